From an optimization exercise on the open Yosys and OpenROAD flow, aimed at small area, a short achievable clock period and few clock cycles per item; shortcuts taken in it are not production practice. RTL that was checked went through simulation tests only; none was proved equivalent to the original. Order is by start time. A run may have started before the one above it ended, and the first run may already hold edits. The series may have gaps, and a smaller design here may also do less where the tests do not look. Function not checked in runs 3 and 4: the RTL went through the layout flow alone. Power figures rest on the tool's default switching activity, not on a simulated workload.

==> flow/design.v <==
`timescale 1ns / 1ps
`default_nettype none
package les_pkg;
    localparam int COORD_WIDTH = 32;
    localparam int COUNT_WIDTH = 20;
    localparam int FRAC_BITS   = 24;
    localparam int MUL_WIDTH   = COORD_WIDTH + 1;
    localparam int DIV_WIDTH   = COUNT_WIDTH + 8;
    localparam int CFG_WIDTH   = 32;
    localparam int DT_WIDTH    = 24;
    localparam int INDEX_WIDTH = 3;
    localparam int SEGMENTS    = 6;
    typedef logic signed [COORD_WIDTH-1:0] t_coord;
    typedef logic signed [MUL_WIDTH-1:0]   t_mop;
    typedef logic [COUNT_WIDTH-1:0]        t_count;
    typedef logic [DIV_WIDTH-1:0]          t_dword;
    typedef logic [23:0]                   t_rgb;
    localparam logic [INDEX_WIDTH-1:0] CFG_SIGMA = 3'd0;
    localparam logic [INDEX_WIDTH-1:0] CFG_RHO   = 3'd1;
    localparam logic [INDEX_WIDTH-1:0] CFG_BETA  = 3'd2;
    localparam logic [INDEX_WIDTH-1:0] CFG_DT    = 3'd3;
    localparam logic [INDEX_WIDTH-1:0] CFG_LIMIT = 3'd4;
    localparam logic [INDEX_WIDTH-1:0] CFG_W     = 3'd5;
    localparam logic [31:0]          SIGMA_RST = 32'd167772160;
    localparam logic [31:0]          RHO_RST   = 32'd469762048;
    localparam logic [31:0]          BETA_RST  = 32'd44738124;
    localparam logic [DT_WIDTH-1:0]  DT_RST    = 24'd16777;
    localparam logic [COUNT_WIDTH-1:0] LIMIT_RST = 20'd50000;
    localparam logic [31:0]          W_RST     = 32'd16777216;
    localparam t_coord COORD_MAX = {1'b0, {(COORD_WIDTH-1){1'b1}}};
    localparam t_coord COORD_MIN = {1'b1, {(COORD_WIDTH-1){1'b0}}};
    localparam t_coord COORD_ONE = 32'sh0100_0000;
    function automatic t_coord sat_add(input t_coord a, input t_coord b, input logic sub);
        logic signed [COORD_WIDTH:0] s;
        if (sub) begin
            s = {a[COORD_WIDTH-1], a} - {b[COORD_WIDTH-1], b};
        end else begin
            s = {a[COORD_WIDTH-1], a} + {b[COORD_WIDTH-1], b};
        end
        if (s[COORD_WIDTH] != s[COORD_WIDTH-1]) begin
            sat_add = s[COORD_WIDTH] ? COORD_MIN : COORD_MAX;
        end else begin
            sat_add = s[COORD_WIDTH-1:0];
        end
    endfunction
    function automatic t_coord coeff_to_coord(input logic [31:0] v);
        coeff_to_coord = v;
    endfunction
    function automatic t_mop to_mop(input t_coord v);
        to_mop = {v[COORD_WIDTH-1], v};
    endfunction
    function automatic t_rgb colour_of(input logic [2:0] seg, input logic [7:0] v);
        t_rgb c;
        case (seg)
            3'd0:    c = {8'hFF, v, 8'h00};
            3'd1:    c = {~v, 8'hFF, 8'h00};
            3'd2:    c = {8'h00, 8'hFF, v};
            3'd3:    c = {8'h00, ~v, 8'hFF};
            3'd4:    c = {v, 8'h00, 8'hFF};
            default: c = {8'hFF, 8'h00, ~v};
        endcase
        colour_of = c;
    endfunction
endpackage
`default_nettype wire
`timescale 1ns / 1ps
`default_nettype none
module les_ser_mul (
    input  wire logic   i_clk,
    input  wire logic   i_rst_n,
    input  wire logic   i_start,
    input  les_pkg::t_mop   i_a,
    input  les_pkg::t_mop   i_b,
    output logic        o_done,
    output les_pkg::t_coord      o_result
);
    localparam int CNT_W  = $clog2(les_pkg::MUL_WIDTH + 1);
    localparam int PROD_W = 2 * les_pkg::MUL_WIDTH;
    localparam int MAG_W  = PROD_W - les_pkg::FRAC_BITS;
    logic                 r_busy, r_fin, r_done;
    logic [CNT_W-1:0]     r_cnt;
    logic                 r_neg;
    logic [les_pkg::MUL_WIDTH-1:0] r_mcand, r_hi, r_lo;
    les_pkg::t_coord               r_result;
    logic [les_pkg::MUL_WIDTH-1:0] mag_a, mag_b;
    logic [les_pkg::MUL_WIDTH:0]   sum;
    logic [PROD_W-1:0]    prod;
    logic [MAG_W-1:0]     mag;
    logic                 over;
    les_pkg::t_coord               res;
    always_comb begin
        mag_a = i_a[les_pkg::MUL_WIDTH-1] ? -i_a : i_a;
        mag_b = i_b[les_pkg::MUL_WIDTH-1] ? -i_b : i_b;
        sum   = {1'b0, r_hi} + (r_lo[0] ? {1'b0, r_mcand} : {(les_pkg::MUL_WIDTH+1){1'b0}});
        prod  = {r_hi, r_lo};
        mag   = prod[PROD_W-1:les_pkg::FRAC_BITS];
        over  = |mag[MAG_W-1:les_pkg::COORD_WIDTH-1];
        if (over) begin
            res = r_neg ? les_pkg::COORD_MIN : les_pkg::COORD_MAX;
        end else if (r_neg) begin
            res = -mag[les_pkg::COORD_WIDTH-1:0];
        end else begin
            res = mag[les_pkg::COORD_WIDTH-1:0];
        end
    end
    always_ff @(posedge i_clk) begin
        if (!i_rst_n) begin
            r_busy <= 1'b0;
            r_fin  <= 1'b0;
            r_done <= 1'b0;
            r_cnt  <= '0;
        end else begin
            r_done <= 1'b0;
            if (i_start) begin
                r_busy <= 1'b1;
                r_cnt  <= '0;
            end else if (r_busy) begin
                r_cnt <= r_cnt + 1'b1;
                if (r_cnt == les_pkg::MUL_WIDTH - 1) begin
                    r_busy <= 1'b0;
                    r_fin  <= 1'b1;
                end
            end else if (r_fin) begin
                r_fin  <= 1'b0;
                r_done <= 1'b1;
            end
        end
    end
    always_ff @(posedge i_clk) begin
        if (i_start) begin
            r_mcand <= mag_a;
            r_hi    <= '0;
            r_lo    <= mag_b;
            r_neg   <= i_a[les_pkg::MUL_WIDTH-1] ^ i_b[les_pkg::MUL_WIDTH-1];
        end else if (r_busy) begin
            r_hi <= sum[les_pkg::MUL_WIDTH:1];
            r_lo <= {sum[0], r_lo[les_pkg::MUL_WIDTH-1:1]};
        end
        if (r_fin) begin
            r_result <= res;
        end
    end
    assign o_done   = r_done;
    assign o_result = r_result;
endmodule
`default_nettype wire
`timescale 1ns / 1ps
`default_nettype none
module les_ser_div (
    input  wire logic   i_clk,
    input  wire logic   i_rst_n,
    input  wire logic   i_start,
    input  les_pkg::t_dword i_dividend,
    input  les_pkg::t_count i_divisor,
    output logic        o_done,
    output les_pkg::t_dword      o_quotient,
    output les_pkg::t_count      o_remainder
);
    localparam int CNT_W = $clog2(les_pkg::DIV_WIDTH + 1);
    logic             r_busy, r_done;
    logic [CNT_W-1:0] r_cnt;
    les_pkg::t_dword           r_quo;
    les_pkg::t_count           r_rem, r_div;
    logic [les_pkg::COUNT_WIDTH:0] trial, diff;
    logic                 ge;
    always_comb begin
        trial = {r_rem, r_quo[les_pkg::DIV_WIDTH-1]};
        ge    = trial >= {1'b0, r_div};
        diff  = trial - {1'b0, r_div};
    end
    always_ff @(posedge i_clk) begin
        if (!i_rst_n) begin
            r_busy <= 1'b0;
            r_done <= 1'b0;
            r_cnt  <= '0;
        end else begin
            r_done <= 1'b0;
            if (i_start) begin
                r_busy <= 1'b1;
                r_cnt  <= '0;
            end else if (r_busy) begin
                r_cnt <= r_cnt + 1'b1;
                if (r_cnt == les_pkg::DIV_WIDTH - 1) begin
                    r_busy <= 1'b0;
                    r_done <= 1'b1;
                end
            end
        end
    end
    always_ff @(posedge i_clk) begin
        if (i_start) begin
            r_quo <= i_dividend;
            r_rem <= '0;
            r_div <= i_divisor;
        end else if (r_busy) begin
            r_rem <= ge ? diff[les_pkg::COUNT_WIDTH-1:0] : trial[les_pkg::COUNT_WIDTH-1:0];
            r_quo <= {r_quo[les_pkg::DIV_WIDTH-2:0], ge};
        end
    end
    assign o_done      = r_done;
    assign o_quotient  = r_quo;
    assign o_remainder = r_rem;
endmodule
`default_nettype wire
`timescale 1ns / 1ps
`default_nettype none
module lorenz_euler_stepper (
    input  wire logic                   i_clk,
    input  wire logic                   i_rst_n,
    input  wire logic                   i_cfg_we,
    input  wire logic [les_pkg::INDEX_WIDTH-1:0] i_cfg_index,
    input  wire logic [les_pkg::CFG_WIDTH-1:0]   i_cfg_data,
    input  wire logic                   i_in_valid,
    output logic                        o_in_ready,
    input  wire logic                   i_restart,
    output logic                        o_out_valid,
    input  wire logic                   i_out_ready,
    output les_pkg::t_coord                      o_x_pos,
    output les_pkg::t_coord                      o_y_pos,
    output les_pkg::t_coord                      o_z_pos,
    output logic [31:0]                 o_w_out,
    output logic [7:0]                  o_red,
    output logic [7:0]                  o_green,
    output logic [7:0]                  o_blue,
    output les_pkg::t_count                      o_step_index,
    output logic                        o_last_step
);
    localparam logic [2:0] S_IDLE  = 3'd0;
    localparam logic [2:0] S_MGO   = 3'd1;
    localparam logic [2:0] S_MWAIT = 3'd2;
    localparam logic [2:0] S_DGO   = 3'd3;
    localparam logic [2:0] S_DWAIT = 3'd4;
    localparam logic [2:0] S_OUT   = 3'd5;
    localparam logic [2:0] OP_DX = 3'd0;
    localparam logic [2:0] OP_DY = 3'd1;
    localparam logic [2:0] OP_XY = 3'd2;
    localparam logic [2:0] OP_BZ = 3'd3;
    localparam logic [2:0] OP_UX = 3'd4;
    localparam logic [2:0] OP_UY = 3'd5;
    localparam logic [2:0] OP_UZ = 3'd6;
    localparam logic [1:0] DV_PER  = 2'd0;
    localparam logic [1:0] DV_SEG  = 2'd1;
    localparam logic [1:0] DV_RAMP = 2'd2;
    logic [31:0]          r_sigma, r_rho, r_beta, r_w;
    logic [les_pkg::DT_WIDTH-1:0]  r_dt;
    les_pkg::t_count               r_limit;
    logic [2:0] r_state, n_state;
    logic [2:0] r_op, n_op;
    logic [1:0] r_dop, n_dop;
    les_pkg::t_coord     r_x, r_y, r_z, n_x, n_y, n_z;
    les_pkg::t_coord     r_dx, r_dy, r_dz, n_dx, n_dy, n_dz;
    les_pkg::t_count     r_count, n_count;
    les_pkg::t_count     r_idx, n_idx;
    les_pkg::t_count     r_per, n_per;
    les_pkg::t_count     r_pos, n_pos;
    logic [2:0] r_seg, n_seg;
    les_pkg::t_rgb       r_held, n_held;
    les_pkg::t_rgb       r_col, n_col;
    logic        r_out_valid, n_out_valid;
    les_pkg::t_coord      r_ox, r_oy, r_oz;
    logic [31:0] r_ow;
    les_pkg::t_rgb        r_ocol;
    les_pkg::t_count      r_oidx;
    logic        r_olast;
    logic        load_out;
    logic   mul_start, mul_done;
    les_pkg::t_mop   mul_a, mul_b;
    les_pkg::t_coord mul_res;
    logic   div_start, div_done;
    les_pkg::t_dword div_dividend, div_quo;
    les_pkg::t_count div_divisor, div_rem;
    les_pkg::t_coord sigma_c, rho_c, beta_c;
    les_pkg::t_count eff_count;
    logic   accept;
    les_ser_mul u_mul (
        .i_clk    (i_clk),
        .i_rst_n  (i_rst_n),
        .i_start  (mul_start),
        .i_a      (mul_a),
        .i_b      (mul_b),
        .o_done   (mul_done),
        .o_result (mul_res)
    );
    les_ser_div u_div (
        .i_clk       (i_clk),
        .i_rst_n     (i_rst_n),
        .i_start     (div_start),
        .i_dividend  (div_dividend),
        .i_divisor   (div_divisor),
        .o_done      (div_done),
        .o_quotient  (div_quo),
        .o_remainder (div_rem)
    );
    assign sigma_c    = les_pkg::coeff_to_coord(r_sigma);
    assign rho_c      = les_pkg::coeff_to_coord(r_rho);
    assign beta_c     = les_pkg::coeff_to_coord(r_beta);
    assign o_in_ready = (r_state == S_IDLE);
    assign accept     = i_in_valid && o_in_ready;
    assign mul_start  = (r_state == S_MGO);
    assign div_start  = (r_state == S_DGO);
    always_comb begin
        case (r_op)
            OP_DX: begin
                mul_a = les_pkg::to_mop(sigma_c);
                mul_b = les_pkg::to_mop(les_pkg::sat_add(r_y, r_x, 1'b1));
            end
            OP_DY: begin
                mul_a = les_pkg::to_mop(r_x);
                mul_b = les_pkg::to_mop(les_pkg::sat_add(rho_c, r_z, 1'b1));
            end
            OP_XY: begin
                mul_a = les_pkg::to_mop(r_x);
                mul_b = les_pkg::to_mop(r_y);
            end
            OP_BZ: begin
                mul_a = les_pkg::to_mop(beta_c);
                mul_b = les_pkg::to_mop(r_z);
            end
            OP_UX: begin
                mul_a = {{(les_pkg::MUL_WIDTH-les_pkg::DT_WIDTH){1'b0}}, r_dt};
                mul_b = les_pkg::to_mop(r_dx);
            end
            OP_UY: begin
                mul_a = {{(les_pkg::MUL_WIDTH-les_pkg::DT_WIDTH){1'b0}}, r_dt};
                mul_b = les_pkg::to_mop(r_dy);
            end
            default: begin
                mul_a = {{(les_pkg::MUL_WIDTH-les_pkg::DT_WIDTH){1'b0}}, r_dt};
                mul_b = les_pkg::to_mop(r_dz);
            end
        endcase
    end
    always_comb begin
        case (r_dop)
            DV_PER: begin
                div_dividend = {{(les_pkg::DIV_WIDTH-les_pkg::COUNT_WIDTH){1'b0}}, r_limit};
                div_divisor  = les_pkg::SEGMENTS;
            end
            DV_SEG: begin
                div_dividend = {{(les_pkg::DIV_WIDTH-les_pkg::COUNT_WIDTH){1'b0}}, r_idx};
                div_divisor  = r_per;
            end
            default: begin
                div_dividend = {r_pos, 8'd0} - {8'd0, r_pos};
                div_divisor  = r_per;
            end
        endcase
    end
    always_comb begin
        n_state     = r_state;
        n_op        = r_op;
        n_dop       = r_dop;
        n_x         = r_x;
        n_y         = r_y;
        n_z         = r_z;
        n_dx        = r_dx;
        n_dy        = r_dy;
        n_dz        = r_dz;
        n_count     = r_count;
        n_idx       = r_idx;
        n_per       = r_per;
        n_pos       = r_pos;
        n_seg       = r_seg;
        n_held      = r_held;
        n_col       = r_col;
        load_out    = 1'b0;
        eff_count   = i_restart ? '0 : r_count;
        n_out_valid = r_out_valid && !i_out_ready;
        case (r_state)
            S_IDLE: begin
                if (accept) begin
                    if (i_restart) begin
                        n_x     = les_pkg::COORD_ONE;
                        n_y     = les_pkg::COORD_ONE;
                        n_z     = les_pkg::COORD_ONE;
                        n_count = '0;
                        n_held  = '0;
                    end
                    if (eff_count < r_limit) begin
                        n_idx   = eff_count;
                        n_op    = OP_DX;
                        n_state = S_MGO;
                    end
                end
            end
            S_MGO: begin
                n_state = S_MWAIT;
            end
            S_MWAIT: begin
                if (mul_done) begin
                    case (r_op)
                        OP_DX:   n_dx = mul_res;
                        OP_DY:   n_dy = les_pkg::sat_add(mul_res, r_y, 1'b1);
                        OP_XY:   n_dz = mul_res;
                        OP_BZ:   n_dz = les_pkg::sat_add(r_dz, mul_res, 1'b1);
                        OP_UX:   n_x  = les_pkg::sat_add(r_x, mul_res, 1'b0);
                        OP_UY:   n_y  = les_pkg::sat_add(r_y, mul_res, 1'b0);
                        default: n_z  = les_pkg::sat_add(r_z, mul_res, 1'b0);
                    endcase
                    if (r_op == OP_UZ) begin
                        n_dop   = DV_PER;
                        n_state = S_DGO;
                    end else begin
                        n_op    = r_op + 1'b1;
                        n_state = S_MGO;
                    end
                end
            end
            S_DGO: begin
                n_state = S_DWAIT;
            end
            S_DWAIT: begin
                if (div_done) begin
                    case (r_dop)
                        DV_PER: begin
                            n_per = div_quo[les_pkg::COUNT_WIDTH-1:0];
                            if (div_quo == '0) begin
                                n_col   = '0;
                                n_held  = '0;
                                n_state = S_OUT;
                            end else begin
                                n_dop   = DV_SEG;
                                n_state = S_DGO;
                            end
                        end
                        DV_SEG: begin
                            if (div_quo >= les_pkg::SEGMENTS) begin
                                n_col   = r_held;
                                n_state = S_OUT;
                            end else begin
                                n_seg   = div_quo[2:0];
                                n_pos   = div_rem;
                                n_dop   = DV_RAMP;
                                n_state = S_DGO;
                            end
                        end
                        default: begin
                            n_col   = les_pkg::colour_of(r_seg, div_quo[7:0]);
                            n_held  = les_pkg::colour_of(r_seg, div_quo[7:0]);
                            n_state = S_OUT;
                        end
                    endcase
                end
            end
            S_OUT: begin
                if (!r_out_valid || i_out_ready) begin
                    load_out    = 1'b1;
                    n_out_valid = 1'b1;
                    n_count     = r_idx + 1'b1;
                    n_state     = S_IDLE;
                end
            end
            default: begin
                n_state = S_IDLE;
            end
        endcase
    end
    always_ff @(posedge i_clk) begin
        if (!i_rst_n) begin
            r_sigma     <= les_pkg::SIGMA_RST;
            r_rho       <= les_pkg::RHO_RST;
            r_beta      <= les_pkg::BETA_RST;
            r_dt        <= les_pkg::DT_RST;
            r_limit     <= les_pkg::LIMIT_RST;
            r_w         <= les_pkg::W_RST;
            r_state     <= S_IDLE;
            r_op        <= OP_DX;
            r_dop       <= DV_PER;
            r_x         <= les_pkg::COORD_ONE;
            r_y         <= les_pkg::COORD_ONE;
            r_z         <= les_pkg::COORD_ONE;
            r_count     <= '0;
            r_held      <= '0;
            r_out_valid <= 1'b0;
        end else begin
            if (i_cfg_we) begin
                case (i_cfg_index)
                    les_pkg::CFG_SIGMA: r_sigma <= i_cfg_data[31:0];
                    les_pkg::CFG_RHO:   r_rho   <= i_cfg_data[31:0];
                    les_pkg::CFG_BETA:  r_beta  <= i_cfg_data[31:0];
                    les_pkg::CFG_DT:    r_dt    <= i_cfg_data[les_pkg::DT_WIDTH-1:0];
                    les_pkg::CFG_LIMIT: r_limit <= i_cfg_data[les_pkg::COUNT_WIDTH-1:0];
                    les_pkg::CFG_W:     r_w     <= i_cfg_data[31:0];
                    default:   ;
                endcase
            end
            r_state     <= n_state;
            r_op        <= n_op;
            r_dop       <= n_dop;
            r_x         <= n_x;
            r_y         <= n_y;
            r_z         <= n_z;
            r_count     <= n_count;
            r_held      <= n_held;
            r_out_valid <= n_out_valid;
        end
    end
    always_ff @(posedge i_clk) begin
        r_dx  <= n_dx;
        r_dy  <= n_dy;
        r_dz  <= n_dz;
        r_idx <= n_idx;
        r_per <= n_per;
        r_pos <= n_pos;
        r_seg <= n_seg;
        r_col <= n_col;
        if (load_out) begin
            r_ox    <= r_x;
            r_oy    <= r_y;
            r_oz    <= r_z;
            r_ow    <= r_w;
            r_ocol  <= r_col;
            r_oidx  <= r_idx;
            r_olast <= ({1'b0, r_idx} + 1'b1) == {1'b0, r_limit};
        end
    end
    assign o_out_valid  = r_out_valid;
    assign o_x_pos      = r_ox;
    assign o_y_pos      = r_oy;
    assign o_z_pos      = r_oz;
    assign o_w_out      = r_ow;
    assign o_red        = r_ocol[23:16];
    assign o_green      = r_ocol[15:8];
    assign o_blue       = r_ocol[7:0];
    assign o_step_index = r_oidx;
    assign o_last_step  = r_olast;
endmodule
`default_nettype wire
==> flow/run.sh <==
#!/bin/bash
# synth_recipe.tcl (not shown) runs the flow's synth.tcl, then flattens the netlist and writes it again
# the make line also repeats each setting of config.mk as NAME=value (left out here)
make -C /OpenROAD-flow-scripts/flow DESIGN_CONFIG=/design/flow/config.mk WORK_HOME=/design/flow/orfs CLKGATE_MAP_FILE= SYNTH_SCRIPT=/design/flow/synth_recipe.tcl finish
==> flow/config.mk <==
export PLATFORM = sky130hd
export DESIGN_NAME = lorenz_euler_stepper
export DESIGN_NICKNAME = lorenz_euler_stepper
export VERILOG_FILES = /design/flow/design.v
export SDC_FILE = /design/flow/constraint.sdc
export NUM_CORES = 4
export LEC_CHECK = 0
export CAP_MARGIN = 20
export CORE_MARGIN = 2
export CORE_UTILIZATION = 40
export SLEW_MARGIN = 20
==> flow/constraint.sdc <==
create_clock -name core_clock -period 6.5 [get_ports {i_clk}]
set_input_delay 1.3000 -clock core_clock [delete_from_list [all_inputs] [get_ports {i_clk}]]
set_output_delay 1.3000 -clock core_clock [all_outputs]
set_load 0.01 [all_outputs]
==> results.sh, run 1 <==
export IMPL_grt_pass1_wl_mm=292.1
export IMPL_seq_area_frac_synth=0.4353
export IMPL_synthCells=5861
export IMPL_crit_path_top_delay_cell="a2111o_1"
export IMPL_power_leakage_nw=24.08
export IMPL_cp_num_buf_inv=3
export IMPL_dp_hpwl_mm=151.9
export IMPL_yosysWarnings=3
export IMPL_multi_input_area_um2=27670
export IMPL_cts_hold_buf=0
export IMPL_area_delta_synth_final_pct=16.97
export IMPL_startpoint_type="register"
export IMPL_drive_above_1_share=0.07945
export IMPL_crit_arrival_ns=6.67
export IMPL_grt_overflow=0
export IMPL_synth_most_common_cell="nand2_1"
export IMPL_routed_wl_mm=201.0
export IMPL_run_status="finished clean"
export IMPL_final_setup_worst_slack_ns=0.3015
export IMPL_skew_ns=0.04025
export IMPL_viasPerCell=5.796
export IMPL_avgSynthCellArea_um2=8.980
export IMPL_ctsLongestPathBuffers=3
export IMPL_wl_met3_mm=15.97
export IMPL_critPathMaxStageDelay_ns=0.49
export IMPL_post_cts_buffers=0
export IMPL_fillers=12570
export IMPL_holdPathStages=0
export IMPL_r2r_cells=24
export IMPL_setup_viol=0
export IMPL_peakVddDrop_mv=0.2501
export IMPL_numCtsBuffers=101
export IMPL_clkTransAtPathRegs_ns=0.06
export IMPL_final_setup_tns_ns=0
export IMPL_start_util=0.4019
export IMPL_cts_resized=0
export IMPL_coreArea_um2=131000
export IMPL_synthArstFlopShare=0
export IMPL_yosys_cell_types_count=100
export IMPL_ys_seq_elements=893
export IMPL_wl_met1_mm=87.91
export IMPL_firstDrtPassIters=9
export IMPL_synthTopCellsByArea="edfxtp_1 29%, dfxtp_1 15%, ha_1 7.7%, nand2_1 5.9%, a21oi_1 5.3%"
export IMPL_synth_common_cells="822 x nand2_1, 560 x a21oi_1, 503 x edfxtp_1, 457 x nor2_1, 392 x o21ai_0"
export IMPL_rsz0062_at_grt="false"
export IMPL_io_pins=216
export IMPL_cp_required_ns=6.97
export IMPL_crit_path_end_kind="register"
export IMPL_top_layer="met5"
export IMPL_portBuffers=215
export IMPL_hold_viol_final=0
export IMPL_vias=46230
export IMPL_fmax_mhz=161.3
export IMPL_finalInstanceArea_um2=61560
export IMPL_synth_fp_nets=6236
export IMPL_timing_final_crit_share=0.9536
export IMPL_antenna_found_initial=16
export IMPL_setup_worst_path_class="register to register"
export IMPL_dpl_instance_area_um2=57860
export IMPL_die_y_um=366.7
export IMPL_insertion_delay_ns=0.76
export IMPL_path_depth=24
export IMPL_final_nets=6505
export IMPL_worst_pin_slew_ns=1.083
export IMPL_drv_cap=0
export IMPL_drtAntennaViolNets=0
export IMPL_die_x_um=366.7
export IMPL_mappedNetlistArea_um2=52630
export IMPL_grtUsageTotal=0.2906
export IMPL_die_area_um2=134500
export IMPL_synth_top_area_share=0.2870
export IMPL_regArea_um2=22910
export IMPL_cts_num_sinks=893
export IMPL_path_cells="inv_1 -> ha_1 -> a21oi_1 -> o21ai_0 -> a211oi_2 -> o21ai_1 -> a22o_1 -> a21oi_1 -> a21oi_1 -> a21o_1 -> a21oi_1 -> xnor2_1 -> ha_1 -> nor2_1 -> buf_4 -> a31oi_1 -> o211ai_1 -> o41a_1 -> a2111o_1 -> nor4b_1 -> buf_4 -> a31oi_1 -> xnor2_1 -> o21ai_0"
export IMPL_synth_edff_count=503
export IMPL_drv_slew=0
export IMPL_critPathTopFamily="compound AO/OA/AOI/OAI gates"
export IMPL_htreeDepth=3
export IMPL_critical_path_most_common_cell="a21oi_1"
export IMPL_yosysTopAreaCell="edfxtp_1"
export IMPL_power_density_nw_per_um2=324.0
export IMPL_hold_class="register to register"
export IMPL_pre_cts_slack_ns=0.1955
export IMPL_drc_errors=0
export IMPL_routabilityCongestion=1.034
export IMPL_grt_max_degree=92
export IMPL_dr_wl_met2_mm=87.69
export IMPL_period_needed_ns=6.198
export IMPL_rows=133
export IMPL_largestRegisters="u_mul.r_hi (33), u_mul.r_lo (33), u_mul.r_mcand (33)"
export IMPL_cts_tree="built"
export IMPL_first_global_vias=42780
export IMPL_root_buffer="clkbuf_16"
export IMPL_routedWlPerCell_um=25.21
export IMPL_drt_iter0_markers=5765
export IMPL_critPathMaxFanout=8
export IMPL_synth_ff_type="edfxtp_1"
export IMPL_slew_headroom=0.2783
## cell usage in the layout (no fill, tap or decap), types with 118 or more instances in the layout
| cell | synthesis | final |
|---|---|---|
| nor2_1 | 457 | 447 |
| ha_1 | 325 | 324 |
| edfxtp_1 | 503 | 503 |
| buf_4 | 1 | 225 |
| xnor2_1 | 211 | 210 |
| clkdlybuf4s50_1 | 0 | 214 |
| o21ai_0 | 392 | 390 |
| a21oi_1 | 560 | 558 |
| xor2_1 | 140 | 140 |
| nand2_1 | 822 | 820 |
| dfxtp_1 | 390 | 388 |
| inv_1 | 310 | 307 |
| a21o_1 | 118 | 118 |
## worst paths after layout
| path | start | endpoint | slack (ns) |
|---|---|---|---|
| worst min-delay path | r_col[17] | r_ocol[17] | 0.41 |
| worst max register to register | r_x[8] | u_mul.r_lo[30] | 0.30 |
| worst max-delay path | r_x[8] | u_mul.r_lo[30] | 0.30 |
| worst min register to register | r_col[17] | r_ocol[17] | 0.41 |
## final cells by class
class,instances,share of cell area
Tap cell,1755,0.03567
Multi-Input combinational cell,4376,0.4495
Inverter,312,0.01923
Clock buffer,123,0.04356
Clock inverter,68,0.01565
Timing Repair Buffer,446,0.06404
Sequential cell,893,0.3722
Antenna cell,3,0.0001219
## cells by family after synthesis
family	Yosys count	synth area share
AO/OA/AOI/OAI	1676	0.2001
XOR/XNOR	351	0.05841
adder cells (fa/ha/maj)	351	0.08392
buffers and inverters	592	0.04239
flip-flops	893	0.4353
multiplexers	55	0.01063
other	1	0.00007125
AND/OR/NAND/NOR	1942	0.1691
## stage by stage
step | util | hold slack (ns) | std cells | power, mW
global route | 0.4700 | 0.4167 | 7973 | 20.92
floorplan | - | 0.4003 | 5861 | 11.34
detailed placement | 0.4418 | 0.4045 | 7782 | 13.55
global placement | 0.4416 | 0.4047 | 7781 | 13.52
CTS | 0.4697 | 0.4146 | 7973 | 19.89
finish | 0.4701 | 0.4124 | 7976 | 19.95
## routing by layer
layer,vias up,GRT usage
met5,-,0
met1,22230,0.4062
met2,2032,0.4429
met3,359,0.04530
li1,21610,-
met4,6,0.1284
## power breakdown
group          leakage (nW)  internal [mW]  switching (mW)
clock network          1.75           3.72            2.60
logic                  14.4           2.61            4.05
registers              7.92           6.53           0.435
Testbench counts, summed over its fixed seeds: cycles 660,496, items 1,920.
--- run 2: outline of the changes from run 1 ---
flow/design.v: 528 -> 2071 lines; modules unchanged: 0
  les_fa: new, 10 lines
  les_ha: new, 9 lines
  les_mul_cs: new, 1691 lines, shown in part
  les_mul_sum: new, 17 lines
  les_ramp_div: new, 23 lines
  lorenz_euler_stepper: edited, 321 -> 284 lines
  removed: les_ser_mul, les_ser_div
  code outside the modules changed too, not shown
==> module les_fa as of run 2 <==
module les_fa (
    input  wire logic i_a,
    input  wire logic i_b,
    input  wire logic i_c,
    output logic      o_s,
    output logic      o_c
);
    assign o_s = i_a ^ i_b ^ i_c;
    assign o_c = (i_a & i_b) | (i_a & i_c) | (i_b & i_c);
endmodule
==> module les_ha as of run 2 <==
module les_ha (
    input  wire logic i_a,
    input  wire logic i_b,
    output logic      o_s,
    output logic      o_c
);
    assign o_s = i_a ^ i_b;
    assign o_c = i_a & i_b;
endmodule
==> module les_mul_cs as of run 2, first 96 of 1691 lines <==
module les_mul_cs (
    input  wire logic [31:0] i_a,
    input  wire logic [31:0] i_b,
    output logic [39:0]      o_s0,
    output logic [39:0]      o_s1,
    output logic             o_c
);
    logic [15:0] one, two, neg;
    logic [31:0] pp0;
    logic [31:0] pp1;
    logic [31:0] pp2;
    logic [31:0] pp3;
    logic [31:0] pp4;
    logic [31:0] pp5;
    logic [31:0] pp6;
    logic [31:0] pp7;
    logic [31:0] pp8;
    logic [31:0] pp9;
    logic [31:0] pp10;
    logic [31:0] pp11;
    logic [31:0] pp12;
    logic [31:0] pp13;
    logic [31:0] pp14;
    logic [31:0] pp15;
    logic [15:0] ppn_v;
    logic ppn0;
    logic ppn1;
    logic ppn2;
    logic ppn3;
    logic ppn4;
    logic ppn5;
    logic ppn6;
    logic ppn7;
    logic ppn8;
    logic ppn9;
    logic ppn10;
    logic ppn11;
    logic ppn12;
    logic ppn13;
    logic ppn14;
    logic ppn15;
    logic rs, rsn;
    logic [32:0] ax;
    logic [63:0] row0, row1;
    logic [23:0] lo_unused;
    logic s0_h;
    logic c0_h;
    logic s1_h;
    logic c1_h;
    logic s0_f;
    logic c0_f;
    logic s1_f;
    logic c1_f;
    logic s2_f;
    logic c2_f;
    logic s2_h;
    logic c2_h;
    logic s3_f;
    logic c3_f;
    logic s4_f;
    logic c4_f;
    logic s3_h;
    logic c3_h;
    logic s5_f;
    logic c5_f;
    logic s6_f;
    logic c6_f;
    logic s4_h;
    logic c4_h;
    logic s7_f;
    logic c7_f;
    logic s8_f;
    logic c8_f;
    logic s9_f;
    logic c9_f;
    logic s5_h;
    logic c5_h;
    logic s10_f;
    logic c10_f;
    logic s11_f;
    logic c11_f;
    logic s12_f;
    logic c12_f;
    logic s6_h;
    logic c6_h;
    logic s13_f;
    logic c13_f;
    logic s14_f;
    logic c14_f;
    logic s15_f;
    logic c15_f;
    logic s16_f;
    logic c16_f;
    logic s7_h;
    logic c7_h;
    logic s17_f;
==> module les_mul_sum as of run 2 <==
module les_mul_sum (
    input  wire logic [39:0] i_s0,
    input  wire logic [39:0] i_s1,
    input  wire logic        i_c,
    output logic [31:0]      o_r
);
    logic [39:0] q;
    logic q_unused;
    assign {q, q_unused} = {i_s0, 1'b1} + {i_s1, i_c};
    always_comb begin
        if (q[39:31] == 9'h000 || q[39:31] == 9'h1FF) begin
            o_r = q[31:0];
        end else begin
            o_r = q[39] ? les_pkg::COORD_MIN : les_pkg::COORD_MAX;
        end
    end
endmodule
==> module les_ramp_div as of run 2 <==
module les_ramp_div (
    input  wire logic [17:0] i_rem,
    input  wire logic [7:0]  i_low,
    input  wire logic [17:0] i_div,
    output logic [17:0]      o_rem,
    output logic [7:0]       o_low
);
    logic [18:0] t0, t1;
    logic [19:0] d0, d1;
    logic [17:0] r0;
    logic        g0, g1;
    always_comb begin
        t0 = {i_rem, i_low[7]};
        d0 = {1'b0, t0} - {2'b00, i_div};
        g0 = !d0[19];
        r0 = g0 ? d0[17:0] : t0[17:0];
        t1 = {r0, i_low[6]};
        d1 = {1'b0, t1} - {2'b00, i_div};
        g1 = !d1[19];
        o_rem = g1 ? d1[17:0] : t1[17:0];
        o_low = {i_low[5:0], g0, g1};
    end
endmodule
==> module lorenz_euler_stepper as of run 2 <==
module lorenz_euler_stepper (
    input  wire logic                   i_clk,
    input  wire logic                   i_rst_n,
    input  wire logic                   i_cfg_we,
    input  wire logic [les_pkg::INDEX_WIDTH-1:0] i_cfg_index,
    input  wire logic [les_pkg::CFG_WIDTH-1:0]   i_cfg_data,
    input  wire logic                   i_in_valid,
    output logic                        o_in_ready,
    input  wire logic                   i_restart,
    output logic                        o_out_valid,
    input  wire logic                   i_out_ready,
    output logic [31:0]                 o_x_pos,
    output logic [31:0]                 o_y_pos,
    output logic [31:0]                 o_z_pos,
    output logic [31:0]                 o_w_out,
    output logic [7:0]                  o_red,
    output logic [7:0]                  o_green,
    output logic [7:0]                  o_blue,
    output logic [19:0]                 o_step_index,
    output logic                        o_last_step
);
    logic [31:0] r_sigma, r_rho, r_beta, r_w;
    logic [23:0] r_dt;
    logic [19:0] r_limit;
    logic [31:0] r_x, r_y, r_z, r_t1, r_t2;
    logic [39:0] r_cs0, r_cs1;
    logic        r_csc;
    logic [6:0]  r_ph;       
    logic        r_run, r_tail, r_pend, r_pend_rst, r_out_valid;
    logic [19:0] r_count;
    logic [19:0] r_per;
    logic [2:0]  r_pcnt;
    logic [2:0]  r_prem;
    logic        r_per_busy, r_pos_busy;
    logic [19:0] r_pos;
    logic [2:0]  r_seg;
    logic [2:0]  r_cseg;
    logic [17:0] r_crem;
    logic [7:0]  r_clow;
    logic [23:0] r_held;
    logic [31:0] mul_a, mul_b, mul_p;
    logic [39:0] cs0, cs1;
    logic        csc;
    assign mul_a = ({32{r_ph[0]}} & r_beta) |
                   ({32{r_ph[1] | r_ph[4]}} & r_x) |
                   ({32{r_ph[2]}} & r_sigma) |
                   ({32{r_ph[3] | r_ph[5] | r_ph[6]}} & {8'd0, r_dt});
    assign mul_b = ({32{r_ph[0]}} & r_z) |
                   ({32{r_ph[1]}} & r_y) |
                   ({32{r_ph[2] | r_ph[5]}} & r_t2) |
                   ({32{r_ph[3] | r_ph[4] | r_ph[6]}} & r_t1);
    les_mul_cs u_mul_cs (
        .i_a  (mul_a),
        .i_b  (mul_b),
        .o_s0 (cs0),
        .o_s1 (cs1),
        .o_c  (csc)
    );
    les_mul_sum u_mul_sum (
        .i_s0 (r_cs0),
        .i_s1 (r_cs1),
        .i_c  (r_csc),
        .o_r  (mul_p)
    );
    logic [31:0] add_a, add_b, add_r;
    logic        add_sub;
    logic [32:0] add_s;
    logic add_unused;
    always_comb begin
        add_a   = r_ph[1] ? r_y : (r_ph[3] ? r_rho : mul_p);
        add_b   = ({32{r_tail | r_ph[5]}} & r_y) |
                  ({32{r_ph[1] | r_ph[6]}} & r_x) |
                  ({32{r_ph[2]}} & r_t1) |
                  ({32{r_ph[3] | r_ph[4]}} & r_z);
        add_sub = r_ph[1] | r_ph[2] | r_ph[3] | r_ph[5];
        {add_s, add_unused} = {add_a[31], add_a, 1'b1} +
                              {{add_b[31], add_b} ^ {33{add_sub}}, add_sub};
        if (add_s[32] != add_s[31]) begin
            add_r = add_s[32] ? les_pkg::COORD_MIN : les_pkg::COORD_MAX;
        end else begin
            add_r = add_s[31:0];
        end
    end
    logic        stall, adv, last_ph, slot_free, cfg_ok, out_free, deq, give;
    logic [19:0] eff;
    logic [2:0]  cur_seg, nxt_seg;
    logic [19:0] cur_pos, nxt_pos;
    logic        per_zero;
    assign per_zero  = (r_per == 20'd0);
    assign stall     = r_ph[4] && r_out_valid && !i_out_ready;
    assign adv       = r_run && !stall;
    assign last_ph   = r_ph[6];
    assign slot_free = !r_run || last_ph;
    assign cfg_ok    = !r_per_busy && !r_pos_busy;
    assign out_free  = !r_out_valid || i_out_ready;
    assign deq       = r_pend && cfg_ok &&
                       (r_pend_rst ? (!r_run && !r_tail && out_free) : slot_free);
    assign eff       = r_pend_rst ? 20'd0 : r_count;
    assign give      = eff < r_limit;
    always_comb begin
        cur_seg = r_pend_rst ? 3'd0 : r_seg;
        cur_pos = r_pend_rst ? 20'd0 : r_pos;
        if (cur_seg == 3'd6) begin
            nxt_seg = cur_seg;
            nxt_pos = cur_pos;
        end else if (cur_pos + 20'd1 == r_per) begin
            nxt_seg = cur_seg + 3'd1;
            nxt_pos = 20'd0;
        end else begin
            nxt_seg = cur_seg;
            nxt_pos = cur_pos + 20'd1;
        end
    end
    logic [25:0] ramp_n;
    logic [17:0] div_rem;
    logic [7:0]  div_low;
    assign ramp_n = {cur_pos[17:0], 8'd0} - {8'd0, cur_pos[17:0]};
    les_ramp_div u_div (
        .i_rem (r_crem),
        .i_low (r_clow),
        .i_div (r_per[17:0]),
        .o_rem (div_rem),
        .o_low (div_low)
    );
    logic [19:0] per_n;
    logic [2:0]  prem_n;
    logic [3:0]  per_t;
    always_comb begin
        per_n  = r_per;
        prem_n = r_prem;
        for (int i = 0; i < 4; i++) begin
            per_t = {prem_n, per_n[19]};
            if (per_t >= 4'd6) begin
                prem_n = per_t[2:0] - 3'd6;
                per_n  = {per_n[18:0], 1'b1};
            end else begin
                prem_n = per_t[2:0];
                per_n  = {per_n[18:0], 1'b0};
            end
        end
    end
    logic [20:0] pos_d;
    assign pos_d = {1'b0, r_pos} - {1'b0, r_per};
    always_ff @(posedge i_clk) begin
        if (!i_rst_n) begin
            r_sigma     <= les_pkg::SIGMA_RST;
            r_rho       <= les_pkg::RHO_RST;
            r_beta      <= les_pkg::BETA_RST;
            r_dt        <= les_pkg::DT_RST;
            r_limit     <= les_pkg::LIMIT_RST;
            r_w         <= les_pkg::W_RST;
            r_x         <= les_pkg::COORD_ONE;
            r_y         <= les_pkg::COORD_ONE;
            r_z         <= les_pkg::COORD_ONE;
            r_ph        <= 7'd0;
            r_run       <= 1'b0;
            r_tail      <= 1'b0;
            r_pend      <= 1'b0;
            r_pend_rst  <= 1'b0;
            r_out_valid <= 1'b0;
            r_count     <= 20'd0;
            r_per       <= les_pkg::PER_RST;
            r_per_busy  <= 1'b0;
            r_pos_busy  <= 1'b0;
            r_pos       <= 20'd0;
            r_seg       <= 3'd0;
        end else begin
            if (i_cfg_we) begin
                case (i_cfg_index)
                    les_pkg::CFG_SIGMA: r_sigma <= i_cfg_data;
                    les_pkg::CFG_RHO:   r_rho   <= i_cfg_data;
                    les_pkg::CFG_BETA:  r_beta  <= i_cfg_data;
                    les_pkg::CFG_DT:    r_dt    <= i_cfg_data[23:0];
                    les_pkg::CFG_LIMIT: begin
                        r_limit    <= i_cfg_data[19:0];
                        r_per      <= i_cfg_data[19:0];
                        r_pcnt     <= 3'd0;
                        r_prem     <= 3'd0;
                        r_per_busy <= 1'b1;
                        r_pos_busy <= 1'b1;
                        r_pos      <= r_count;
                        r_seg      <= 3'd0;
                    end
                    les_pkg::CFG_W:     r_w     <= i_cfg_data;
                    default: ;
                endcase
            end else if (r_per_busy) begin
                r_per  <= per_n;
                r_prem <= prem_n;
                r_pcnt <= r_pcnt + 3'd1;
                if (r_pcnt == 3'd4) r_per_busy <= 1'b0;
            end else if (r_pos_busy) begin
                if (r_seg != 3'd6 && !pos_d[20]) begin
                    r_pos <= pos_d[19:0];
                    r_seg <= r_seg + 3'd1;
                end else begin
                    r_pos_busy <= 1'b0;
                end
            end
            if (i_in_valid && !r_pend) begin
                r_pend     <= 1'b1;
                r_pend_rst <= i_restart;
            end else if (deq) begin
                r_pend <= 1'b0;
            end
            if (r_tail) begin
                r_out_valid <= 1'b1;
            end else if (i_out_ready) begin
                r_out_valid <= 1'b0;
            end
            r_tail <= last_ph;
            if (adv) begin
                r_ph <= {r_ph[5:0], 1'b0};
                if (last_ph) r_run <= 1'b0;
            end
            if (deq) begin
                if (r_pend_rst) begin
                    r_x <= les_pkg::COORD_ONE;
                    r_y <= les_pkg::COORD_ONE;
                    r_z <= les_pkg::COORD_ONE;
                    r_count <= 20'd0;
                    r_seg   <= 3'd0;
                    r_pos   <= 20'd0;
                end
                if (give) begin
                    r_run   <= 1'b1;
                    r_ph    <= 7'd1;
                    r_count <= eff + 20'd1;
                    r_seg   <= nxt_seg;
                    r_pos   <= nxt_pos;
                end
            end
            if (adv && r_ph[4]) r_z <= add_r;
            if (r_ph[6])         r_x <= add_r;
            if (r_tail)              r_y <= add_r;
        end
    end
    always_ff @(posedge i_clk) begin
        if (adv) begin
            r_cs0 <= cs0;
            r_cs1 <= cs1;
            r_csc <= csc;
            if (r_ph[1]) begin r_t1 <= mul_p; r_t2 <= add_r; end
            if (r_ph[2]) r_t1 <= add_r;
            if (r_ph[3]) begin r_t2 <= mul_p; r_t1 <= add_r; end
            if (r_ph[5]) r_t1 <= add_r;
        end
        if (deq && give) begin
            r_cseg <= cur_seg;
            r_crem <= ramp_n[25:8];
            r_clow <= ramp_n[7:0];
        end else if (|r_ph[3:0]) begin
            r_crem <= div_rem;
            r_clow <= div_low;
        end
        if (last_ph) begin
            if (per_zero) begin
                r_held <= 24'd0;
            end else if (r_cseg != 3'd6) begin
                case (r_cseg)
                    3'd0:    r_held <= {8'hFF, r_clow, 8'h00};
                    3'd1:    r_held <= {~r_clow, 8'hFF, 8'h00};
                    3'd2:    r_held <= {8'h00, 8'hFF, r_clow};
                    3'd3:    r_held <= {8'h00, ~r_clow, 8'hFF};
                    3'd4:    r_held <= {r_clow, 8'h00, 8'hFF};
                    default: r_held <= {8'hFF, 8'h00, ~r_clow};
                endcase
            end
        end
    end
    logic [19:0] idx1;
    assign idx1 = r_count - {19'd0, r_run};
    assign o_in_ready   = !r_pend;
    assign o_out_valid  = r_out_valid;
    assign o_x_pos      = r_x;
    assign o_y_pos      = r_y;
    assign o_z_pos      = r_z;
    assign o_w_out      = r_w;
    assign o_red        = r_held[23:16];
    assign o_green      = r_held[15:8];
    assign o_blue       = r_held[7:0];
    assign o_step_index = idx1 - 20'd1;
    assign o_last_step  = (idx1 == r_limit);
endmodule
--- a/flow/config.mk
+++ b/flow/config.mk
@@ -6,4 +6,5 @@
 export NUM_CORES = 4
 export LEC_CHECK = 0
+export ABC_AREA = 1
 export CAP_MARGIN = 20
 export CORE_MARGIN = 2
==> run 2 against run 1 <==
Worst hold slack improved by 0.043 ns; flip-flop and latch count decreased by 346; largest cell class unchanged; critical path type unchanged; fmax decreased by 2.6%; register-to-register slack got worse by 0.17 ns; utilization increased by 2.4 points; still clean on timing, DRC and antenna; clock skew increased by 0.0047 ns; synthesized cell count increased by 23%; final cell count increased by 19%; final area increased by 10%.
==> results.sh, run 2 <==
export IMPL_firstDrtPassIters=7
export IMPL_grtUsageTotal=0.3244
export IMPL_root_buffer="clkbuf_16"
export IMPL_portBuffers=215
export IMPL_synth_most_common_cell="nand2_1"
export IMPL_multi_input_area_um2=39370
export IMPL_drc_errors=0
export IMPL_rsz0062_at_grt="true"
export IMPL_area_delta_synth_final_pct=22.37
export IMPL_period_needed_ns=6.363
export IMPL_grt_max_degree=123
export IMPL_viasPerCell=5.826
export IMPL_io_pins=216
export IMPL_endpoint="r_csc"
export IMPL_avgSynthCellArea_um2=7.677
export IMPL_synth_top_area_share=0.1539
export IMPL_timing_final_crit_share=0.9790
export IMPL_r2r_cells=25
export IMPL_hold_viol_final=0
export IMPL_routabilityCongestion=1.017
export IMPL_synth_ff_type="dfxtp_1"
export IMPL_hold_class="register to register"
export IMPL_clkTransAtPathRegs_ns=0.06
export IMPL_synthArstFlopShare=0
export IMPL_setup_worst_path_class="register to register"
export IMPL_layout_common_cells="1002 x nand2_1, 944 x inv_1, 645 x xor2_1, 578 x nor2_1, 555 x o22ai_1"
export IMPL_yosys_cell_types_count=64
export IMPL_cp_required_ns=6.86
export IMPL_synth_edff_count=202
export IMPL_synthCells=7234
export IMPL_ys_seq_elements=547
export IMPL_mappedNetlistArea_um2=55540
export IMPL_startpoint_type="register"
export IMPL_seq_area_frac_synth=0.2336
export IMPL_skew_ns=0.04498
export IMPL_crit_path_end_kind="register"
export IMPL_critPathMaxFanout=15
export IMPL_first_global_vias=53220
export IMPL_final_common_cell="nand2_1"
export IMPL_run_status="finished clean"
export IMPL_worst_pin_slew_ns=1.066
export IMPL_final_nets=8406
export IMPL_slew_headroom=0.2874
export IMPL_start_util=0.4034
export IMPL_htreeDepth=3
export IMPL_cts_hold_buf=0
export IMPL_regToRegSetupSlack_ns=0.14
export IMPL_insertion_delay_ns=0.72
export IMPL_die_y_um=376.6
export IMPL_drt_iter0_markers=5952
export IMPL_vias=55490
export IMPL_ctsLongestPathBuffers=3
export IMPL_synthTopCellsByArea="fa_1 15%, dfxtp_1 12%, edfxtp_1 11%, xor2_1 10%, nand2_1 7.4%"
export IMPL_grt_overflow=0
export IMPL_die_x_um=376.6
export IMPL_die_area_um2=141800
export IMPL_yosysWarnings=4
export IMPL_crit_arrival_ns=6.72
export IMPL_drv_slew=0
export IMPL_fillers=13290
export IMPL_coreArea_um2=137700
export IMPL_drv_cap=0
export IMPL_cts_tree="built"
export IMPL_critPathLaunch="r_ph[3]"
export IMPL_grt_pass1_wl_mm=346.4
export IMPL_drtAntennaViolNets=0
export IMPL_setup_viol=0
export IMPL_synth_fp_nets=7976
export IMPL_largestRegisters="r_cs0 (39), r_cs1 (39)"
export IMPL_drive_above_1_share=0.1500
export IMPL_final_setup_tns_ns=0
export IMPL_fmax_mhz=157.1
export IMPL_rows=136
export IMPL_dp_hpwl_mm=177.7
export IMPL_yosysTopAreaCell="fa_1"
export IMPL_synth_common_cells="1097 x nand2_1, 973 x inv_1, 647 x xor2_1, 628 x nor2_1, 560 x o22ai_1"
export IMPL_cts_num_sinks=547
export IMPL_reg2reg_from="r_ph[3]"
export IMPL_routedWlPerCell_um=24.90
export IMPL_regArea_um2=12980
export IMPL_r2r_end="r_csc"
export IMPL_numCtsBuffers=70
export IMPL_routed_wl_mm=237.2
export IMPL_antenna_found_initial=20
run 2: final cells by class:
type / count / area share
flip-flops and latches: 547 / 0.1910
multi-input cells: 5229 / 0.5793
well taps: 1794 / 0.03303
repair buffers: 820 / 0.1052
diodes: 10 / 0.0003682
clock buffers: 91 / 0.02900
clock inverters: 38 / 0.006775
inverters: 996 / 0.05540
run 2: critical path, stage by stage, from the launching register on:
cell	delay [ns]
dfxtp_1	0.34
nor2_2	0.13
inv_1	0.10
nor2_4	0.13
inv_4	0.09
buf_12	0.17
a221oi_4	0.43
buf_6	0.30
nand2_1	0.13
o21ai_4	0.13
buf_6	0.18
o22ai_1	0.08
xor2_1	0.17
fa_1	0.59
fa_1	0.45
fa_2	0.56
fa_1	0.45
fa_1	0.60
inv_1	0.09
ha_1	0.31
nand2_1	0.06
inv_1	0.05
nand2_2	0.11
nor4_4	0.05
nand2_2	0.07
o2111ai_4	0.23
run 2: metal layers:
| metal | up-vias | track usage | share of wire | wire length (um) |
|---|---|---|---|---|
| li1 | 24970 | - | - | - |
| met1 | 26740 | 0.4183 | 0.40 | 94270 |
| met2 | 3065 | 0.5068 | 0.45 | 105600 |
| met3 | 710 | 0.07093 | 0.096 | 22730 |
| met4 | 16 | 0.1731 | 0.061 | 14450 |
| met5 | - | 0 | 0.00047 | 111 |
run 2: kinds of logic (layout without fill, tap and decap cells):
kind of cell    Yosys count  in the layout  synth area share
simple gates           2063           2063            0.1508
flops                   547            547            0.2336
buf+inv                1458           1945           0.09935
compound gates         1767           1767            0.1902
other cells               0             10                 0
fa+ha+maj               701            701            0.2156
xor+xnor                698            698            0.1103
run 2: worst min path at each step:
stage	start	end	slack, ns	cells after the start
after floorplan	r_rho[26]	r_rho[26]	0.42	2
after global placement	r_dt[0]	r_dt[0]	0.44	2
after detailed placement	r_rho[26]	r_rho[26]	0.44	2
after CTS	r_sigma[14]	r_sigma[14]	0.46	2
after global routing	r_beta[16]	r_beta[16]	0.47	2
final	r_sigma[14]	r_sigma[14]	0.46	2
run 2: what timing repair did:
item | 4_1_cts | 5_1_grt
pin swaps | 7 | 98
gates cloned | 0 | 5
endpoints found under the hold margin | 0 | 0
setup buffers | 5 | 29
setup endpoints to repair | 29 | 200
resized for setup | 29 | 396
run 2: per-stage QoR:
step	instances	util	cell area (um2)	hold WS, ns	setup slack (ns)
after global routing	9519	0.4936	67950	0.4707	-0.1547
after global placement	9349	0.4606	63400	0.4377	-0.6652
after CTS	9483	0.4798	66050	0.4565	-0.03526
final	9525	0.4937	67960	0.4555	0.1365
after floorplan	7234	-	55540	0.4236	0.2911
after detailed placement	9349	0.4606	63400	0.4436	-0.6779
Testbench counts for the RTL of run 2, summed over its fixed seeds: cycles 13,512, items 1,920.
Power of run 2 is not shown: the default activity estimate is doubtful for this run.
==> inputs of run 3 (changes only) <==
--- a/flow/design.v
+++ b/flow/design.v
@@ -1809,5 +1809,5 @@
     logic [23:0] r_dt;
     logic [19:0] r_limit;
-    logic [31:0] r_x, r_y, r_z, r_t1, r_t2;
+    logic [31:0] r_x, r_y, r_z, r_t1, r_opa, r_opb;
     logic [39:0] r_cs0, r_cs1;
     logic        r_csc;
@@ -1828,12 +1828,6 @@
     logic [39:0] cs0, cs1;
     logic        csc;
-    assign mul_a = ({32{r_ph[0]}} & r_beta) |
-                   ({32{r_ph[1] | r_ph[4]}} & r_x) |
-                   ({32{r_ph[2]}} & r_sigma) |
-                   ({32{r_ph[3] | r_ph[5] | r_ph[6]}} & {8'd0, r_dt});
-    assign mul_b = ({32{r_ph[0]}} & r_z) |
-                   ({32{r_ph[1]}} & r_y) |
-                   ({32{r_ph[2] | r_ph[5]}} & r_t2) |
-                   ({32{r_ph[3] | r_ph[4] | r_ph[6]}} & r_t1);
+    assign mul_a = r_opa;
+    assign mul_b = r_opb;
     les_mul_cs u_mul_cs (
         .i_a  (mul_a),
@@ -1874,5 +1868,5 @@
     logic        per_zero;
     assign per_zero  = (r_per == 20'd0);
-    assign stall     = r_ph[4] && r_out_valid && !i_out_ready;
+    assign stall     = r_ph[4] && r_out_valid;
     assign adv       = r_run && !stall;
     assign last_ph   = r_ph[6];
@@ -2027,8 +2021,16 @@
             r_cs1 <= cs1;
             r_csc <= csc;
-            if (r_ph[1]) begin r_t1 <= mul_p; r_t2 <= add_r; end
-            if (r_ph[2]) r_t1 <= add_r;
-            if (r_ph[3]) begin r_t2 <= mul_p; r_t1 <= add_r; end
-            if (r_ph[5]) r_t1 <= add_r;
+            if (r_ph[1] | r_ph[3]) r_t1 <= mul_p;
+        end
+        if (!stall) begin
+            if (r_ph[0] | r_ph[3])                r_opa <= r_x;
+            else if (r_ph[1])                     r_opa <= r_sigma;
+            else if (r_ph[2] | r_ph[4] | r_ph[5]) r_opa <= {8'd0, r_dt};
+            else                                  r_opa <= r_beta;
+            if (r_ph[0])                          r_opb <= r_tail ? add_r : r_y;
+            else if (r_ph[4])                     r_opb <= r_t1;
+            else if (|r_ph[3:1] | r_ph[5])        r_opb <= add_r;
+            else if (deq && r_pend_rst)           r_opb <= les_pkg::COORD_ONE;
+            else                                  r_opb <= r_z;
         end
         if (deq && give) begin
==> run 3 against run 2 <==
Die area is 1.5% higher; clock skew is 0.0098 ns lower; worst hold slack hardly changed; fmax is 0.28% higher; largest cell class unchanged.
==> results.sh, run 3 <==
export IMPL_yosys_cell_types_count=64
export IMPL_startpoint_type="register"
export IMPL_endpoint="r_csc"
export IMPL_final_common_cell="nand2_1"
export IMPL_synth_fp_nets=7994
export IMPL_die_x_um=379.4
export IMPL_grtUsageTotal=0.3312
export IMPL_layout_common_cells="1002 x nand2_1, 915 x inv_1, 651 x xor2_1, 612 x nor2_1, 536 x o22ai_1"
export IMPL_yosysTopAreaCell="fa_1"
export IMPL_routedWlPerCell_um=25.79
export IMPL_drv_slew=0
export IMPL_synthCells=7252
export IMPL_ctsLongestPathBuffers=3
export IMPL_vias=55020
export IMPL_synthTopCellsByArea="fa_1 15%, edfxtp_1 12%, dfxtp_1 12%, xor2_1 10%, nand2_1 6.8%"
export IMPL_numCtsBuffers=67
export IMPL_skew_ns=0.03516
export IMPL_drt_iter0_markers=6662
export IMPL_worst_pin_slew_ns=1.117
export IMPL_viasPerCell=5.827
export IMPL_crit_arrival_ns=6.75
export IMPL_cts_hold_buf=0
export IMPL_r2r_cells=17
export IMPL_critPathLaunch="r_opb[9]"
export IMPL_die_area_um2=144000
export IMPL_critPathMaxFanout=10
export IMPL_setup_viol=0
export IMPL_largestRegisters="r_cs0 (39), r_cs1 (39)"
export IMPL_drv_cap=0
export IMPL_synth_edff_count=234
export IMPL_cp_required_ns=6.90
export IMPL_slew_headroom=0.2476
export IMPL_first_global_vias=52350
export IMPL_cts_num_sinks=579
export IMPL_start_util=0.4035
export IMPL_area_delta_synth_final_pct=16.47
export IMPL_finalInstanceArea_um2=65660
export IMPL_final_setup_worst_slack_ns=0.1542
export IMPL_setup_worst_path_class="register to register"
export IMPL_synth_ff_type="dfxtp_1"
export IMPL_r2r_end="r_csc"
export IMPL_final_nets=8253
export IMPL_grt_overflow=0
export IMPL_hold_class="register to register"
export IMPL_clkTransAtPathRegs_ns=0.07
export IMPL_seq_area_frac_synth=0.2471
export IMPL_synthArstFlopShare=0
export IMPL_grt_max_degree=126
export IMPL_avgSynthCellArea_um2=7.774
export IMPL_dp_hpwl_mm=184.6
export IMPL_synth_top_area_share=0.1516
export IMPL_ys_seq_elements=579
export IMPL_coreArea_um2=139700
export IMPL_run_status="finished clean"
export IMPL_htreeDepth=3
export IMPL_synth_most_common_cell="nand2_1"
export IMPL_insertion_delay_ns=0.68
export IMPL_drive_above_1_share=0.1033
export IMPL_routabilityCongestion=1.042
export IMPL_die_y_um=379.4
export IMPL_io_pins=216
export IMPL_pre_cts_slack_ns=0.07023
export IMPL_routed_wl_mm=243.5
export IMPL_drc_errors=0
export IMPL_mappedNetlistArea_um2=56380
export IMPL_rows=137
export IMPL_reg2reg_from="r_opb[9]"
export IMPL_dpl_instance_area_um2=62510
export IMPL_regToRegSetupSlack_ns=0.15
export IMPL_timing_final_crit_share=0.9763
export IMPL_fmax_mhz=157.6
export IMPL_antenna_found_initial=19
export IMPL_root_buffer="clkbuf_16"
export IMPL_grt_pass1_wl_mm=352.0
export IMPL_drtAntennaViolNets=0
export IMPL_firstDrtPassIters=9
export IMPL_synth_common_cells="1027 x nand2_1, 921 x inv_1, 652 x xor2_1, 642 x nor2_1, 537 x o22ai_1"
export IMPL_hold_viol_final=0
export IMPL_yosysWarnings=4
export IMPL_crit_path_end_kind="register"
export IMPL_period_needed_ns=6.346
export IMPL_portBuffers=215
export IMPL_cts_tree="built"
==> run 3: repair_timing <==
item,CTS,global route
endpoints found under the setup margin,0,147
gates resized for setup,0,138
setup buffers,0,11
==> run 3: how the worst min path moves through the flow <==
stage	from	end	slack, ns	cells after the start
6_report	r_beta[15]	r_beta[15]	0.46	2
5_1_grt	r_dt[8]	r_dt[8]	0.48	2
4_1_cts	r_dt[8]	r_dt[8]	0.46	2
3_5_place_dp	r_dt[8]	r_dt[8]	0.44	2
3_3_place_gp	r_beta[19]	r_beta[19]	0.44	2
2_1_floorplan	r_rho[26]	r_rho[26]	0.42	2
==> run 3: logic make-up (layout without fill, tap and decap cells) <==
family,Yosys count,in the layout,synth area share
AND/OR/NAND/NOR,2002,2002,0.1447
AO/OA/AOI/OAI,1816,1816,0.1875
buffers and inverters,1436,1747,0.09645
XOR/XNOR,714,714,0.1109
adder cells (fa/ha/maj),701,701,0.2124
flip-flops,579,579,0.2471
multiplexers,4,4,0.0007989
other,0,3,0
==> run 3: metal layers <==
metal,share of wire,track usage,up-vias
met4,0.062,0.1709,16
met5,0.00044,0,-
met3,0.10,0.07851,594
li1,-,-,24640
met1,0.40,0.4320,26740
met2,0.44,0.5094,3027
==> run 3: critical path: stages (launching register included) <==
cell	delay, ns
edfxtp_1	0.63
nor2_1	0.32
inv_1	0.09
nand2_1	0.41
o22ai_1	0.17
xor2_1	0.20
fa_1	0.47
fa_1	0.64
fa_1	0.52
fa_1	0.56
fa_1	0.59
inv_1	0.06
ha_1	0.31
nand2_1	0.08
inv_1	0.04
a221oi_1	0.47
o2111ai_1	0.29
buf_12	0.22
==> run 3: layout make-up <==
| class | instances | area (um2) |
|---|---|---|
| multi-input cells | 5237 | 37660 |
| fillers | 13810 | 74040 |
| clock buffers | 94 | 1901 |
| diodes | 3 | 7.507 |
| repair buffers | 667 | 5642 |
| inverters | 959 | 3603 |
| clock inverters | 27 | 566.8 |
| flip-flops and latches | 579 | 13940 |
| well taps | 1876 | 2347 |
==> run 3: metrics by stage <==
| step | utilization | setup TNS [ns] | cells | hold slack [ns] |
|---|---|---|---|---|
| floorplan | - | 0 | 7252 | 0.4236 |
| global placement | 0.4475 | 0 | 9306 | 0.4388 |
| detailed placement | 0.4475 | 0 | 9306 | 0.4441 |
| CTS | 0.4651 | 0 | 9427 | 0.4600 |
| global route | 0.4700 | -0.01245 | 9439 | 0.4781 |
| finish | 0.4700 | 0 | 9442 | 0.4557 |
Power of run 3 is left out: the tool's default activity adds up to more than one toggle a clock period on the data nets, which glitch-free logic cannot reach.
==> inputs of run 4 (changes only) <==
--- a/flow/design.v
+++ b/flow/design.v
@@ -1735,5 +1735,5 @@
     assign row0 = {1'b1, ppn15, s45_h, s466_f, s465_f, s464_f, s463_f, s462_f, s461_f, s460_f, s459_f, s458_f, s457_f, s456_f, s455_f, s454_f, s453_f, s452_f, s451_f, s450_f, s449_f, s448_f, s447_f, s446_f, s445_f, s444_f, s443_f, s442_f, s441_f, s440_f, s439_f, s438_f, s437_f, s436_f, s435_f, s434_f, s433_f, s432_f, s431_f, s430_f, s429_f, s428_f, s427_f, s426_f, s425_f, s424_f, s423_f, s422_f, s421_f, s420_f, s419_f, s418_f, s417_f, s416_f, s415_f, s414_f, s413_f, s412_f, s411_f, s410_f, s409_f, s408_f, s407_f, s40_h};
     assign row1 = {1'b0, c45_h, c466_f, c465_f, c464_f, c463_f, c462_f, c461_f, c460_f, c459_f, c458_f, c457_f, c456_f, c455_f, c454_f, c453_f, c452_f, c451_f, c450_f, c449_f, c448_f, c447_f, c446_f, c445_f, c444_f, c443_f, c442_f, c441_f, c440_f, c439_f, c438_f, c437_f, c436_f, c435_f, c434_f, c433_f, c432_f, c431_f, c430_f, c429_f, c428_f, c427_f, c426_f, c425_f, c424_f, c423_f, c422_f, c421_f, c420_f, c419_f, c418_f, c417_f, c416_f, c415_f, c414_f, c413_f, c412_f, c411_f, c410_f, c409_f, c408_f, c407_f, c44_h, s44_h};
-    assign {o_c, lo_unused} = {1'b0, row0[23:0]} + {1'b0, row1[23:0]};
+    les_add #(.W(24)) u_lo (.i_a(row0[23:0]), .i_b(row1[23:0]), .i_c(1'b0), .o_s(lo_unused), .o_c(o_c));
     assign o_s0 = row0[63:24];
     assign o_s1 = row1[63:24];
@@ -1743,16 +1743,36 @@
     input  wire logic [39:0] i_s1,
     input  wire logic        i_c,
+    input  wire logic [31:0] i_o,
+    input  wire logic        i_sub,
+    output logic [31:0]      o_p,
     output logic [31:0]      o_r
 );
-    logic [39:0] q;
-    logic q_unused;
-    assign {q, q_unused} = {i_s0, 1'b1} + {i_s1, i_c};
+    logic [39:0] q, oe, t0, t1, w;
+    logic        q_unused, w_unused, q_ovf, w_ovf;
+    logic [31:0] r_w, o, d, r_ovf;
+    logic        d_unused;
+    assign q_unused = 1'b0;
+    les_add #(.W(40)) u_q (.i_a(i_s0), .i_b(i_s1), .i_c(i_c), .o_s(q), .o_c());
+    assign q_ovf = !(q[39:31] == 9'h000 || q[39:31] == 9'h1FF);
+    assign o_p = q_ovf ? (q[39] ? les_pkg::COORD_MIN : les_pkg::COORD_MAX) : q[31:0];
+    assign oe = {{8{i_o[31]}}, i_o};
+    assign t0 = i_s0 ^ i_s1 ^ oe;
+    assign t1 = (i_s0 & i_s1) | (i_s0 & oe) | (i_s1 & oe);
+    assign w_unused = 1'b0;
+    les_add #(.W(40)) u_w (.i_a(t0), .i_b({t1[38:0], i_c}), .i_c(i_sub), .o_s(w), .o_c());
+    assign w_ovf = !(w[39:31] == 9'h000 || w[39:31] == 9'h1FF);
+    assign r_w = w_ovf ? (w[39] ? les_pkg::COORD_MIN : les_pkg::COORD_MAX) : w[31:0];
+    assign o = i_sub ? ~i_o : i_o;
+    les_add #(.W(32)) u_d (.i_a(o), .i_b(32'hFFFF_FFFF), .i_c(1'b0), .o_s(d), .o_c(d_unused));
     always_comb begin
-        if (q[39:31] == 9'h000 || q[39:31] == 9'h1FF) begin
-            o_r = q[31:0];
+        if (!i_sub) begin
+            if (!q[39]) r_ovf = o[31] ? {~d[31], d[30:0]} : les_pkg::COORD_MAX;
+            else        r_ovf = o[31] ? les_pkg::COORD_MIN : {~o[31], o[30:0]};
         end else begin
-            o_r = q[39] ? les_pkg::COORD_MIN : les_pkg::COORD_MAX;
+            if (!q[39]) r_ovf = o[31] ? les_pkg::COORD_MAX : {~i_o[31], i_o[30:0]};
+            else        r_ovf = (!o[31] && o != 32'd0) ? les_pkg::COORD_MIN : {d[31], ~d[30:0]};
         end
     end
+    assign o_r = q_ovf ? r_ovf : r_w;
 endmodule
 `default_nettype wire
@@ -1770,11 +1790,11 @@
     logic [17:0] r0;
     logic        g0, g1;
+    les_add #(.W(20)) u_d0 (.i_a({1'b0, t0}), .i_b(~{2'b00, i_div}), .i_c(1'b1), .o_s(d0), .o_c());
+    les_add #(.W(20)) u_d1 (.i_a({1'b0, t1}), .i_b(~{2'b00, i_div}), .i_c(1'b1), .o_s(d1), .o_c());
     always_comb begin
         t0 = {i_rem, i_low[7]};
-        d0 = {1'b0, t0} - {2'b00, i_div};
         g0 = !d0[19];
         r0 = g0 ? d0[17:0] : t0[17:0];
         t1 = {r0, i_low[6]};
-        d1 = {1'b0, t1} - {2'b00, i_div};
         g1 = !d1[19];
         o_rem = g1 ? d1[17:0] : t1[17:0];
@@ -1783,4 +1803,35 @@
 endmodule
 `default_nettype wire
+module les_add #(
+    parameter int W = 32
+) (
+    input  wire logic [W-1:0] i_a,
+    input  wire logic [W-1:0] i_b,
+    input  wire logic         i_c,
+    output logic [W-1:0]      o_s,
+    output logic              o_c
+);
+    localparam int L = $clog2(W);
+    logic [W-1:0] g [0:L];
+    logic [W-1:0] p [0:L];
+    logic [W-1:0] h;
+    assign h    = i_a ^ i_b;
+    assign g[0] = (i_a & i_b) | {{(W-1){1'b0}}, h[0] & i_c};
+    assign p[0] = h;
+    for (genvar l = 0; l < L; l++) begin : g_lvl
+        for (genvar i = 0; i < W; i++) begin : g_bit
+            if (((i >> l) & 1) == 1) begin : g_op
+                localparam int J = ((i >> l) << l) - 1;
+                assign g[l+1][i] = g[l][i] | (p[l][i] & g[l][J]);
+                assign p[l+1][i] = p[l][i] & p[l][J];
+            end else begin : g_pass
+                assign g[l+1][i] = g[l][i];
+                assign p[l+1][i] = p[l][i];
+            end
+        end
+    end
+    assign o_s = h ^ {g[L][W-2:0], i_c};
+    assign o_c = g[L][W-1];
+endmodule
 `timescale 1ns / 1ps
 `default_nettype none
@@ -1809,5 +1860,5 @@
     logic [23:0] r_dt;
     logic [19:0] r_limit;
-    logic [31:0] r_x, r_y, r_z, r_t1, r_opa, r_opb;
+    logic [31:0] r_x, r_y, r_z, r_t1, r_opa, r_opb, r_opo;
     logic [39:0] r_cs0, r_cs1;
     logic        r_csc;
@@ -1825,5 +1876,5 @@
     logic [7:0]  r_clow;
     logic [23:0] r_held;
-    logic [31:0] mul_a, mul_b, mul_p;
+    logic [31:0] mul_a, mul_b, mul_p, mul_r;
     logic [39:0] cs0, cs1;
     logic        csc;
@@ -1838,22 +1889,21 @@
     );
     les_mul_sum u_mul_sum (
-        .i_s0 (r_cs0),
-        .i_s1 (r_cs1),
-        .i_c  (r_csc),
-        .o_r  (mul_p)
+        .i_s0  (r_cs0),
+        .i_s1  (r_cs1),
+        .i_c   (r_csc),
+        .i_o   (r_opo),
+        .i_sub (r_ph[2] | r_ph[5]),
+        .o_p   (mul_p),
+        .o_r   (mul_r)
     );
     logic [31:0] add_a, add_b, add_r;
-    logic        add_sub;
     logic [32:0] add_s;
     logic add_unused;
+    les_add #(.W(33)) u_pre (.i_a({add_a[31], add_a}), .i_b(~{add_b[31], add_b}), .i_c(1'b1),
+                             .o_s(add_s), .o_c());
     always_comb begin
-        add_a   = r_ph[1] ? r_y : (r_ph[3] ? r_rho : mul_p);
-        add_b   = ({32{r_tail | r_ph[5]}} & r_y) |
-                  ({32{r_ph[1] | r_ph[6]}} & r_x) |
-                  ({32{r_ph[2]}} & r_t1) |
-                  ({32{r_ph[3] | r_ph[4]}} & r_z);
-        add_sub = r_ph[1] | r_ph[2] | r_ph[3] | r_ph[5];
-        {add_s, add_unused} = {add_a[31], add_a, 1'b1} +
-                              {{add_b[31], add_b} ^ {33{add_sub}}, add_sub};
+        add_a = r_ph[1] ? r_y : r_rho;
+        add_b = r_ph[1] ? r_x : r_z;
+        add_unused = 1'b0;
         if (add_s[32] != add_s[31]) begin
             add_r = add_s[32] ? les_pkg::COORD_MIN : les_pkg::COORD_MAX;
@@ -1877,5 +1927,9 @@
                        (r_pend_rst ? (!r_run && !r_tail && out_free) : slot_free);
     assign eff       = r_pend_rst ? 20'd0 : r_count;
-    assign give      = eff < r_limit;
+    logic        eff_ge;
+    logic [19:0] eff_inc, pos_inc;
+    les_add #(.W(20)) u_cmp (.i_a(eff), .i_b(~r_limit), .i_c(1'b1), .o_s(), .o_c(eff_ge));
+    les_add #(.W(20)) u_einc (.i_a(eff), .i_b(20'd0), .i_c(1'b1), .o_s(eff_inc), .o_c());
+    assign give      = !eff_ge;
     always_comb begin
         cur_seg = r_pend_rst ? 3'd0 : r_seg;
@@ -1884,10 +1938,10 @@
             nxt_seg = cur_seg;
             nxt_pos = cur_pos;
-        end else if (cur_pos + 20'd1 == r_per) begin
+        end else if (pos_inc == r_per) begin
             nxt_seg = cur_seg + 3'd1;
             nxt_pos = 20'd0;
         end else begin
             nxt_seg = cur_seg;
-            nxt_pos = cur_pos + 20'd1;
+            nxt_pos = pos_inc;
         end
     end
@@ -1895,5 +1949,7 @@
     logic [17:0] div_rem;
     logic [7:0]  div_low;
-    assign ramp_n = {cur_pos[17:0], 8'd0} - {8'd0, cur_pos[17:0]};
+    les_add #(.W(20)) u_pinc (.i_a(cur_pos), .i_b(20'd0), .i_c(1'b1), .o_s(pos_inc), .o_c());
+    les_add #(.W(26)) u_ramp (.i_a({cur_pos[17:0], 8'd0}), .i_b(~{8'd0, cur_pos[17:0]}), .i_c(1'b1),
+                              .o_s(ramp_n), .o_c());
     les_ramp_div u_div (
         .i_rem (r_crem),
@@ -1921,5 +1977,5 @@
     end
     logic [20:0] pos_d;
-    assign pos_d = {1'b0, r_pos} - {1'b0, r_per};
+    les_add #(.W(21)) u_posd (.i_a({1'b0, r_pos}), .i_b(~{1'b0, r_per}), .i_c(1'b1), .o_s(pos_d), .o_c());
     always_ff @(posedge i_clk) begin
         if (!i_rst_n) begin
@@ -2006,12 +2062,12 @@
                     r_run   <= 1'b1;
                     r_ph    <= 7'd1;
-                    r_count <= eff + 20'd1;
+                    r_count <= eff_inc;
                     r_seg   <= nxt_seg;
                     r_pos   <= nxt_pos;
                 end
             end
-            if (adv && r_ph[4]) r_z <= add_r;
-            if (r_ph[6])         r_x <= add_r;
-            if (r_tail)              r_y <= add_r;
+            if (adv && r_ph[4]) r_z <= mul_r;
+            if (r_ph[6])         r_x <= mul_r;
+            if (r_tail)              r_y <= mul_r;
         end
     end
@@ -2021,5 +2077,5 @@
             r_cs1 <= cs1;
             r_csc <= csc;
-            if (r_ph[1] | r_ph[3]) r_t1 <= mul_p;
+            if (r_ph[3]) r_t1 <= mul_p;
         end
         if (!stall) begin
@@ -2028,9 +2084,15 @@
             else if (r_ph[2] | r_ph[4] | r_ph[5]) r_opa <= {8'd0, r_dt};
             else                                  r_opa <= r_beta;
-            if (r_ph[0])                          r_opb <= r_tail ? add_r : r_y;
+            if (r_ph[0])                          r_opb <= r_tail ? mul_r : r_y;
+            else if (r_ph[1] | r_ph[3])           r_opb <= add_r;
+            else if (r_ph[2] | r_ph[5])           r_opb <= mul_r;
             else if (r_ph[4])                     r_opb <= r_t1;
-            else if (|r_ph[3:1] | r_ph[5])        r_opb <= add_r;
             else if (deq && r_pend_rst)           r_opb <= les_pkg::COORD_ONE;
             else                                  r_opb <= r_z;
+            if (r_ph[1])                          r_opo <= ~mul_p;
+            else if (r_ph[3])                     r_opo <= r_z;
+            else if (r_ph[4])                     r_opo <= ~r_y;
+            else if (r_ph[5])                     r_opo <= r_x;
+            else                                  r_opo <= r_y;
         end
         if (deq && give) begin
@@ -2057,6 +2119,7 @@
         end
     end
-    logic [19:0] idx1;
-    assign idx1 = r_count - {19'd0, r_run};
+    logic [19:0] idx1, idx0;
+    les_add #(.W(20)) u_idx1 (.i_a(r_count), .i_b({20{r_run}}), .i_c(1'b0), .o_s(idx1), .o_c());
+    les_add #(.W(20)) u_idx0 (.i_a(idx1), .i_b(20'hF_FFFF), .i_c(1'b0), .o_s(idx0), .o_c());
     assign o_in_ready   = !r_pend;
     assign o_out_valid  = r_out_valid;
@@ -2068,5 +2131,5 @@
     assign o_green      = r_held[15:8];
     assign o_blue       = r_held[7:0];
-    assign o_step_index = idx1 - 20'd1;
+    assign o_step_index = idx0;
     assign o_last_step  = (idx1 == r_limit);
 endmodule
==> run 4 against run 3 <==
Still clean on timing, DRC and antenna; critical path depth grew 1; area after synthesis grew 9.4%; clock skew shrank 0.0036 ns; final area grew 5.1%; die area grew 9.3%; flip-flop and latch count grew 32; synthesized cell count grew 9.3%; final cell count grew 6.4%; clock-buffer cell count grew 14; non-clock buffer count shrank 213; wire length grew 3.9%; worst hold slack is essentially flat; largest cell class unchanged; highest routed layer unchanged.
==> results.sh, run 4 <==
export IMPL_routabilityCongestion=0.9939
export IMPL_crit_path_top_delay_cell="fa_1"
export IMPL_drtAntennaViolNets=0
export IMPL_vias=58510
export IMPL_drt_iter0_markers=7069
export IMPL_endpoint="r_csc"
export IMPL_synth_most_common_cell="nand2_1"
export IMPL_portBuffers=215
export IMPL_htreeDepth=3
export IMPL_synth_edff_count=266
export IMPL_seq_area_frac_synth=0.2414
export IMPL_met2_usage=0.4816
export IMPL_viasPerCell=5.825
export IMPL_die_area_um2=157400
export IMPL_hold_viol_final=0
export IMPL_firstDrtPassIters=8
export IMPL_cts_hold_buf=0
export IMPL_crit_path_end_kind="register"
export IMPL_coreArea_um2=153700
export IMPL_setup_worst_path_class="register to register"
export IMPL_clkTransAtPathRegs_ns=0.06
export IMPL_insertion_delay_ns=0.70
export IMPL_avgSynthCellArea_um2=7.782
export IMPL_layout_common_cells="1306 x nand2_1, 1000 x inv_1, 608 x xor2_1, 562 x nor2_1, 544 x o22ai_1"
export IMPL_critical_path_most_common_cell="fa_1"
export IMPL_fin_cells=10050
export IMPL_critPathLaunch="r_opb[11]"
export IMPL_run_status="finished clean"
export IMPL_synth_common_cells="1310 x nand2_1, 1004 x inv_1, 609 x xor2_1, 572 x nor2_1, 544 x o22ai_1"
export IMPL_cts_num_sinks=611
export IMPL_synth_top_area_share=0.1632
export IMPL_final_nets=8821
export IMPL_routed_wl_mm=253.0
export IMPL_drc_errors=0
export IMPL_die_x_um=396.7
export IMPL_worst_pin_slew_ns=1.030
export IMPL_routedWlPerCell_um=25.19
export IMPL_yosysWarnings=25
export IMPL_period_needed_ns=6.233
export IMPL_crit_arrival_ns=6.51
export IMPL_drv_slew=0
export IMPL_antenna_found_initial=13
export IMPL_root_buffer="clkbuf_16"
export IMPL_io_pins=216
export IMPL_numCtsBuffers=76
export IMPL_mappedNetlistArea_um2=61690
export IMPL_cts_tree="built"
export IMPL_path_cells="buf_4 -> nand2_1 -> nand2_1 -> o21ai_4 -> buf_4 -> o22ai_1 -> xor2_1 -> fa_1 -> fa_1 -> fa_1 -> fa_1 -> fa_1 -> inv_1 -> ha_1 -> nand2_1 -> nor2_1 -> nand3_1 -> o2111ai_1"
export IMPL_largestRegisters="r_cs0 (39), r_cs1 (39)"
export IMPL_ys_seq_elements=611
export IMPL_slew_headroom=0.3130
export IMPL_setup_viol=0
export IMPL_grtUsageTotal=0.3147
export IMPL_dp_hpwl_mm=187.9
export IMPL_grt_overflow=0
export IMPL_critPathMaxStageDelay_ns=0.58
export IMPL_yosys_cell_types_count=60
export IMPL_startpoint_type="register"
export IMPL_ctsLongestPathBuffers=3
export IMPL_r2r_cells=18
export IMPL_rows=144
export IMPL_busiest_layer="met2"
export IMPL_critPathMaxFanout=17
export IMPL_final_common_cell="nand2_1"
export IMPL_grt_pass1_wl_mm=369.9
export IMPL_die_y_um=396.7
export IMPL_first_global_vias=56040
export IMPL_synth_fp_nets=8810
export IMPL_drv_cap=0
export IMPL_synth_ff_type="dfxtp_1"
export IMPL_hold_class="register to register"
export IMPL_reg2reg_from="r_opb[11]"
export IMPL_cp_required_ns=6.78
export IMPL_timing_final_crit_share=0.9589
export IMPL_grt_max_degree=140
export IMPL_area_delta_synth_final_pct=11.87
export IMPL_drive_above_1_share=0.06313
export IMPL_synthArstFlopShare=0
export IMPL_place_inst=9901
export IMPL_skew_ns=0.03160
export IMPL_fmax_mhz=160.4
export IMPL_grt_use_met3=0.07828
export IMPL_synthCells=7927
export IMPL_regToRegSetupSlack_ns=0.27
export IMPL_yosysTopAreaCell="fa_1"
export IMPL_final_setup_tns_ns=0
export IMPL_use_met1=0.4028
export IMPL_r2r_end="r_csc"
export IMPL_start_util=0.4014
export IMPL_synthTopCellsByArea="fa_1 16%, edfxtp_1 13%, dfxtp_1 11%, xor2_1 8.6%, nand2_1 8.0%"
export IMPL_rsz0062_at_grt="true"
run 4: cell types whose count changed after synthesis, sizes merged, moves of 42 or more:
cell   previous run  this run
fa              427       503
ha              274       339
inv             946      1023
nand2          1043      1327
nand3           184       363
nor2            655       586
xor2            652       610
run 4: kinds of logic (layout without fill, tap and decap cells):
kind of cell	after synthesis	in the layout	synth area share
AND/OR/NAND/NOR	2390	2390	0.1610
AO/OA/AOI/OAI	1852	1852	0.1726
buffers and inverters	1552	1625	0.09628
adder cells (fa/ha/maj)	842	842	0.2320
XOR/XNOR	679	679	0.09652
flip-flops	611	611	0.2414
multiplexers	1	1	0.0001825
other	0	1	0
run 4: worst max-delay path, delay by kind of cell, from the launching register on:
family | cells | cell delay (ns)
adders and majority gates | 6 | 2.99
buffers and inverters | 3 | 0.73
AOI/OAI and AO/OA | 3 | 0.79
DFF | 1 | 0.53
xor gates and xnor gates | 1 | 0.21
and+or+nand+nor | 5 | 0.55
run 4: worst min path at each step:
stage	start	to	slack, ns	cells after the start
6_report	r_dt[7]	r_dt[7]	0.46	2
5_1_grt	r_beta[15]	r_beta[15]	0.47	2
4_1_cts	r_dt[7]	r_dt[7]	0.46	2
3_5_place_dp	r_dt[7]	r_dt[7]	0.44	2
3_3_place_gp	r_dt[8]	r_dt[8]	0.44	2
2_1_floorplan	r_sigma[25]	r_sigma[25]	0.43	2
run 4: metal layers:
metal / vias to the layer above / part of all wire
met4: 20 / 0.071
met2: 3320 / 0.43
li1: 26250 / -
met3: 699 / 0.11
met1: 28220 / 0.39
met5: - / 0.00048
run 4: final cells by class:
type / instances / area [um2]
diodes: 1 / 2.502
clock buffers: 108 / 2198
clock inverters: 32 / 339.1
fillers: 15320 / 84680
inverters: 1031 / 3875
multi-input cells: 5764 / 41030
flip-flops and latches: 611 / 14900
well taps: 2044 / 2557
repair buffers: 454 / 4105
run 4: repair_timing:
action                                 CTS  global route
endpoints found under the hold margin    0             0
setup buffers                            0             2
setup endpoints to repair                1            24
pin swaps                                0             1
resized for setup                        3            16
run 4: metrics by stage:
step / cell area, um2 / hold WS [ns] / utilization / setup WS [ns]
3_3_place_gp: 66350 / 0.4381 / 0.4317 / 0.1774
2_1_floorplan: 61690 / 0.4287 / - / 0.8156
6_report: 69010 / 0.4559 / 0.4490 / 0.2672
4_1_cts: 68930 / 0.4589 / 0.4485 / 0.06468
3_5_place_dp: 66380 / 0.4427 / 0.4319 / 0.1100
5_1_grt: 69010 / 0.4726 / 0.4490 / -0.04978
Power of run 4 is left out for the same reason.
## Run 5: large edit since run 4, in outline
flow/design.v: 2136 -> 2139 lines; modules unchanged: 4
  les_booth_enc: new, 14 lines
  les_mul_cs: edited, 1691 -> 1657 lines, shown in part
  les_mul_sum: edited, 37 -> 39 lines
  lorenz_euler_stepper: edited, 298 -> 319 lines
==> module les_booth_enc as of run 5 <==
module les_booth_enc (
    input  wire logic [31:0] i_b,
    output logic [15:0]      o_one,
    output logic [15:0]      o_two,
    output logic [15:0]      o_neg
);
    logic [32:0] bx;
    assign bx = {i_b, 1'b0};
    for (genvar i = 0; i < 16; i++) begin : g_dig
        assign o_one[i] = bx[2*i+1] ^ bx[2*i];
        assign o_two[i] = (bx[2*i+2] & ~bx[2*i+1] & ~bx[2*i]) | (~bx[2*i+2] & bx[2*i+1] & bx[2*i]);
        assign o_neg[i] = bx[2*i+2];
    end
endmodule
==> module les_mul_cs, changes in run 5, first 52 of 1179 lines <==
@@ -1,10 +1,11 @@
 module les_mul_cs (
     input  wire logic [31:0] i_a,
-    input  wire logic [31:0] i_b,
-    output logic [39:0]      o_s0,
-    output logic [39:0]      o_s1,
+    input  wire logic [15:0] i_one,
+    input  wire logic [15:0] i_two,
+    input  wire logic [15:0] i_neg,
+    output logic [47:0]      o_s0,
+    output logic [47:0]      o_s1,
     output logic             o_c
 );
-    logic [15:0] one, two, neg;
     logic [31:0] pp0;
     logic [31:0] pp1;
@@ -23,5 +24,4 @@
     logic [31:0] pp14;
     logic [31:0] pp15;
-    logic [15:0] ppn_v;
     logic ppn0;
     logic ppn1;
@@ -43,5 +43,5 @@
     logic [32:0] ax;
     logic [63:0] row0, row1;
-    logic [23:0] lo_unused;
+    logic [15:0] lo_unused;
     logic s0_h;
     logic c0_h;
@@ -1071,621 +1071,587 @@
     logic c45_h;
     assign ax = {i_a, 1'b0};
-    assign rs = i_a[31] ^ i_b[31];
+    assign rs = i_a[31] ^ i_neg[15];
     assign rsn = ~rs;
-    assign one[0] = i_b[0] ^ 1'b0;
-    assign two[0] = (i_b[1] & ~i_b[0] & ~1'b0) | (~i_b[1] & i_b[0] & 1'b0);
-    assign neg[0] = i_b[1];
-    assign one[1] = i_b[2] ^ i_b[1];
-    assign two[1] = (i_b[3] & ~i_b[2] & ~i_b[1]) | (~i_b[3] & i_b[2] & i_b[1]);
-    assign neg[1] = i_b[3];
-    assign one[2] = i_b[4] ^ i_b[3];
-    assign two[2] = (i_b[5] & ~i_b[4] & ~i_b[3]) | (~i_b[5] & i_b[4] & i_b[3]);
-    assign neg[2] = i_b[5];
-    assign one[3] = i_b[6] ^ i_b[5];
-    assign two[3] = (i_b[7] & ~i_b[6] & ~i_b[5]) | (~i_b[7] & i_b[6] & i_b[5]);
-    assign neg[3] = i_b[7];
-    assign one[4] = i_b[8] ^ i_b[7];
-    assign two[4] = (i_b[9] & ~i_b[8] & ~i_b[7]) | (~i_b[9] & i_b[8] & i_b[7]);
-    assign neg[4] = i_b[9];
-    assign one[5] = i_b[10] ^ i_b[9];
-    assign two[5] = (i_b[11] & ~i_b[10] & ~i_b[9]) | (~i_b[11] & i_b[10] & i_b[9]);
==> module les_mul_sum as of run 5 <==
module les_mul_sum (
    input  wire logic [47:0] i_s0,      
    input  wire logic [47:0] i_s1,
    input  wire logic        i_c,
    input  wire logic [31:0] i_o,
    input  wire logic        i_sub,
    output logic [31:0]      o_r
);
    logic [39:0] oe, t0, t1, w;
    logic [8:0]  qh;
    logic [38:0] ql_unused;
    logic [7:0]  c8_unused;
    logic        c8, c31, w_unused, q_ovf, w_ovf;
    logic [31:0] r_w, o, d, r_ovf;
    logic        d_unused;
    les_add #(.W(39)) u_ql (.i_a(i_s0[38:0]), .i_b(i_s1[38:0]), .i_c(i_c), .o_s(ql_unused), .o_c(c31));
    les_add #(.W(9)) u_qh (.i_a(i_s0[47:39]), .i_b(i_s1[47:39]), .i_c(c31), .o_s(qh), .o_c());
    les_add #(.W(8)) u_c8 (.i_a(i_s0[7:0]), .i_b(i_s1[7:0]), .i_c(i_c), .o_s(c8_unused), .o_c(c8));
    assign q_ovf = !(qh == 9'h000 || qh == 9'h1FF);
    assign oe = {{8{i_o[31]}}, i_o};
    assign t0 = i_s0[47:8] ^ i_s1[47:8] ^ oe;
    assign t1 = (i_s0[47:8] & i_s1[47:8]) | (i_s0[47:8] & oe) | (i_s1[47:8] & oe);
    assign w_unused = 1'b0;
    les_add #(.W(40)) u_w (.i_a(t0), .i_b({t1[38:0], c8}), .i_c(i_sub), .o_s(w), .o_c());
    assign w_ovf = !(w[39:31] == 9'h000 || w[39:31] == 9'h1FF);
    assign r_w = w_ovf ? (w[39] ? les_pkg::COORD_MIN : les_pkg::COORD_MAX) : w[31:0];
    assign o = i_sub ? ~i_o : i_o;
    les_add #(.W(32)) u_d (.i_a(o), .i_b(32'hFFFF_FFFF), .i_c(1'b0), .o_s(d), .o_c(d_unused));
    always_comb begin
        if (!i_sub) begin
            if (!qh[8]) r_ovf = o[31] ? {~d[31], d[30:0]} : les_pkg::COORD_MAX;
            else        r_ovf = o[31] ? les_pkg::COORD_MIN : {~o[31], o[30:0]};
        end else begin
            if (!qh[8]) r_ovf = o[31] ? les_pkg::COORD_MAX : {~i_o[31], i_o[30:0]};
            else        r_ovf = (!o[31] && o != 32'd0) ? les_pkg::COORD_MIN : {d[31], ~d[30:0]};
        end
    end
    assign o_r = q_ovf ? r_ovf : r_w;
endmodule
==> module lorenz_euler_stepper, changes in run 5 <==
@@ -23,6 +23,7 @@
     logic [23:0] r_dt;
     logic [19:0] r_limit;
-    logic [31:0] r_x, r_y, r_z, r_t1, r_opa, r_opb, r_opo;
-    logic [39:0] r_cs0, r_cs1;
+    logic [31:0] r_x, r_y, r_z, r_t1, r_opa, r_opo;
+    logic [15:0] r_bone, r_btwo, r_bneg;     
+    logic [47:0] r_cs0, r_cs1;
     logic        r_csc;
     logic [6:0]  r_ph;       
@@ -39,12 +40,16 @@
     logic [7:0]  r_clow;
     logic [23:0] r_held;
-    logic [31:0] mul_a, mul_b, mul_p, mul_r;
-    logic [39:0] cs0, cs1;
+    logic [19:0] r_oidx;
+    logic        r_olast;
+    logic [31:0] mul_a, mul_r, opb_n;
+    logic [15:0] opb_one, opb_two, opb_neg;
+    logic [47:0] cs0, cs1;
     logic        csc;
     assign mul_a = r_opa;
-    assign mul_b = r_opb;
     les_mul_cs u_mul_cs (
-        .i_a  (mul_a),
-        .i_b  (mul_b),
+        .i_a   (mul_a),
+        .i_one (r_bone),
+        .i_two (r_btwo),
+        .i_neg (r_bneg),
         .o_s0 (cs0),
         .o_s1 (cs1),
@@ -57,5 +62,4 @@
         .i_o   (r_opo),
         .i_sub (r_ph[2] | r_ph[5]),
-        .o_p   (mul_p),
         .o_r   (mul_r)
     );
@@ -75,5 +79,6 @@
         end
     end
-    logic        stall, adv, last_ph, slot_free, cfg_ok, out_free, deq, give;
+    logic        replay, p2, adv, last_ph, slot_free, cfg_ok, out_free, deq, give;
+    logic        ovalid_n;
     logic [19:0] eff;
     logic [2:0]  cur_seg, nxt_seg;
@@ -81,10 +86,12 @@
     logic        per_zero;
     assign per_zero  = (r_per == 20'd0);
-    assign stall     = r_ph[4] && r_out_valid;
-    assign adv       = r_run && !stall;
+    assign replay    = r_ph[2] && r_out_valid;
+    assign p2        = r_ph[2] && !r_out_valid;
+    assign adv       = r_run;
+    assign ovalid_n  = r_tail || (r_out_valid && !i_out_ready);
     assign last_ph   = r_ph[6];
     assign slot_free = !r_run || last_ph;
     assign cfg_ok    = !r_per_busy && !r_pos_busy;
-    assign out_free  = !r_out_valid || i_out_ready;
+    assign out_free  = !r_out_valid;
     assign deq       = r_pend && cfg_ok &&
                        (r_pend_rst ? (!r_run && !r_tail && out_free) : slot_free);
@@ -141,4 +148,18 @@
     logic [20:0] pos_d;
     les_add #(.W(21)) u_posd (.i_a({1'b0, r_pos}), .i_b(~{1'b0, r_per}), .i_c(1'b1), .o_s(pos_d), .o_c());
+    always_comb begin
+        if (r_ph[0])                opb_n = r_x;
+        else if (r_ph[1] | r_ph[3]) opb_n = add_r;
+        else if (p2 | r_ph[5])      opb_n = {8'd0, r_dt};
+        else if (r_ph[4])           opb_n = r_t1;
+        else if (deq && r_pend_rst) opb_n = les_pkg::COORD_ONE;
+        else                        opb_n = r_z;
+    end
+    les_booth_enc u_benc (
+        .i_b   (opb_n),
+        .o_one (opb_one),
+        .o_two (opb_two),
+        .o_neg (opb_neg)
+    );
     always_ff @(posedge i_clk) begin
         if (!i_rst_n) begin
@@ -203,11 +224,9 @@
                 r_pend <= 1'b0;
             end
-            if (r_tail) begin
-                r_out_valid <= 1'b1;
-            end else if (i_out_ready) begin
-                r_out_valid <= 1'b0;
-            end
+            r_out_valid <= ovalid_n;
             r_tail <= last_ph;
-            if (adv) begin
+            if (replay) begin
+                r_ph <= 7'd1;
+            end else if (adv) begin
                 r_ph <= {r_ph[5:0], 1'b0};
                 if (last_ph) r_run <= 1'b0;
@@ -230,5 +249,5 @@
                 end
             end
-            if (adv && r_ph[4]) r_z <= mul_r;
+            if (r_ph[4])         r_z <= mul_r;
             if (r_ph[6])         r_x <= mul_r;
             if (r_tail)              r_y <= mul_r;
@@ -236,22 +255,20 @@
     end
     always_ff @(posedge i_clk) begin
-        if (adv) begin
-            r_cs0 <= cs0;
-            r_cs1 <= cs1;
-            r_csc <= csc;
-            if (r_ph[3]) r_t1 <= mul_p;
-        end
-        if (!stall) begin
-            if (r_ph[0] | r_ph[3])                r_opa <= r_x;
+        r_cs0 <= cs0;
+        r_cs1 <= cs1;
+        r_csc <= csc;
+        if (r_ph[3]) r_t1 <= mul_r;
+        begin
+            if (r_ph[0])                          r_opa <= r_tail ? mul_r : r_y;
+            else if (p2 | r_ph[5])                r_opa <= mul_r;
             else if (r_ph[1])                     r_opa <= r_sigma;
-            else if (r_ph[2] | r_ph[4] | r_ph[5]) r_opa <= {8'd0, r_dt};
+            else if (r_ph[3])                     r_opa <= r_x;
+            else if (r_ph[4])                     r_opa <= {8'd0, r_dt};
             else                                  r_opa <= r_beta;
-            if (r_ph[0])                          r_opb <= r_tail ? mul_r : r_y;
-            else if (r_ph[1] | r_ph[3])           r_opb <= add_r;
-            else if (r_ph[2] | r_ph[5])           r_opb <= mul_r;
-            else if (r_ph[4])                     r_opb <= r_t1;
-            else if (deq && r_pend_rst)           r_opb <= les_pkg::COORD_ONE;
-            else                                  r_opb <= r_z;
-            if (r_ph[1])                          r_opo <= ~mul_p;
+            r_bone <= opb_one;
+            r_btwo <= opb_two;
+            r_bneg <= opb_neg;
+            if (r_ph[0] | r_ph[2])                r_opo <= 32'd0;
+            else if (r_ph[1])                     r_opo <= ~mul_r;
             else if (r_ph[3])                     r_opo <= r_z;
             else if (r_ph[4])                     r_opo <= ~r_y;
@@ -263,8 +280,12 @@
             r_crem <= ramp_n[25:8];
             r_clow <= ramp_n[7:0];
-        end else if (|r_ph[3:0]) begin
+        end else if (p2 | r_ph[3] | r_ph[4] | r_ph[5]) begin
             r_crem <= div_rem;
             r_clow <= div_low;
         end
+        if (r_tail) begin
+            r_oidx  <= idx0;
+            r_olast <= (idx1 == r_limit);
+        end
         if (last_ph) begin
             if (per_zero) begin
@@ -294,5 +315,5 @@
     assign o_green      = r_held[15:8];
     assign o_blue       = r_held[7:0];
-    assign o_step_index = idx0;
-    assign o_last_step  = (idx1 == r_limit);
+    assign o_step_index = r_oidx;
+    assign o_last_step  = r_olast;
 endmodule
--- a/flow/config.mk
+++ b/flow/config.mk
@@ -9,4 +9,5 @@
 export CAP_MARGIN = 20
 export CORE_MARGIN = 2
-export CORE_UTILIZATION = 40
+export CORE_UTILIZATION = 55
+export SETUP_SLACK_MARGIN = 1.0
 export SLEW_MARGIN = 20
==> run 5 against run 4 <==
Utilization rose by 16 points; clock skew rose by 0.025 ns; area after synthesis rose by 0.53%; critical endpoint is now r_btwo[8].
==> results.sh, run 5 <==
export IMPL_run_status="finished clean"
export IMPL_routed_wl_mm=259.4
export IMPL_die_area_um2=115500
export IMPL_rows=123
export IMPL_drive_above_1_share=0.05837
export IMPL_grt_max_degree=100
export IMPL_synth_fp_nets=9064
export IMPL_cts_num_sinks=664
export IMPL_first_global_vias=58170
export IMPL_start_util=0.5527
export IMPL_setup_viol=0
export IMPL_drtAntennaViolNets=0
export IMPL_synth_ff_type="dfxtp_1"
export IMPL_synth_comb_area_leader="adder cells"
export IMPL_htreeDepth=3
export IMPL_antenna_found_initial=8
export IMPL_routabilityCongestion=1.027
export IMPL_final_nets=9044
export IMPL_yosysWarnings=33
export IMPL_cts_tree="built"
export IMPL_synth_mux_area_frac=0.0003228
export IMPL_drt_iter0_markers=7888
export IMPL_synthCells=8195
export IMPL_setup_worst_path_class="register to register"
export IMPL_dp_hpwl_mm=187.1
export IMPL_root_buffer="clkbuf_16"
export IMPL_drv_slew=0
export IMPL_rsz0062_at_grt="true"
export IMPL_synth_common_cells="1454 x nand2_1, 1143 x inv_1, 636 x xor2_1, 552 x dfxtp_1, 530 x o22ai_1"
export IMPL_drc_errors=0
export IMPL_drv_cap=0
export IMPL_hold_viol_final=0
export IMPL_ys_seq_elements=664
export IMPL_crit_path_end_kind="register"
export IMPL_viasPerCell=6.213
export IMPL_synth_simple_area_share=0.1635
export IMPL_crit_arrival_ns=5.83
export IMPL_numCtsBuffers=79
export IMPL_synth_xor_area_share=0.09963
export IMPL_finalInstanceArea_um2=68600
export IMPL_vias=60540
export IMPL_grtUsageTotal=0.4414
export IMPL_yosysTopAreaCell="dfxtp_1"
export IMPL_fillers=10270
export IMPL_timing_final_crit_share=0.8091
export IMPL_final_common_cell="nand2_1"
export IMPL_synth_fa_ha_area_frac=0.2289
export IMPL_io_pins=216
export IMPL_largestRegisters="r_cs0 (47), r_cs1 (47)"
export IMPL_synthTopCellsByArea="dfxtp_1 18%, fa_1 16%, xor2_1 9.0%, nand2_1 8.8%, inv_1 6.9%"
export IMPL_clkTransAtPathRegs_ns=0.07
export IMPL_fmax_mhz=190.2
export IMPL_dpl_instance_area_um2=65510
export IMPL_skew_ns=0.05677
export IMPL_area_delta_synth_final_pct=10.62
export IMPL_cp_required_ns=7.07
export IMPL_coreArea_um2=112200
export IMPL_place_inst=9579
export IMPL_fin_cells=9745
export IMPL_startpoint_type="register"
export IMPL_utilization=0.6115
export IMPL_synthArstFlopShare=0
export IMPL_period_needed_ns=5.259
export IMPL_portBuffers=215
export IMPL_mappedNetlistArea_um2=62010
export IMPL_layout_common_cells="1443 x nand2_1, 1111 x inv_1, 636 x xor2_1, 545 x dfxtp_1, 530 x o22ai_1"
export IMPL_routedWlPerCell_um=26.62
export IMPL_insertion_delay_ns=0.72
export IMPL_synth_top_area_share=0.1782
export IMPL_grt_pass1_wl_mm=381.6
export IMPL_seq_area_frac_synth=0.2324
export IMPL_firstDrtPassIters=6
export IMPL_die_x_um=339.8
export IMPL_die_y_um=339.8
export IMPL_hold_class="register to register"
export IMPL_avgSynthCellArea_um2=7.567
export IMPL_ctsLongestPathBuffers=3
export IMPL_slew_headroom=0.1801
export IMPL_synth_edff_count=112
export IMPL_grt_overflow=0
export IMPL_synth_compound_area_frac=0.1709
export IMPL_yosys_cell_types_count=66
export IMPL_worst_pin_slew_ns=1.229
export IMPL_final_setup_tns_ns=0
export IMPL_synth_most_common_cell="nand2_1"
export IMPL_critPathMaxFanout=39
==> run 5: final cells by class <==
class	instances	area (um2)	area share
diodes	4	10.01	0.0001459
clock inverters	33	436.7	0.006365
well taps	1500	1877	0.02736
multi-input cells	5835	41290	0.6018
inverters	1174	4419	0.06442
flip-flops and latches	664	14430	0.2104
clock buffers	114	2333	0.03402
repair buffers	421	3807	0.05550
==> run 5: cell families after synthesis <==
kind of cell	after synthesis
adder cells (fa/ha/maj)	828
AO/OA/AOI/OAI	1832
AND/OR/NAND/NOR	2470
flip-flops	664
multiplexers	2
buffers and inverters	1697
XOR/XNOR	702
==> run 5: worst paths after layout <==
path               from    endpoint  slack [ns]  depth (start not counted)
max reg2reg     r_ph[1]   r_btwo[8]        1.24                         21
max             r_ph[1]   r_btwo[8]        1.24                         21
min reg2reg  r_beta[25]  r_beta[25]        0.46                          2
min          r_beta[25]  r_beta[25]        0.46                          2
==> run 5: critical path: stages, from the launching register on <==
cell and delay, ns:
dfxtp_4 0.59, buf_4 0.51, nor2_1 0.10, a21oi_1 0.23
inv_1 0.08, ha_1 0.21, a21o_1 0.18, a21oi_1 0.22
o21bai_1 0.19, nand2_1 0.14, a21oi_1 0.12, nor3_1 0.30
nand3_1 0.50, o21ai_2 0.54, buf_12 0.26, nor2_1 0.07
nand2_1 0.07, nand2_1 0.26, inv_1 0.29, nor2_1 0.06
nand2_1 0.07, nand2_1 0.04
==> run 5: routing by layer <==
layer  vias up  wire length, um  GRT usage
met1     28770            98130     0.5783
met5         -               75          0
met4        12            18880     0.2621
met2      4094           109100     0.6514
li1      26690                -          -
met3       979            33240     0.1209
==> run 5: what timing repair did <==
action,in CTS,in global routing
pin swaps,3,12
setup endpoints to repair,151,219
cloned,1,1
setup buffers,4,9
resized for setup,14,31
hold buffers,0,0
==> run 5: per-stage QoR <==
stage	hold slack, ns	setup WS, ns
2_1_floorplan	0.4236	1.397
3_3_place_gp	0.4402	0.6723
3_5_place_dp	0.4456	0.4713
4_1_cts	0.4608	1.040
5_1_grt	0.4840	0.9781
6_report	0.4625	1.241
Testbench counts for the RTL of run 5, summed over its fixed seeds: cycles 13,512, items 1,920.
Power of run 5 is left out for the same reason.
==> inputs of run 6 (changes only) <==
--- a/flow/design.v
+++ b/flow/design.v
@@ -1768,19 +1768,12 @@
     output logic [7:0]       o_low
 );
-    logic [18:0] t0, t1;
-    logic [19:0] d0, d1;
-    logic [17:0] r0;
-    logic        g0, g1;
-    les_add #(.W(20)) u_d0 (.i_a({1'b0, t0}), .i_b(~{2'b00, i_div}), .i_c(1'b1), .o_s(d0), .o_c());
-    les_add #(.W(20)) u_d1 (.i_a({1'b0, t1}), .i_b(~{2'b00, i_div}), .i_c(1'b1), .o_s(d1), .o_c());
-    always_comb begin
-        t0 = {i_rem, i_low[7]};
-        g0 = !d0[19];
-        r0 = g0 ? d0[17:0] : t0[17:0];
-        t1 = {r0, i_low[6]};
-        g1 = !d1[19];
-        o_rem = g1 ? d1[17:0] : t1[17:0];
-        o_low = {i_low[5:0], g0, g1};
-    end
+    logic [18:0] t;
+    logic [19:0] d;
+    logic        g;
+    assign t = {i_rem, i_low[7]};
+    les_add #(.W(20)) u_d (.i_a({1'b0, t}), .i_b(~{2'b00, i_div}), .i_c(1'b1), .o_s(d), .o_c());
+    assign g     = !d[19];
+    assign o_rem = g ? d[17:0] : t[17:0];
+    assign o_low = {i_low[6:0], g};
 endmodule
 `default_nettype wire
@@ -1858,4 +1851,5 @@
     logic [17:0] r_crem;
     logic [7:0]  r_clow;
+    logic [2:0]  r_ccnt;
     logic [23:0] r_held;
     logic [19:0] r_oidx;
@@ -1941,4 +1935,13 @@
     les_add #(.W(26)) u_ramp (.i_a({cur_pos[17:0], 8'd0}), .i_b(~{8'd0, cur_pos[17:0]}), .i_c(1'b1),
                               .o_s(ramp_n), .o_c());
+    logic [26:0] r1_a, r1_b, r1_c, r1_s, r1_y, r1_x;
+    logic        r1_ge;
+    assign r1_a = {1'b0, cur_pos[17:0], 8'd0};
+    assign r1_b = ~{9'd0, cur_pos[17:0]};
+    assign r1_c = ~{2'b00, r_per[17:0], 7'd0};
+    assign r1_s = r1_a ^ r1_b ^ r1_c;
+    assign r1_y = (r1_a & r1_b) | (r1_a & r1_c) | (r1_b & r1_c);
+    les_add #(.W(27)) u_r1 (.i_a(r1_s), .i_b({r1_y[25:0], 1'b1}), .i_c(1'b1), .o_s(r1_x), .o_c());
+    assign r1_ge = !r1_x[26];
     les_ramp_div u_div (
         .i_rem (r_crem),
@@ -2097,9 +2100,11 @@
         if (deq && give) begin
             r_cseg <= cur_seg;
-            r_crem <= ramp_n[25:8];
-            r_clow <= ramp_n[7:0];
-        end else if (p2 | r_ph[3] | r_ph[4] | r_ph[5]) begin
+            r_crem <= r1_ge ? r1_x[24:7] : ramp_n[24:7];
+            r_clow <= {ramp_n[6:0], r1_ge};
+            r_ccnt <= 3'd0;
+        end else if (r_ccnt != 3'd6) begin
             r_crem <= div_rem;
             r_clow <= div_low;
+            r_ccnt <= r_ccnt + 3'd1;
         end
         if (r_tail) begin
@@ -2112,10 +2117,10 @@
             end else if (r_cseg != 3'd6) begin
                 case (r_cseg)
-                    3'd0:    r_held <= {8'hFF, r_clow, 8'h00};
-                    3'd1:    r_held <= {~r_clow, 8'hFF, 8'h00};
-                    3'd2:    r_held <= {8'h00, 8'hFF, r_clow};
-                    3'd3:    r_held <= {8'h00, ~r_clow, 8'hFF};
-                    3'd4:    r_held <= {r_clow, 8'h00, 8'hFF};
-                    default: r_held <= {8'hFF, 8'h00, ~r_clow};
+                    3'd0:    r_held <= {8'hFF, div_low, 8'h00};
+                    3'd1:    r_held <= {~div_low, 8'hFF, 8'h00};
+                    3'd2:    r_held <= {8'h00, 8'hFF, div_low};
+                    3'd3:    r_held <= {8'h00, ~div_low, 8'hFF};
+                    3'd4:    r_held <= {div_low, 8'h00, 8'hFF};
+                    default: r_held <= {8'hFF, 8'h00, ~div_low};
                 endcase
             end
--- a/flow/config.mk
+++ b/flow/config.mk
@@ -10,4 +10,4 @@
 export CORE_MARGIN = 2
 export CORE_UTILIZATION = 55
-export SETUP_SLACK_MARGIN = 1.0
+export SETUP_SLACK_MARGIN = 1.3
 export SLEW_MARGIN = 20
==> run 6 against run 5 <==
Critical path depth increased by 11; die area increased by 0.61%; clock-buffer cell count is 11 lower; final cell count up 0.27%; highest routed layer unchanged; non-clock buffer count increased by 21; setup slack better by 0.064 ns; area after synthesis increased by 0.62%; register-to-register slack improved by 0.06 ns; wire length increased by 1.8%; flip-flop and latch count rose by 3; first-iteration DRC count is 8.1% higher; final area up 2.7%.
==> results.sh, run 6 <==
export IMPL_coreArea_um2=112500
export IMPL_crit_path_top_delay_cell="fa_2"
export IMPL_start_util=0.5546
export IMPL_cp_num_buf_inv=5
export IMPL_largestRegisters="r_cs0 (47), r_cs1 (47)"
export IMPL_reg2reg_from="r_cs1[0]"
export IMPL_die_y_um=340.8
export IMPL_critPathMaxStageDelay_ns=0.38
export IMPL_rows=123
export IMPL_drive_above_1_share=0.08178
export IMPL_drv_cap=0
export IMPL_cts_tree="built"
export IMPL_setup_viol=0
export IMPL_antenna_found_initial=8
export IMPL_timing_final_crit_share=0.7992
export IMPL_crit_path_end_kind="register"
export IMPL_root_buffer="clkbuf_16"
export IMPL_dp_hpwl_mm=188.3
export IMPL_drtAntennaViolNets=0
export IMPL_setup_worst_path_class="register to register"
export IMPL_routedWlPerCell_um=27.04
export IMPL_synth_edff_count=112
export IMPL_htreeDepth=3
export IMPL_hold_viol_final=0
export IMPL_grt_overflow=0
export IMPL_viasPerCell=6.258
export IMPL_drc_errors=0
export IMPL_final_setup_tns_ns=0
export IMPL_slew_headroom=0.1005
export IMPL_mappedNetlistArea_um2=62400
export IMPL_final_nets=9096
export IMPL_fillers=10150
export IMPL_insertion_delay_ns=0.70
export IMPL_synthCells=8193
export IMPL_synth_most_common_cell="nand2_1"
export IMPL_drt_iter0_markers=8530
export IMPL_crit_arrival_ns=5.79
export IMPL_grt_pass1_wl_mm=385.7
export IMPL_synth_top_area_share=0.1781
export IMPL_grtUsageTotal=0.4444
export IMPL_synthTopCellsByArea="dfxtp_1 18%, fa_1 17%, xor2_1 9.1%, nand2_1 8.5%, inv_1 6.9%"
export IMPL_io_pins=216
export IMPL_routabilityCongestion=1.050
export IMPL_portBuffers=215
export IMPL_avgSynthCellArea_um2=7.616
export IMPL_cts_hold_buf=0
export IMPL_cts_num_sinks=667
export IMPL_ys_seq_elements=667
export IMPL_die_area_um2=116200
export IMPL_die_x_um=340.8
export IMPL_startpoint_type="register"
export IMPL_yosysWarnings=35
export IMPL_skew_ns=0.06850
export IMPL_numCtsBuffers=80
export IMPL_fin_worst_hold_slack_ns=0.4578
export IMPL_firstDrtPassIters=7
export IMPL_worst_pin_slew_ns=1.335
export IMPL_first_global_vias=58710
export IMPL_synth_common_cells="1417 x nand2_1, 1149 x inv_1, 645 x xor2_1, 574 x o21ai_0, 555 x dfxtp_1"
export IMPL_rsz0062_at_grt="true"
export IMPL_critPathTopFamily="simple AND/OR/NAND/NOR gates"
export IMPL_critPathMaxFanout=8
export IMPL_yosys_cell_types_count=65
export IMPL_grt_max_degree=194
export IMPL_ctsLongestPathBuffers=3
export IMPL_clkTransAtPathRegs_ns=0.07
export IMPL_critPathLaunch="r_cs1[0]"
export IMPL_final_common_cell="nand2_1"
export IMPL_synthArstFlopShare=0
export IMPL_period_needed_ns=5.195
export IMPL_drv_slew=0
export IMPL_routed_wl_mm=264.2
export IMPL_fmax_mhz=192.5
export IMPL_critical_path_most_common_cell="nand2_2"
export IMPL_layout_common_cells="1333 x nand2_1, 1115 x inv_1, 642 x xor2_1, 545 x dfxtp_1, 530 x o21ai_0"
export IMPL_hp_start="r_beta[19]"
export IMPL_area_delta_synth_final_pct=12.93
export IMPL_seq_area_frac_synth=0.2320
export IMPL_hold_class="register to register"
export IMPL_yosysTopAreaCell="dfxtp_1"
export IMPL_synth_ff_type="dfxtp_1"
export IMPL_cp_required_ns=7.09
export IMPL_synth_fp_nets=9091
export IMPL_run_status="finished clean"
export IMPL_vias=61150
[run 6: cell count changes in the layout (fill, tap and decap cells not counted), sizes merged, moves of 17 or more]
cell,previous run,this run
a21oi,489,467
nand4,48,29
nand2,1474,1448
buf,206,226
ha,317,339
o21ai,542,589
nand3,322,305
[run 6: worst register-to-register path: cells and delay by family (launching register included)]
| family | cells | cell delay (ns) |
|---|---|---|
| fa+ha+maj | 4 | 1.37 |
| simple gates | 15 | 1.66 |
| flops | 1 | 0.33 |
| xor+xnor | 1 | 0.15 |
| buf+inv | 5 | 0.62 |
| compound gates | 7 | 0.99 |
[run 6: what timing repair did]
action,in CTS,in global routing
pin swaps,4,66
setup buffers,8,32
gates cloned,2,4
setup endpoints to repair,185,259
resized for setup,17,316
[run 6: area by class of cell]
type,instances,area (um2),share of cell area
Multi-Input combinational cell,5832,42640,0.6052
Sequential cell,667,14500,0.2057
Inverter,1175,4429,0.06286
Timing Repair Buffer,442,4095,0.05812
Clock buffer,103,2282,0.03239
Tap cell,1500,1877,0.02663
Clock inverter,47,630.6,0.008949
Antenna cell,5,12.51,0.0001776
[run 6: worst paths after layout]
path / end / slack (ns) / cells past startpoint
setup reg to reg: r_z[19] / 1.31 / 32
hold / removal: r_beta[19] / 0.46 / 2
setup / recovery: r_z[19] / 1.31 / 32
hold reg to reg: r_beta[19] / 0.46 / 2
[run 6: metal layers]
metal	vias to the layer above	track usage	share of wire
met5	-	0	0.00024
met4	10	0.2680	0.074
met3	1035	0.1376	0.14
met2	4267	0.6493	0.41
met1	29140	0.5765	0.38
li1	26700	-	-
[run 6: kinds of logic after synthesis]
logic type               count (synthesis)  synth area share
AND/OR/NAND/NOR                       2391            0.1569
AO/OA/AOI/OAI                         1867            0.1724
buffers and inverters                 1696            0.1035
adder cells (fa/ha/maj)                857            0.2342
XOR/XNOR                               713            0.1007
flip-flops                             667            0.2320
multiplexers                             2         0.0003209
[run 6: stage by stage]
step / util / std cells / worst slack [ns] / cell area, um2
6_report: 0.6264 / 9771 / 1.305 / 70470
5_1_grt: 0.6263 / 9766 / 1.031 / 70450
4_1_cts: 0.6131 / 9730 / 1.323 / 68970
3_5_place_dp: 0.5853 / 9570 / 0.8127 / 65850
3_3_place_gp: 0.5853 / 9570 / 0.8046 / 65850
2_1_floorplan: - / 8193 / 2.115 / 62400
Testbench counts for the RTL of run 6, summed over its fixed seeds: cycles 13,512, items 1,920.
Power of run 6 is left out for the same reason.
==> inputs of run 7 (changes only) <==
--- a/flow/config.mk
+++ b/flow/config.mk
@@ -10,4 +10,4 @@
 export CORE_MARGIN = 2
 export CORE_UTILIZATION = 55
-export SETUP_SLACK_MARGIN = 1.3
+export SETUP_SLACK_MARGIN = 1.6
 export SLEW_MARGIN = 20
==> run 7 against run 6 <==
Clock-buffer cell count did not move; final area increased by 1.7%; highest routed layer unchanged; fmax up 1.8%; worst hold slack improved by 0.0031 ns; still clean on timing, DRC and antenna.
==> results.sh, run 7 <==
export IMPL_critPathTopFamily="simple AND/OR/NAND/NOR gates"
export IMPL_grt_max_degree=194
export IMPL_drc_errors=0
export IMPL_worst_pin_slew_ns=1.239
export IMPL_synth_most_common_cell="nand2_1"
export IMPL_insertion_delay_ns=0.71
export IMPL_drive_above_1_share=0.09760
export IMPL_portBuffers=215
export IMPL_final_nets=9119
export IMPL_hold_viol_final=0
export IMPL_period_needed_ns=5.104
export IMPL_synthArstFlopShare=0
export IMPL_largestRegisters="r_cs0 (47), r_cs1 (47)"
export IMPL_coreArea_um2=112500
export IMPL_ctsLongestPathBuffers=3
export IMPL_die_y_um=340.8
export IMPL_synth_common_cells="1417 x nand2_1, 1149 x inv_1, 645 x xor2_1, 574 x o21ai_0, 555 x dfxtp_1"
export IMPL_seq_area_frac_synth=0.2320
export IMPL_hold_class="register to register"
export IMPL_dp_hpwl_mm=188.3
export IMPL_setup_worst_path_class="register to register"
export IMPL_run_status="finished clean"
export IMPL_rows=123
export IMPL_root_buffer="clkbuf_16"
export IMPL_cts_tree="built"
export IMPL_critPathMaxStageDelay_ns=0.44
export IMPL_mappedNetlistArea_um2=62400
export IMPL_critPathLaunch="r_cs1[0]"
export IMPL_io_pins=216
export IMPL_firstDrtPassIters=9
export IMPL_grt_pass1_wl_mm=387.6
export IMPL_drtAntennaViolNets=0
export IMPL_synthTopCellsByArea="dfxtp_1 18%, fa_1 17%, xor2_1 9.1%, nand2_1 8.5%, inv_1 6.9%"
export IMPL_drv_cap=0
export IMPL_crit_arrival_ns=5.73
export IMPL_synthCells=8193
export IMPL_skew_ns=0.06994
export IMPL_rsz0062_at_grt="true"
export IMPL_clkTransAtPathRegs_ns=0.07
export IMPL_area_delta_synth_final_pct=14.82
export IMPL_r2r_cells=34
export IMPL_crit_path_top_delay_cell="fa_2"
export IMPL_startpoint_type="register"
export IMPL_grt_overflow=0
export IMPL_path_depth=34
export IMPL_routabilityCongestion=1.050
export IMPL_setup_viol=0
export IMPL_final_setup_tns_ns=0
export IMPL_critPathMaxFanout=7
export IMPL_reg2reg_from="r_cs1[0]"
export IMPL_layout_common_cells="1278 x nand2_1, 1112 x inv_1, 641 x xor2_1, 543 x dfxtp_1, 527 x o22ai_1"
export IMPL_start_util=0.5546
export IMPL_yosysWarnings=35
export IMPL_die_x_um=340.8
export IMPL_regToRegSetupSlack_ns=1.40
export IMPL_routed_wl_mm=266.1
export IMPL_crit_path_end_kind="register"
export IMPL_yosysTopAreaCell="dfxtp_1"
export IMPL_synth_ff_type="dfxtp_1"
export IMPL_vias=61590
export IMPL_first_global_vias=59100
export IMPL_final_common_cell="nand2_1"
export IMPL_drv_slew=0
export IMPL_avgSynthCellArea_um2=7.616
export IMPL_synth_top_area_share=0.1781
export IMPL_numCtsBuffers=80
export IMPL_die_area_um2=116200
export IMPL_slew_headroom=0.1652
export IMPL_grtUsageTotal=0.4468
export IMPL_cts_hold_buf=0
export IMPL_cts_num_sinks=667
export IMPL_synth_fp_nets=9091
export IMPL_fmax_mhz=195.9
export IMPL_r2r_end="r_opa[18]"
export IMPL_fillers=10010
export IMPL_endpoint="r_opa[18]"
export IMPL_cp_required_ns=7.13
export IMPL_antenna_found_initial=11
export IMPL_drt_iter0_markers=8719
export IMPL_viasPerCell=6.288
export IMPL_routedWlPerCell_um=27.16
export IMPL_htreeDepth=3
export IMPL_yosys_cell_types_count=65
export IMPL_ys_seq_elements=667
export IMPL_timing_final_crit_share=0.7853
export IMPL_cp_num_buf_inv=6
export IMPL_synth_edff_count=112
[run 7: cells by family after synthesis]
kind of cell    count (synthesis)  share of synthesized area
simple gates                 2391                     0.1569
flops                         667                     0.2320
mux                             2                  0.0003209
xor+xnor                      713                     0.1007
fa+ha+maj                     857                     0.2342
compound gates               1867                     0.1724
buf+inv                      1696                     0.1035
[run 7: worst min-delay path by stage]
| stage | start | cells past startpoint | to | slack [ns] |
|---|---|---|---|---|
| after floorplan | r_beta[10] | 2 | r_beta[10] | 0.42 |
| after global placement | r_beta[19] | 2 | r_beta[19] | 0.44 |
| after detailed placement | r_beta[19] | 2 | r_beta[19] | 0.45 |
| after CTS | r_beta[19] | 2 | r_beta[19] | 0.46 |
| after global routing | r_w[24] | 2 | r_w[24] | 0.48 |
| final | r_beta[19] | 2 | r_beta[19] | 0.46 |
[run 7: metal layers]
layer	routed length, um	share of wire	global-route usage	up-vias
met5	77	0.00029	0	-
met4	20240	0.076	0.2739	12
met3	36030	0.14	0.1339	1095
met2	110400	0.42	0.6538	4366
met1	99290	0.37	0.5798	29360
li1	-	-	-	26760
[run 7: area by class of cell]
type	count	area (um2)	area share
repair buffers	464	4424	0.06175
clock buffers	103	2282	0.03185
diodes	6	15.01	0.0002096
inverters	1175	4451	0.06212
flip-flops and latches	667	14500	0.2024
well taps	1500	1877	0.02620
clock inverters	47	630.6	0.008802
repair inverters	2	15.01	0.0002096
multi-input cells	5831	43450	0.6065
[run 7: stage by stage]
stage | hold WS (ns) | util | std cells | setup slack (ns) | instance area (um2)
3_5_place_dp | 0.4467 | 0.5853 | 9570 | 0.8127 | 65850
5_1_grt | 0.4753 | 0.6367 | 9789 | 1.190 | 71630
2_1_floorplan | 0.4236 | - | 8193 | 2.115 | 62400
6_report | 0.4610 | 0.6368 | 9795 | 1.396 | 71650
3_3_place_gp | 0.4384 | 0.5853 | 9570 | 0.8046 | 65850
4_1_cts | 0.4611 | 0.6194 | 9752 | 1.491 | 69680
[run 7: repair_timing]
item                       4_1_cts  5_1_grt
setup endpoints to repair      238      279
pin swaps                       45      128
cloned                           3        4
resized for setup              159      389
setup buffers                   29       33
[run 7: tightest hold or removal path, delay by kind of cell, from the launching register on]
family / cells / cell delay, ns
DFF: 1 / 0.32
and+or+nand+nor: 2 / 0.11
Power of run 7 is left out for the same reason.
==> inputs of run 8 (changes only) <==
--- a/flow/config.mk
+++ b/flow/config.mk
@@ -10,4 +10,4 @@
 export CORE_MARGIN = 2
 export CORE_UTILIZATION = 55
-export SETUP_SLACK_MARGIN = 1.6
+export SETUP_SLACK_MARGIN = 1.0
 export SLEW_MARGIN = 20
==> run 8 against run 7 <==
Synthesized cell count unchanged; via count down 1.3%; register-to-register slack worse by 0.25 ns; largest cell class unchanged; highest routed layer unchanged.
==> results.sh, run 8 <==
export IMPL_run_status="finished clean"
export IMPL_utilization=0.6139
export IMPL_final_common_cell="nand2_1"
export IMPL_synthArstFlopShare=0
export IMPL_fmax_mhz=186.8
export IMPL_ctsLongestPathBuffers=3
export IMPL_synth_simple_area_share=0.1569
export IMPL_skew_ns=0.06975
export IMPL_synth_comb_area_leader="adder cells"
export IMPL_drv_cap=0
export IMPL_first_global_vias=58530
export IMPL_portBuffers=215
export IMPL_critPathMaxStageDelay_ns=0.83
export IMPL_synth_mux_area_frac=0.0003208
export IMPL_antenna_found_initial=8
export IMPL_rows=123
export IMPL_crit_arrival_ns=5.87
export IMPL_area_delta_synth_final_pct=10.69
export IMPL_synth_most_common_cell="nand2_1"
export IMPL_final_setup_tns_ns=0
export IMPL_routedWlPerCell_um=26.94
export IMPL_routabilityCongestion=1.050
export IMPL_grt_overflow=0
export IMPL_critical_path_most_common_cell="fa_1"
export IMPL_startpoint_type="register"
export IMPL_fin_worst_hold_slack_ns=0.4568
export IMPL_hold_viol_final=0
export IMPL_worst_pin_slew_ns=1.369
export IMPL_synth_top_area_share=0.1781
export IMPL_cts_tree="built"
export IMPL_setup_viol=0
export IMPL_ys_seq_elements=667
export IMPL_hold_class="register to register"
export IMPL_avgSynthCellArea_um2=7.616
export IMPL_grt_pass1_wl_mm=384.8
export IMPL_path_cells="buf_4 -> clkinv_1 -> buf_4 -> xor2_1 -> fa_1 -> fa_1 -> fa_1 -> inv_1 -> fa_1 -> inv_1 -> fa_1 -> inv_1 -> fa_1"
export IMPL_synth_ff_type="dfxtp_1"
export IMPL_clkTransAtPathRegs_ns=0.07
export IMPL_drv_slew=0
export IMPL_yosysWarnings=35
export IMPL_synth_fa_ha_area_frac=0.2342
export IMPL_layout_common_cells="1405 x nand2_1, 1119 x inv_1, 643 x xor2_1, 569 x o21ai_0, 549 x dfxtp_1"
export IMPL_drtAntennaViolNets=0
export IMPL_seq_area_frac_synth=0.2320
export IMPL_synthTopCellsByArea="dfxtp_1 18%, fa_1 17%, xor2_1 9.1%, nand2_1 8.5%, inv_1 6.9%"
export IMPL_viasPerCell=6.242
export IMPL_mappedNetlistArea_um2=62400
export IMPL_drc_errors=0
export IMPL_die_y_um=340.8
export IMPL_setup_worst_path_class="register to register"
export IMPL_cts_num_sinks=667
export IMPL_crit_path_top_delay_cell="clkinv_1"
export IMPL_slew_headroom=0.07799
export IMPL_period_needed_ns=5.353
export IMPL_insertion_delay_ns=0.70
export IMPL_final_nets=9063
export IMPL_yosysTopAreaCell="dfxtp_1"
export IMPL_root_buffer="clkbuf_16"
export IMPL_fillers=10290
export IMPL_synth_compound_area_frac=0.1724
export IMPL_htreeDepth=3
export IMPL_timing_final_crit_share=0.8236
export IMPL_io_pins=216
export IMPL_numCtsBuffers=80
export IMPL_dp_hpwl_mm=188.3
export IMPL_grt_max_degree=194
export IMPL_yosys_cell_types_count=65
export IMPL_drt_iter0_markers=8672
export IMPL_coreArea_um2=112500
export IMPL_synth_xor_area_share=0.1007
export IMPL_synthCells=8193
export IMPL_vias=60760
export IMPL_cp_required_ns=7.02
export IMPL_grtUsageTotal=0.4434
export IMPL_rsz0062_at_grt="true"
export IMPL_drive_above_1_share=0.05806
export IMPL_routed_wl_mm=262.3
export IMPL_die_area_um2=116200
export IMPL_crit_path_end_kind="register"
export IMPL_critPathMaxFanout=13
export IMPL_firstDrtPassIters=9
export IMPL_die_x_um=340.8
export IMPL_start_util=0.5546
export IMPL_synth_edff_count=112
export IMPL_largestRegisters="r_cs0 (47), r_cs1 (47)"
export IMPL_synth_fp_nets=9091
export IMPL_synth_common_cells="1417 x nand2_1, 1149 x inv_1, 645 x xor2_1, 574 x o21ai_0, 555 x dfxtp_1"
[run 8: kinds of logic (layout without fill, tap and decap cells)]
| kind of cell | count (synthesis) | count (layout) |
|---|---|---|
| and+or+nand+nor | 2391 | 2391 |
| buffers and inverters | 1696 | 1736 |
| adders and majority gates | 857 | 857 |
| xor gates and xnor gates | 713 | 713 |
| other | 0 | 1 |
| AOI/OAI and AO/OA | 1867 | 1867 |
| muxes | 2 | 2 |
| DFF | 667 | 667 |
[run 8: final timing paths]
check | from | endpoint | slack [ns] | depth (start not counted)
setup / recovery | r_bneg[3] | r_cs0[17] | 1.15 | 13
hold reg to reg | r_beta[19] | r_beta[19] | 0.46 | 2
setup reg to reg | r_bneg[3] | r_cs0[17] | 1.15 | 13
hold / removal | r_beta[19] | r_beta[19] | 0.46 | 2
[run 8: layout make-up]
cell class / count / area [um2] / area share
diodes: 1 / 2.502 / 0.00003623
flip-flops and latches: 667 / 14490 / 0.2098
well taps: 1500 / 1877 / 0.02717
clock inverters: 47 / 630.6 / 0.009130
inverters: 1175 / 4419 / 0.06398
multi-input cells: 5830 / 41630 / 0.6028
clock buffers: 103 / 2282 / 0.03304
repair buffers: 411 / 3734 / 0.05406
[run 8: worst max-delay path, delay by kind of cell, from the launching register on]
kind                     cells  cell delay, ns
buffers and inverters        6            1.79
flip-flops                   1            0.31
adder cells (fa/ha/maj)      6            2.89
XOR/XNOR                     1            0.18
[run 8: layer usage]
| layer | GRT usage | share of wire | up-vias |
|---|---|---|---|
| li1 | - | - | 26630 |
| met4 | 0.2657 | 0.071 | 8 |
| met5 | 0 | 0.00022 | - |
| met1 | 0.5773 | 0.38 | 28960 |
| met2 | 0.6474 | 0.42 | 4215 |
| met3 | 0.1356 | 0.14 | 961 |
[run 8: stage by stage]
| stage | instance area [um2] | std cells | setup WS (ns) |
|---|---|---|---|
| after floorplan | 62400 | 8193 | 2.115 |
| after global placement | 65850 | 9570 | 0.8046 |
| after detailed placement | 65850 | 9570 | 0.8127 |
| after CTS | 68810 | 9724 | 1.048 |
| after global routing | 69070 | 9733 | 0.9690 |
| final | 69070 | 9734 | 1.147 |
[run 8: repair_timing]
item | CTS | global route
gates cloned | 0 | 3
hold buffers | 0 | 0
setup buffers | 4 | 6
pin swaps | 0 | 9
resized for setup | 2 | 35
setup endpoints to repair | 87 | 195
Power of run 8 is left out for the same reason.

==> re-timing with driven ports <==
In the flow no input, the clock included, has a driving cell. The finished layouts below were timed again as built, in two steps.
Step 1 (the two cells are an assumption about what drives the block):
set clk [get_ports {i_clk}]
set_driving_cell -lib_cell sky130_fd_sc_hd__clkbuf_16 $clk
set_driving_cell -lib_cell sky130_fd_sc_hd__buf_2 [delete_from_list [all_inputs] $clk]
Step 2 times the ports against the registers' clock, not the clock port: input delays grow and output delays shrink by t, the midpoint of the rising clock arrivals with the driver on.
a / b / c = ideal ports / drivers / drivers and shift; a / b = the first two.
| run | t, ns | slack for setup (ns) | worst setup path after step 2 | clock arrival spread, ns | worst slew at a driven data input, ns |
|---|---|---|---|---|---|
| run 1 | 0.818 | 0.302 / 0.302 / 0.302 | register to register | 0.041 / 0.041 | 0.14 |
| run 2 | 0.770 | 0.137 / 0.137 / 0.137 | register to register | 0.056 / 0.055 | 0.09 |
| run 3 | 0.736 | 0.154 / 0.154 / 0.154 | register to register | 0.035 / 0.035 | 0.13 |
| run 4 | 0.753 | 0.267 / 0.267 / 0.267 | register to register | 0.036 / 0.036 | 0.04 |
| run 5 | 0.770 | 1.241 / 1.241 / 1.241 | register to register | 0.057 / 0.058 | 0.07 |
| run 6 | 0.754 | 1.305 / 1.305 / 1.305 | register to register | 0.069 / 0.069 | 0.10 |
| run 7 | 0.757 | 1.396 / 1.396 / 1.396 | register to register | 0.070 / 0.070 | 0.11 |
| run 8 | 0.752 | 1.147 / 1.147 / 1.147 | register to register | 0.070 / 0.070 | 0.10 |
After both steps setup and hold are still met in every run listed.
